From an optimization exercise on the open Yosys and OpenROAD flow, aimed at small area and a short achievable clock period; shortcuts taken in it are not production practice.
Where RTL was checked, it was by simulation tests only, not by an equivalence proof against the original.
Order is by start time. A run may have started before the one above it ended, and the first run may already hold edits.
Not every run is shown, and edits may drop behaviour that the tests do not exercise.
Only the layout flow was run in runs 2 and 3; the RTL was not checked for function there.
No activity file was given, so power comes from the tool's default toggle rates.

$ cat design/flow/config.mk
export PLATFORM = sky130hd
export DESIGN_NAME = shared_mem_ctrl
export DESIGN_NICKNAME = shared_mem_ctrl
export VERILOG_FILES = /design/flow/design.v
export SDC_FILE = /design/flow/constraint.sdc
export NUM_CORES = 4
export LEC_CHECK = 0
export CAP_MARGIN = 20
export CORE_MARGIN = 2
export CORE_UTILIZATION = 40
export SLEW_MARGIN = 20
$ cat design/flow/constraint.sdc
create_clock -name core_clock -period 6.0 [get_ports {clk}]
set_input_delay 1.2000 -clock core_clock [delete_from_list [all_inputs] [get_ports {clk}]]
set_output_delay 1.2000 -clock core_clock [all_outputs]
set_load 0.01 [all_outputs]
$ cat design/flow/design.v
package shared_mem_pkg;
  localparam logic [1:0] GNT_NONE = 2'b00;
  localparam logic [1:0] GNT1     = 2'b01;
  localparam logic [1:0] GNT2     = 2'b10;
  localparam logic [1:0] GNT3     = 2'b11;
  localparam int WAIT_MAX = 7;
  localparam int CNT_W    = 3;
  typedef enum logic [1:0] {
    S_IDLE = 2'b00,
    S_WAIT = 2'b01,
    S_ACK  = 2'b10
  } state_t;
  function automatic logic [2:0] ack_onehot(input logic [1:0] g);
    logic [2:0] a;
    a = 3'b000;
    case (g)
      GNT1:    a = 3'b001;
      GNT2:    a = 3'b010;
      GNT3:    a = 3'b100;
      default: a = 3'b000;
    endcase
    ack_onehot = a;
  endfunction
endpackage
module sp_ram #(
  parameter int ADDR_W = 8,
  parameter int DATA_W = 16
) (
  input  logic              clk,
  input  logic              st_valid,
  input  logic [ADDR_W-1:0] st_addr,
  input  logic [DATA_W-1:0] st_data,
  output logic              st_done,
  input  logic [ADDR_W-1:0] rd_addr,
  output logic              tap_hit,
  output logic [DATA_W-1:0] tap_word
);
  localparam int NG = 2**(ADDR_W-2);
  localparam int GW = ADDR_W-2;
  logic [1:0]        ph;
  logic [DATA_W-1:0] ring [NG][4];
  logic [DATA_W-1:0] tap0, tap2;
  logic [1:0]        rd_pos;
  logic [GW-1:0]     rd_grp;
  always_ff @(posedge clk) ph <= ph + 2'd1;
  assign st_done = st_valid && (st_addr[1:0] + ph == 2'd3);
  for (genvar g = 0; g < NG; g++) begin : g_ring
    always_ff @(posedge clk) begin
      ring[g][1] <= ring[g][0];
      ring[g][2] <= ring[g][1];
      ring[g][3] <= ring[g][2];
      if (st_done && st_addr[ADDR_W-1:2] == GW'(g)) ring[g][0] <= st_data;
      else                                          ring[g][0] <= ring[g][3];
    end
  end
  assign rd_grp  = rd_addr[ADDR_W-1:2];
  assign rd_pos  = rd_addr[1:0] + ph;
  assign tap0    = ring[rd_grp][0];
  assign tap2    = ring[rd_grp][2];
  assign tap_hit = !rd_pos[0];
  always_comb begin
    if (st_valid && st_addr == rd_addr) tap_word = st_data;
    else if (rd_pos[1])                 tap_word = tap2;
    else                                tap_word = tap0;
  end
endmodule
module shared_mem_ctrl #(
  parameter int ADDR_W      = 8,
  parameter int DATA_W      = 16,
  parameter int WAIT_STATES = 2
) (
  input  logic                clk,
  input  logic                reset_n,
  input  logic [1:0]          grant,
  input  logic [2:0]          cpu_we,
  input  logic [3*ADDR_W-1:0] cpu_addr,
  input  logic [3*DATA_W-1:0] cpu_wdata,
  output logic [2:0]          cpu_ack,
  output logic [DATA_W-1:0]   rdata,
  output logic [1:0]          owner,
  output logic                busy
);
  logic              st1, st2;
  logic              we_q;
  logic [ADDR_W-1:0] addr_q;
  logic [DATA_W-1:0] wdata_q;
  logic              sel_we;
  logic [ADDR_W-1:0] sel_addr;
  logic [DATA_W-1:0] sel_wdata;
  logic              start;
  logic              st_valid;
  logic [ADDR_W-1:0] st_addr;
  logic [DATA_W-1:0] st_data;
  logic              st_done;
  logic              tap_hit;
  logic [DATA_W-1:0] tap_word;
  logic              mid_hit;
  logic [DATA_W-1:0] mid_word;
  always_comb begin
    sel_we    = 1'b0;
    sel_addr  = '0;
    sel_wdata = '0;
    case (grant)
      shared_mem_pkg::GNT1: begin
        sel_we    = cpu_we[0];
        sel_addr  = cpu_addr[0 +: ADDR_W];
        sel_wdata = cpu_wdata[0 +: DATA_W];
      end
      shared_mem_pkg::GNT2: begin
        sel_we    = cpu_we[1];
        sel_addr  = cpu_addr[ADDR_W +: ADDR_W];
        sel_wdata = cpu_wdata[DATA_W +: DATA_W];
      end
      shared_mem_pkg::GNT3: begin
        sel_we    = cpu_we[2];
        sel_addr  = cpu_addr[2*ADDR_W +: ADDR_W];
        sel_wdata = cpu_wdata[2*DATA_W +: DATA_W];
      end
      default: ;
    endcase
  end
  assign start = !busy && (grant != shared_mem_pkg::GNT_NONE);
  always_ff @(posedge clk) begin
    if (!busy) begin
      we_q    <= sel_we;
      addr_q  <= sel_addr;
      wdata_q <= sel_wdata;
    end
  end
  always_ff @(posedge clk or negedge reset_n) begin
    if (!reset_n) begin
      busy    <= 1'b0;
      st1     <= 1'b0;
      st2     <= 1'b0;
      owner   <= shared_mem_pkg::GNT_NONE;
      cpu_ack <= 3'b000;
    end else begin
      st1     <= start;
      st2     <= st1;
      cpu_ack <= st2 ? shared_mem_pkg::ack_onehot(owner) : 3'b000;
      if (start) begin
        busy  <= 1'b1;
        owner <= grant;
      end else if (busy && !st1 && !st2) begin
        busy  <= 1'b0;
        owner <= shared_mem_pkg::GNT_NONE;
      end
    end
  end
  always_ff @(posedge clk) begin
    if (st2 && we_q) begin
      st_valid <= 1'b1;
      st_addr  <= addr_q;
      st_data  <= wdata_q;
    end else if (st_done) begin
      st_valid <= 1'b0;
    end
  end
  always_ff @(posedge clk) begin
    mid_hit  <= tap_hit;
    mid_word <= tap_word;
  end
  always_ff @(posedge clk or negedge reset_n) begin
    if (!reset_n)          rdata <= '0;
    else if (st2 && !we_q) rdata <= mid_hit ? mid_word : tap_word;
  end
  sp_ram #(
    .ADDR_W(ADDR_W),
    .DATA_W(DATA_W)
  ) u_ram (
    .clk     (clk),
    .st_valid(st_valid),
    .st_addr (st_addr),
    .st_data (st_data),
    .st_done (st_done),
    .rd_addr (addr_q),
    .tap_hit (tap_hit),
    .tap_word(tap_word)
  );
endmodule
$ cat design/flow/run.sh
#!/bin/bash
# synth_recipe.tcl (not shown) runs the flow's synth.tcl, then flattens the netlist and writes it again
# the make line also repeats each setting of config.mk as NAME=value (left out here)
make -C /OpenROAD-flow-scripts/flow DESIGN_CONFIG=/design/flow/config.mk WORK_HOME=/design/flow/orfs CLKGATE_MAP_FILE= SYNTH_SCRIPT=/design/flow/synth_recipe.tcl finish
==> results of run 1 <==
==> critical path: stages, from the launching register on <==
cell	delay, ps
edfxtp_1	970
nand4bb_1	1160
nor2_2	1140
buf_4	490
a22o_1	220
nor4_1	80
a41oi_1	260
a21oi_1	100
o211ai_1	170
o211a_1	160
==> cell type report <==
| class | count | area (µm²) |
|---|---|---|
| clock inverter | 166 | 2310 |
| timing repair buffer | 404 | 3860 |
| inverter | 8 | 30.0 |
| sequential | 4189 | 84500 |
| antenna | 19 | 47.5 |
| tap | 3743 | 4680 |
| clock buffer | 544 | 11300 |
| fill | 24478 | 148000 |
| multi-input combinational | 3503 | 27900 |
==> metrics by stage <==
stage | power (W) | util [%]
2_1_floorplan | 0.0319 | -
3_3_place_gp | 0.0350 | 42.7
3_5_place_dp | 0.0350 | 42.8
4_1_cts | 0.0606 | 47.6
5_1_grt | 0.0619 | 47.6
6_report | 0.0608 | 47.6
==> logic make-up (layout without fill, tap and decap cells) <==
family	Yosys count	count (layout)
flops	4189	4189
fa+ha+maj	2	2
buf+inv	534	1122
other cells	0	19
simple gates	1646	1646
compound gates	725	725
mux	1116	1116
xor+xnor	14	14
==> registers in the layout (all words and copies together), names as in the netlist, 2 cells and up <==
register    flops
addr_q          8
cpu_ack         3
mid_word       16
owner           2
rdata          16
st_addr         8
st_data        16
u_ram.ph        2
u_ram.ring   4096
wdata_q        16
==> worst max-delay path by stage <==
stage | from | cells after the start | slack (ps) | endpoint
CTS | addr_q[4] | 10 | 1330 | rdata[11]
finish | addr_q[5] | 9 | 1100 | rdata[6]
global route | addr_q[4] | 10 | 1260 | rdata[11]
global placement | addr_q[4] | 10 | 1390 | rdata[11]
detailed placement | addr_q[4] | 10 | 1360 | rdata[11]
floorplan | st_addr[0] | 10 | 3260 | u_ram.ring[24][10]
==> cells in the mapped netlist, types with 13 or more instances <==
cell	count
a221oi_1	19
nor3_1	31
a2111oi_0	27
dfrtp_1	24
nand3b_1	14
o21ai_0	64
nor2_1	131
nand3_1	792
nand2_1	120
mux2_2	1032
a21o_1	14
a21oi_1	46
a22o_1	48
a32oi_1	17
or4_1	22
nand2b_1	13
o211ai_1	14
and4_1	13
dfxtp_1	4116
edfxtp_1	49
nor4_1	78
and3_1	79
nand4_1	267
a22oi_1	400
buf_1	57
buf_2	121
mux2i_1	80
clkbuf_1	335
==> where the power goes <==
part	total [W]	switching [W]	internal, W
combinational	0.00504	0.00405	0.000992
clock	0.0261	0.0110	0.0152
sequential	0.0296	0.000711	0.0289
==> metal layers <==
| layer | track usage [%] | part of all wire (%) | vias to the layer above |
|---|---|---|---|
| met5 | 0 | 0.040 | - |
| li1 | - | - | 29696 |
| met4 | 20.1 | 7.2 | 28 |
| met3 | 8.33 | 11 | 1311 |
| met2 | 46.9 | 42 | 4878 |
| met1 | 43.6 | 41 | 37426 |
==> notes.md, run 1 <==
- Synthesis-to-layout area growth: 18.4%
- Via count: 73339
- Inst Count DP: 11847
- Crit-path max FO: 21
- Hold_ws: 280 ps
- I/O pins: 101
- IO buf count: 100
- Post-synthesis adder-cell area fraction: 0.0220%
- Critical Path Start Type: register
- Routed vias/inst: 5.83
- Fmax: 204 MHz
- Minimum clock period: 4900 ps
- DRC: 0
- RSZ-0062 raised after global routing: false
- Synth area leaders: dfxtp_1 (73%), mux2_2 (10%), nand3_1 (3.5%), a22oi_1 (2.6%), nand4_1 (1.5%)
- Slack of the critical path: 1100 ps
- Clock buffer depth: 4
- Die span in x: 537 µm
- Status: finished clean
- Total GRT Usage: 32.5%
- CP Capture Type: register
- Worst endpoint required time: 6860 ps
- Pre-CTS setup slack: 1360 ps
- Hold Path Sink: u_ram.ring[250][2]
- Crit Path Category: reg2reg
- Worst-skew pair later-pin latency: 960 ps
- Synth Warn #: 3
- Post-synth EDFFs: 49
- First-pass GRT wire length: 634000 µm
- Simple-gate share of the synthesized area: 7.84%
- CTS root buf: clkbuf_16
- Worst-path clk slew: 70 ps
- Post-CTS Resized: 0
- Die area: 0.288 mm²
- Worst Hold Depth: 0
- TNS Setup: 0 ps
- Worst Path Arrival: 5760 ps
- Avg Cell Area, Syn: 13.8 µm²
- Multiplexer share of the synthesized area: 11.0%
- Post-Synthesis Net Count: 8307
- Main synth FF type: dfxtp_1
- Number of global-route vias before repair: 69983
- Fin cells: 12576
- Initial antenna violation count: 54
- Post-synth top area cell: dfxtp_1
- RD Place Congestion: 1.01
- DP Area: 0.121 mm²
- Gate Count Post-Synth: 8226
- CTS Buf Count: 392
- Worst Tran Pin Value: 1300 ps
- Initial DRT Pass Iterations: 6
- Netlist Area Pre-Place: 0.114 mm²
- Pin count of the biggest net entering global routing: 113
- Share of the synthesized area in the top cell type: 72.5%
- Initial core utilization: 40.2%
- Most frequent cells in the layout: dfxtp_1 (4115), mux2_2 (1032), nand3_1 (782)
- Die Span Y: 537 µm
- Final global-route overflow total: 0
- Max cap viols: 0
- TritonCTS clock tree: built
- Slew Viols, Final: 0
- Synth cell types: 75
- H-tree depth: 5
- Async S/R FF share, synth: 0.573%
- Clock Sinks: 4189
- Core area: 0.283 mm²
- Final ANT Viol Nets: 0
- P per Cell Area: 452 mW/mm²
- Seq cells post-synth: 4189
- Final hold vios: 0
- Worst r2r src: addr_q[5]
- Final setup vio count: 0
- Xor and xnor area share after synthesis: 0.108%
- WL final: 483000 µm
- Wire per inst: 38.4 µm
- Hold_buf cts: 0
- HPWL after DPL: 319000 µm
- Maximum VDD drop: 0.242 mV
- Final #Nets: 8579
- Rows: 195
- Setup Fix Bufs, Post-CTS: 0
- Detailed Route Iter0 Violations: 10865
- Commonest non-fill, non-tap cell in the layout: dfxtp_1
- R2r worst-path depth: 9
- Fin area: 0.135 mm²
- Fraction of layout cells with a size suffix above 1: 24.4%
- Leak: 53.4 nW
- Register area share after synthesis: 74.3%
- Reg2Reg Setup Slack: 1100 ps
- Compound-Gate Fraction of Synth Area: 4.74%
- Skew final: 53.7 ps
- Final period utilization: 81.7%
- Main combinational cell family by area after synthesis: multiplexers
- HP Start: u_ram.ring[249][2]
- Slew headroom: 12.7%
- RR Endpoint: rdata[6]
- Hold Crit Class: reg2reg
==> inputs of run 2 (changes only) <==
--- a/design/flow/design.v
+++ b/design/flow/design.v
@@ -23,45 +23,45 @@
   endfunction
 endpackage
 module sp_ram #(
-  parameter int ADDR_W = 8,
   parameter int DATA_W = 16
 ) (
   input  logic              clk,
-  input  logic              st_valid,
-  input  logic [ADDR_W-1:0] st_addr,
-  input  logic [DATA_W-1:0] st_data,
-  output logic              st_done,
-  input  logic [ADDR_W-1:0] rd_addr,
+  input  logic              wr_go,
+  input  logic [7:0]        wr_hi,
+  input  logic [7:0]        wr_lo,
+  input  logic [DATA_W-1:0] wr_data,
+  output logic [1:0]        ph,
+  input  logic [7:0]        rd_hi,
+  input  logic [7:0]        rd_lo,
+  input  logic [1:0]        rd_idx,
   output logic              tap_hit,
   output logic [DATA_W-1:0] tap_word
 );
-  localparam int NG = 2**(ADDR_W-2);
-  localparam int GW = ADDR_W-2;
-  logic [1:0]        ph;
+  localparam int NG = 64;
   logic [DATA_W-1:0] ring [NG][4];
-  logic [DATA_W-1:0] tap0, tap2;
   logic [1:0]        rd_pos;
-  logic [GW-1:0]     rd_grp;
+  logic [2*NG-1:0]   tap_sel;
   always_ff @(posedge clk) ph <= ph + 2'd1;
-  assign st_done = st_valid && (st_addr[1:0] + ph == 2'd3);
   for (genvar g = 0; g < NG; g++) begin : g_ring
     always_ff @(posedge clk) begin
       ring[g][1] <= ring[g][0];
       ring[g][2] <= ring[g][1];
       ring[g][3] <= ring[g][2];
-      if (st_done && st_addr[ADDR_W-1:2] == GW'(g)) ring[g][0] <= st_data;
-      else                                          ring[g][0] <= ring[g][3];
+      if (wr_go && wr_hi[g/8] && wr_lo[g%8]) ring[g][0] <= wr_data;
+      else                                   ring[g][0] <= ring[g][3];
     end
   end
-  assign rd_grp  = rd_addr[ADDR_W-1:2];
-  assign rd_pos  = rd_addr[1:0] + ph;
-  assign tap0    = ring[rd_grp][0];
-  assign tap2    = ring[rd_grp][2];
+  assign rd_pos  = rd_idx + ph;
   assign tap_hit = !rd_pos[0];
   always_comb begin
-    if (st_valid && st_addr == rd_addr) tap_word = st_data;
-    else if (rd_pos[1])                 tap_word = tap2;
-    else                                tap_word = tap0;
+    for (int g = 0; g < NG; g++) begin
+      tap_sel[2*g]   = rd_hi[g/8] && rd_lo[g%8] && !rd_pos[1];
+      tap_sel[2*g+1] = rd_hi[g/8] && rd_lo[g%8] &&  rd_pos[1];
+    end
+    tap_word = '0;
+    for (int g = 0; g < NG; g++)
+      tap_word = tap_word | ({DATA_W{tap_sel[2*g]}}   & ring[g][0])
+                          | ({DATA_W{tap_sel[2*g+1]}} & ring[g][2]);
   end
 endmodule
 module shared_mem_ctrl #(
@@ -81,17 +81,21 @@
   output logic                busy
 );
   logic              st1, st2;
-  logic              we_q;
-  logic [ADDR_W-1:0] addr_q;
-  logic [DATA_W-1:0] wdata_q;
   logic              sel_we;
   logic [ADDR_W-1:0] sel_addr;
   logic [DATA_W-1:0] sel_wdata;
   logic              start;
+  logic              we_q;
+  logic [1:0]        idx_q;
+  logic [7:0]        hi_q, lo_q;
+  logic [DATA_W-1:0] wdata_q;
+  logic              fwd_q;
   logic              st_valid;
-  logic [ADDR_W-1:0] st_addr;
+  logic [1:0]        st_idx;
+  logic [7:0]        st_hi, st_lo;
   logic [DATA_W-1:0] st_data;
-  logic              st_done;
+  logic              st_go;
+  logic [1:0]        ph;
   logic              tap_hit;
   logic [DATA_W-1:0] tap_word;
   logic              mid_hit;
@@ -123,8 +127,12 @@
   always_ff @(posedge clk) begin
     if (!busy) begin
       we_q    <= sel_we;
-      addr_q  <= sel_addr;
+      idx_q   <= sel_addr[1:0];
+      hi_q    <= 8'b1 << sel_addr[7:5];
+      lo_q    <= 8'b1 << sel_addr[4:2];
       wdata_q <= sel_wdata;
+      fwd_q   <= (sel_addr[1:0] == st_idx) && st_hi[sel_addr[7:5]] &&
+                 st_lo[sel_addr[4:2]];
     end
   end
   always_ff @(posedge clk or negedge reset_n) begin
@@ -147,12 +155,15 @@
       end
     end
   end
+  assign st_go = st_valid && (st_idx + ph == 2'd3);
   always_ff @(posedge clk) begin
     if (st2 && we_q) begin
       st_valid <= 1'b1;
-      st_addr  <= addr_q;
+      st_idx   <= idx_q;
+      st_hi    <= hi_q;
+      st_lo    <= lo_q;
       st_data  <= wdata_q;
-    end else if (st_done) begin
+    end else if (st_go) begin
       st_valid <= 1'b0;
     end
   end
@@ -162,18 +173,21 @@
   end
   always_ff @(posedge clk or negedge reset_n) begin
     if (!reset_n)          rdata <= '0;
-    else if (st2 && !we_q) rdata <= mid_hit ? mid_word : tap_word;
+    else if (st2 && !we_q) rdata <= fwd_q   ? st_data  :
+                                    mid_hit ? mid_word : tap_word;
   end
   sp_ram #(
-    .ADDR_W(ADDR_W),
     .DATA_W(DATA_W)
   ) u_ram (
     .clk     (clk),
-    .st_valid(st_valid),
-    .st_addr (st_addr),
-    .st_data (st_data),
-    .st_done (st_done),
-    .rd_addr (addr_q),
+    .wr_go   (st_go),
+    .wr_hi   (st_hi),
+    .wr_lo   (st_lo),
+    .wr_data (st_data),
+    .ph      (ph),
+    .rd_hi   (hi_q),
+    .rd_lo   (lo_q),
+    .rd_idx  (idx_q),
     .tap_hit (tap_hit),
     .tap_word(tap_word)
   );
--- a/design/flow/config.mk
+++ b/design/flow/config.mk
@@ -7,5 +7,6 @@
 export LEC_CHECK = 0
 export CAP_MARGIN = 20
 export CORE_MARGIN = 2
-export CORE_UTILIZATION = 40
+export CORE_UTILIZATION = 55
+export SETUP_SLACK_MARGIN = 2.5
 export SLEW_MARGIN = 20
==> notes.md, run 2 <==
- Via count: 71822 (was 73339)
- Wire per inst: 41.3 µm (was 38.4 µm)
- RSZ-0062 raised after global routing: true (was false)
- Gate Count Post-Synth: 7873 (was 8226)
- Crit-path max cell delay: 850 ps (was 1160 ps)
- Routed vias/inst: 6.43 (was 5.83)
- Critical Path Source: hi_q[4] (was addr_q[5])
- Most frequent cells in the layout: dfxtp_1 (4115), mux2_2 (1031), a22oi_1 (477) (was dfxtp_1 (4115), mux2_2 (1032), nand3_1 (782))
- Fraction of layout cells with a size suffix above 1: 25.1% (was 24.4%)
- Clock Sinks: 4210 (was 4189)
- IO buf count: 100 (unchanged)
- Final setup vio count: 0 (unchanged)
- Worst Hold Depth: 0 (unchanged)
- Final #Nets: 8220 (was 8579)
- Hold Path Sink: u_ram.ring[174][15] (was u_ram.ring[250][2])
- DRT met1 WL: 178000 µm (was 196000 µm)
- Rows: 166 (was 195)
- CP Capture Type: register (unchanged)
- Register area share after synthesis: 75.3% (was 74.3%)
- Post-Synthesis Net Count: 7954 (was 8307)
- Leak: 54.1 nW (was 53.4 nW)
- Async S/R FF share, synth: 0.570% (was 0.573%)
- H-tree depth: 5 (unchanged)
- Crit-path max FO: 34 (was 21)
- Initial antenna violation count: 49 (was 54)
- Reg area: 0.0851 mm² (was 0.0845 mm²)
- Worst endpoint required time: 6950 ps (was 6860 ps)
- Crit Path Category: reg2reg (unchanged)
- Status: finished clean (unchanged)
- Share of the synthesized area in the top cell type: 72.9% (was 72.5%)
- Final period utilization: 59.5% (was 81.7%)
- R2r worst-path depth: 8 (was 9)
- Worst path cell trace: buf_4 > buf_4 > clkinvlp_4 > o2111ai_1 > nor3_1 > a2bb2oi_1 > o2111ai_1 > a221o_1 (was nand4bb_1 > nor2_2 > buf_4 > a22o_1 > nor4_1 > a41oi_1 > a21oi_1 > o211ai_1 > o211a_1)
- Final ANT Viol Nets: 0 (unchanged)
- Synth top cells by count: dfxtp_1 (4116), mux2_2 (1031), a22oi_1 (479) (was dfxtp_1 (4116), mux2_2 (1032), nand3_1 (792))
- DRC: 0 (unchanged)
- RD Place Congestion: 0.937 (was 1.01)
- Reg2Reg Setup Slack: 2430 ps (was 1100 ps)
- Slew headroom: 12.7% (about the same)
- Fmax: 280 MHz (was 204 MHz)
- Critical Path Start Type: register (unchanged)
- I/O pins: 101 (unchanged)
- Avg Cell Area, Syn: 14.3 µm² (was 13.8 µm²)
- Slew Viols, Final: 0 (unchanged)
- First-pass GRT wire length: 602000 µm (was 634000 µm)
- Detailed Route Iter0 Violations: 11804 (was 10865)
- Final global-route overflow total: 0 (unchanged)
- Seq cells post-synth: 4210 (was 4189)
- HPWL after DPL: 272000 µm (was 319000 µm)
- Main synth FF type: dfxtp_1 (unchanged)
- Crit-path slowest cell: clkinvlp_4 (was nand4bb_1)
- Synthesis-to-layout area growth: 17.1% (was 18.4%)
- CTS Buf Count: 403 (was 392)
- Skew final: 72.9 ps (was 53.7 ps)
- Total GRT Usage: 42.8% (was 32.5%)
- HP Start: u_ram.ring[173][15] (was u_ram.ring[249][2])
- RR Endpoint: rdata[2] (was rdata[6])
- Clock buffer depth: 4 (unchanged)
- Fin area: 0.132 mm² (was 0.135 mm²)
- Critical path's top delay family: buffers and inverters (was simple AND/OR/NAND/NOR gates)
- CTS root buf: clkbuf_16 (unchanged)
- Top reg by flops: u_ram.ring (unchanged)
- Commonest non-fill, non-tap cell in the layout: dfxtp_1 (unchanged)
- Worst Path Arrival: 4520 ps (was 5760 ps)
- Synth cell types: 65 (was 75)
- Die area: 0.209 mm² (was 0.288 mm²)
- TNS Setup: 0 ps (unchanged)
- Multi-input gate area: 0.0265 mm² (was 0.0279 mm²)
- Worst Tran Pin Value: 1300 ps (about the same)
- Netlist Area Pre-Place: 0.113 mm² (was 0.114 mm²)
- P per Cell Area: 616 mW/mm² (was 452 mW/mm²)
- Largest register FFs: 4096 (unchanged)
- Highest metal used: met5 (unchanged)
- Max cap viols: 0 (unchanged)
- Worst-path clk slew: 70 ps (about the same)
- Worst-skew pair later-pin latency: 1010 ps (was 960 ps)
- Pin count of the biggest net entering global routing: 86 (was 113)
- Core area: 0.204 mm² (was 0.283 mm²)
- Synth area leaders: dfxtp_1 (73%), mux2_2 (10%), a22oi_1 (3.2%), edfxtp_1 (1.9%), clkbuf_1 (1.5%) (was dfxtp_1 (73%), mux2_2 (10%), nand3_1 (3.5%), a22oi_1 (2.6%), nand4_1 (1.5%))
- Hold Crit Class: reg2reg (unchanged)
- Worst path buffer plus inverter count: 3 (was 1)
- DP Area: 0.118 mm² (was 0.121 mm²)
- Post-synth EDFFs: 70 (was 49)
- Minimum clock period: 3570 ps (was 4900 ps)
- Met2 WL: 189000 µm (was 202000 µm)
- Die span in x: 457 µm (was 537 µm)
- TritonCTS clock tree: built (unchanged)
- WL final: 461000 µm (was 483000 µm)
- Synth Warn #: 3 (unchanged)
- Final hold vios: 0 (unchanged)
- Maximum VDD drop: 0.420 mV (was 0.242 mV)
- Die Span Y: 457 µm (was 537 µm)
- WL met3: 55500 µm (was 51000 µm)
- Most frequent cell after synthesis: dfxtp_1 (unchanged)
- Number of global-route vias before repair: 67938 (was 69983)
- Post-synth top area cell: dfxtp_1 (unchanged)
- Initial DRT Pass Iterations: 10 (was 6)
- Hold_buf cts: 0 (unchanged)
- Worst r2r src: hi_q[4] (was addr_q[5])
- Initial core utilization: 55.3% (was 40.2%)
- Fill cells: 14960 (was 24478)
[run 2: stage by stage]
stage | setup WS, ps | hold WS, ps | util [%] | total power, W | instances
2_1_floorplan | 2940 | 310 | - | 0.0456 | 7873
3_3_place_gp | 1520 | 310 | 57.6 | 0.0537 | 10376
3_5_place_dp | 1830 | 312 | 57.6 | 0.0540 | 10378
4_1_cts | 2420 | 291 | 64.6 | 0.0802 | 11134
5_1_grt | 2440 | 305 | 64.7 | 0.0828 | 11154
6_report | 2430 | 294 | 64.7 | 0.0814 | 11176
[run 2: kinds of logic after synthesis]
group                      Yosys count  synth area share, %
DFF                               4210                 75.3
AOI/OAI and AO/OA                 1140                 8.03
xor gates and xnor gates             9               0.0964
buffers and inverters              538                 1.80
and+or+nand+nor                    905                 4.10
adders and majority gates            2               0.0221
muxes                             1069                 10.6
[run 2: layer usage]
layer,vias to the layer above,track usage [%]
met1,36346,56.8
met2,5306,60.8
li1,28750,-
met5,-,0
met4,8,28.6
met3,1412,12.0
[run 2: how the worst max path moves through the flow]
stage | end | slack [ps] | cells past startpoint
after floorplan | wdata_q[0] | 2940 | 5
after global placement | rdata[8] | 1520 | 8
after detailed placement | rdata[8] | 1830 | 8
after CTS | rdata[8] | 2420 | 9
after global routing | rdata[2] | 2440 | 10
final | rdata[2] | 2430 | 8
[run 2: final cells by class]
| type | instances | share of cell area (%) |
|---|---|---|
| inverter | 21 | 0.0681 |
| clock inverter | 150 | 1.39 |
| clock buffer | 580 | 9.00 |
| tap | 2688 | 2.54 |
| multi-input combinational | 3127 | 20.0 |
| timing repair buffer | 376 | 2.62 |
| sequential | 4210 | 64.3 |
| antenna | 24 | 0.0454 |
[run 2: repair_timing]
action / CTS / global route
hold endpoints to repair: 0 / 0
pin swaps: 8 / 14
resized for setup: 58 / 35
setup endpoints to repair: 34 / 43
setup buffers: 22 / 15
cloned: 4 / 3
[run 2: where the power goes]
part | switching [W] | internal [W]
Combinational | 0.00925 | 0.00436
Clock | 0.0108 | 0.0155
Sequential | 0.00457 | 0.0370
==> inputs of run 3 (changes only) <==
--- a/design/flow/config.mk
+++ b/design/flow/config.mk
@@ -8,5 +8,6 @@
 export CAP_MARGIN = 20
 export CORE_MARGIN = 2
 export CORE_UTILIZATION = 55
+export CTS_BUF_LIST = sky130_fd_sc_hd__clkbuf_4 sky130_fd_sc_hd__clkbuf_8
 export SETUP_SLACK_MARGIN = 2.5
 export SLEW_MARGIN = 20
==> notes.md, run 3 <==
- Slew Viols, Final: 0 (unchanged)
- P per Cell Area: 603 mW/mm² (was 616 mW/mm²)
- Fmax: 269 MHz (was 280 MHz)
- Final global-route overflow total: 0 (unchanged)
- Most frequent cell after synthesis: dfxtp_1 (unchanged)
- Detailed Route Iter0 Violations: 12027 (was 11804)
- Avg Cell Area, Syn: 14.3 µm² (unchanged)
- DP Area: 0.118 mm² (unchanged)
- GR Util met2: 61.0% (was 60.8%)
- Skew final: 96.1 ps (was 72.9 ps)
- Crit-path max FO: 52 (was 34)
- Register area share after synthesis: 75.3% (unchanged)
- Largest register FFs: 4096 (unchanged)
- Clock buffer depth: 4 (unchanged)
- Pin count of the biggest net entering global routing: 86 (unchanged)
- I/O pins: 101 (unchanged)
- Synth cell types: 65 (unchanged)
- M3 GR Usage: 13.2% (was 12.0%)
- Top reg by flops: u_ram.ring (unchanged)
- DRC: 0 (unchanged)
- Maximum VDD drop: 0.351 mV (was 0.420 mV)
- Pre-CTS setup slack: 1830 ps (unchanged)
- Number of global-route vias before repair: 70272 (was 67938)
- Final period utilization: 62.0% (was 59.5%)
- First-pass GRT wire length: 607000 µm (was 602000 µm)
- Hold_buf cts: 0 (unchanged)
- Share of the synthesized area in the top cell type: 72.9% (unchanged)
- Clock Sinks: 4210 (unchanged)
- Leak: 54.3 nW (was 54.1 nW)
- Status: finished clean (unchanged)
- Synth area leaders: dfxtp_1 (73%), mux2_2 (10%), a22oi_1 (3.2%), edfxtp_1 (1.9%), clkbuf_1 (1.5%) (unchanged)
- Die span in x: 457 µm (unchanged)
- Worst Path Arrival: 4700 ps (was 4520 ps)
- Max cap viols: 0 (unchanged)
- Crit Path Category: reg2reg (unchanged)
- Slew headroom: 8.78% (was 12.7%)
- Fin area: 0.132 mm² (about the same)
- Final #Nets: 8438 (was 8220)
- CP Capture Type: register (unchanged)
- Top Usage Layer GRT: met2 (unchanged)
- Fraction of layout cells with a size suffix above 1: 28.9% (was 25.1%)
- WL final: 460000 µm (was 461000 µm)
- Die area: 0.209 mm² (unchanged)
- TNS Setup: 0 ps (unchanged)
- Rows: 166 (unchanged)
- Synthesis-to-layout area growth: 16.5% (was 17.1%)
- Commonest non-fill, non-tap cell in the layout: dfxtp_1 (unchanged)
- Final ANT Viol Nets: 0 (unchanged)
- HPWL after DPL: 272000 µm (unchanged)
- Netlist Area Pre-Place: 0.113 mm² (unchanged)
- CTS Buf Count: 637 (was 403)
- Initial antenna violation count: 53 (was 49)
- Seq cells post-synth: 4210 (unchanged)
- Worst Tran Pin Value: 1360 ps (was 1300 ps)
- Total GRT Usage: 43.0% (was 42.8%)
- Critical Path Start Type: register (unchanged)
- Minimum clock period: 3720 ps (was 3570 ps)
- Via count: 73388 (was 71822)
- IO buf count: 100 (unchanged)
- Inst Count DP: 10378 (unchanged)
- Initial DRT Pass Iterations: 9 (was 10)
- Fin cells: 11538 (was 11176)
- Final hold vios: 0 (unchanged)
- Worst-skew pair later-pin latency: 1170 ps (was 1010 ps)
- H-tree depth: 6 (was 5)
- TritonCTS clock tree: built (unchanged)
- Crit-path slowest cell: and2_1 (was clkinvlp_4)
- Wire per inst: 39.9 µm (was 41.3 µm)
- Most frequent cells in the layout: dfxtp_1 (4115), mux2_2 (1031), clkbuf_8 (786) (was dfxtp_1 (4115), mux2_2 (1031), a22oi_1 (477))
- RD Place Congestion: 0.937 (unchanged)
- Post-synth EDFFs: 70 (unchanged)
- M1 GR Usage: 56.5% (was 56.8%)
- Worst path cell trace: buf_12 > and2_1 > a222oi_1 > nand3_1 > a2111oi_0 > a21oi_1 > or4_1 > o21a_1 (was buf_4 > buf_4 > clkinvlp_4 > o2111ai_1 > nor3_1 > a2bb2oi_1 > o2111ai_1 > a221o_1)
- Slack of the critical path: 2280 ps (was 2430 ps)
- Final core utilization: 64.4% (was 64.7%)
- Initial core utilization: 55.3% (unchanged)
- Worst endpoint required time: 6980 ps (was 6950 ps)
- Synth top cells by count: dfxtp_1 (4116), mux2_2 (1031), a22oi_1 (479) (unchanged)
- Post-Synthesis Net Count: 7954 (unchanged)
- Routed vias/inst: 6.36 (was 6.43)
- Async S/R FF share, synth: 0.570% (unchanged)
- Main synth FF type: dfxtp_1 (unchanged)
- Synth Warn #: 3 (unchanged)
- Die Span Y: 457 µm (unchanged)
- Gate Count Post-Synth: 7873 (unchanged)
- Crit-path max cell delay: 700 ps (was 850 ps)
- Core area: 0.204 mm² (unchanged)
- CTS root buf: clkbuf_8 (was clkbuf_16)
- RSZ-0062 raised after global routing: true (unchanged)
- Post-synth top area cell: dfxtp_1 (unchanged)
- Hold Crit Class: in2async (was reg2reg)
- Final setup vio count: 0 (unchanged)
- Worst-path clk slew: 60 ps (was 70 ps)
## run 3: what timing repair did
action                                  CTS  global route
pin swaps                                 7            11
endpoints found under the setup margin   35            32
setup buffers                            18             6
gates cloned                              4             0
resized for setup                        60            26
## run 3: power breakdown
group / internal (W) / switching [W] / total, W
sequential: 0.0370 / 0.00455 / 0.0415
clock: 0.0135 / 0.0110 / 0.0245
combinational: 0.00429 / 0.00911 / 0.0134
## run 3: kinds of logic after synthesis
logic type / share of synthesized area, %
buf+inv: 1.80
compound gates: 8.03
simple gates: 4.10
flops: 75.3
mux: 10.6
fa+ha+maj: 0.0221
xor+xnor: 0.0964
## run 3: final timing paths
check	slack, ps	cells after the start	end	start
worst max-delay path	2280	8	rdata[13]	hi_q[4]
worst min-delay path	210	2	cpu_ack[2]	reset_n
worst max register to register	2280	8	rdata[13]	hi_q[4]
worst min register to register	270	0	u_ram.ring[234][12]	u_ram.ring[233][12]
max in group asynchronous	4990	2	rdata[13]	reset_n
min in group core_clock	270	0	u_ram.ring[234][12]	u_ram.ring[233][12]
## run 3: metal layers
layer	part of all wire (%)	wire [µm]
met1	39	178000
met2	41	191000
met3	12	55900
met4	7.7	35500
met5	0.057	261
## run 3: worst max-delay path: cells and delay by family, from the launching register on
family	cells	cell delay, ps
AND/OR/NAND/NOR	3	1430
AO/OA/AOI/OAI	4	1290
flip-flops	1	480
buffers and inverters	1	240
## run 3: stage by stage
stage,hold WS [ps],total power (W)
4_1_cts,191,0.0783
6_report,207,0.0794
3_3_place_gp,310,0.0537
3_5_place_dp,312,0.0540
5_1_grt,173,0.0810
2_1_floorplan,310,0.0456
## run 3: area by class of cell
class                   count  area [µm²]
multi-input cells        3127       26400
fillers                 15234       72800
diodes                     37        92.6
clock inverters            75         667
flip-flops and latches   4210       85100
repair buffers            360        3280
clock buffers            1020       12600
inverters                  21        86.3
well taps                2688        3360
==> inputs of run 4 (changes only) <==
--- a/design/flow/design.v
+++ b/design/flow/design.v
@@ -31,8 +31,7 @@
   input  logic [7:0]        wr_lo,
   input  logic [DATA_W-1:0] wr_data,
   output logic [1:0]        ph,
-  input  logic [7:0]        rd_hi,
-  input  logic [7:0]        rd_lo,
+  input  logic [63:0]       rd_grp,
   input  logic [1:0]        rd_idx,
   output logic              tap_hit,
   output logic [DATA_W-1:0] tap_word
@@ -40,7 +39,7 @@
   localparam int NG = 64;
   logic [DATA_W-1:0] ring [NG][4];
   logic [1:0]        rd_pos;
-  logic [2*NG-1:0]   tap_sel;
+  logic [DATA_W-1:0] tap0, tap2;
   always_ff @(posedge clk) ph <= ph + 2'd1;
   for (genvar g = 0; g < NG; g++) begin : g_ring
     always_ff @(posedge clk) begin
@@ -54,14 +53,13 @@
   assign rd_pos  = rd_idx + ph;
   assign tap_hit = !rd_pos[0];
   always_comb begin
+    tap0 = '0;
+    tap2 = '0;
     for (int g = 0; g < NG; g++) begin
-      tap_sel[2*g]   = rd_hi[g/8] && rd_lo[g%8] && !rd_pos[1];
-      tap_sel[2*g+1] = rd_hi[g/8] && rd_lo[g%8] &&  rd_pos[1];
+      tap0 = tap0 | ({DATA_W{rd_grp[g]}} & ring[g][0]);
+      tap2 = tap2 | ({DATA_W{rd_grp[g]}} & ring[g][2]);
     end
-    tap_word = '0;
-    for (int g = 0; g < NG; g++)
-      tap_word = tap_word | ({DATA_W{tap_sel[2*g]}}   & ring[g][0])
-                          | ({DATA_W{tap_sel[2*g+1]}} & ring[g][2]);
+    tap_word = rd_pos[1] ? tap2 : tap0;
   end
 endmodule
 module shared_mem_ctrl #(
@@ -88,6 +86,7 @@
   logic              we_q;
   logic [1:0]        idx_q;
   logic [7:0]        hi_q, lo_q;
+  logic [63:0]       grp_q;
   logic [DATA_W-1:0] wdata_q;
   logic              fwd_q;
   logic              st_valid;
@@ -130,6 +129,7 @@
       idx_q   <= sel_addr[1:0];
       hi_q    <= 8'b1 << sel_addr[7:5];
       lo_q    <= 8'b1 << sel_addr[4:2];
+      grp_q   <= 64'b1 << sel_addr[7:2];
       wdata_q <= sel_wdata;
       fwd_q   <= (sel_addr[1:0] == st_idx) && st_hi[sel_addr[7:5]] &&
                  st_lo[sel_addr[4:2]];
@@ -185,8 +185,7 @@
     .wr_lo   (st_lo),
     .wr_data (st_data),
     .ph      (ph),
-    .rd_hi   (hi_q),
-    .rd_lo   (lo_q),
+    .rd_grp  (grp_q),
     .rd_idx  (idx_q),
     .tap_hit (tap_hit),
     .tap_word(tap_word)
--- a/design/flow/config.mk
+++ b/design/flow/config.mk
@@ -8,6 +8,5 @@
 export CAP_MARGIN = 20
 export CORE_MARGIN = 2
 export CORE_UTILIZATION = 55
-export CTS_BUF_LIST = sky130_fd_sc_hd__clkbuf_4 sky130_fd_sc_hd__clkbuf_8
-export SETUP_SLACK_MARGIN = 2.5
+export SETUP_SLACK_MARGIN = 3.0
 export SLEW_MARGIN = 20
==> notes.md, run 4 <==
- Main combinational cell family by area after synthesis: multiplexers (unchanged)
- Register area share after synthesis: 77.3% (was 75.3%)
- TNS Setup: 0 ps (unchanged)
- Worst r2r src: grp_q[41] (was hi_q[4])
- Wire per inst: 38.1 µm (was 39.9 µm)
- Critical Path Source: grp_q[41] (was hi_q[4])
- Worst Tran Pin Value: 1150 ps (was 1360 ps)
- Fraction of layout cells with a size suffix above 1: 25.7% (was 28.9%)
- Post-synth EDFFs: 134 (was 70)
- Top reg by flops: u_ram.ring (unchanged)
- Simple-gate share of the synthesized area: 2.38% (was 4.10%)
- Maximum VDD drop: 0.411 mV (was 0.351 mV)
- WL final: 412000 µm (was 460000 µm)
- Seq cells post-synth: 4274 (was 4210)
- Final period utilization: 50.8% (was 62.0%)
- RSZ-0062 raised after global routing: true (unchanged)
- WL met3: 37800 µm (was 55900 µm)
- Largest register FFs: 4096 (unchanged)
- IO buf count: 100 (unchanged)
- Final ANT Viol Nets: 0 (unchanged)
- Worst-skew pair later-pin latency: 990 ps (was 1170 ps)
- CTS root buf: clkbuf_16 (was clkbuf_8)
- Most frequent cell after synthesis: dfxtp_1 (unchanged)
- Via count: 66122 (was 73388)
- Leak: 54.0 nW (was 54.3 nW)
- Slew Viols, Final: 0 (unchanged)
- Avg Cell Area, Syn: 15.2 µm² (was 14.3 µm²)
- Worst endpoint required time: 6800 ps (was 6980 ps)
- Top flop regs: u_ram.ring (4096), grp_q (64)
- I/O pins: 101 (unchanged)
- Reg2Reg Setup Slack: 2950 ps (was 2280 ps)
- Most frequent cells in the layout: dfxtp_1 (4116), mux2_2 (1028), a22oi_1 (656) (was dfxtp_1 (4115), mux2_2 (1031), clkbuf_8 (786))
- Slew headroom: 23.5% (was 8.78%)
- Hold Crit Class: reg2reg (was in2async)
- Synthesis-to-layout area growth: 17.5% (was 16.5%)
- Final #Nets: 7887 (was 8438)
- R2r worst-path depth: 8 (unchanged)
- Synth cell types: 41 (was 65)
- Synth area leaders: dfxtp_1 (73%), mux2_2 (10%), a22oi_1 (4.4%), edfxtp_1 (3.6%), a22o_1 (1.5%) (was dfxtp_1 (73%), mux2_2 (10%), a22oi_1 (3.2%), edfxtp_1 (1.9%), clkbuf_1 (1.5%))
- DP Area: 0.118 mm² (about the same)
- Final hold vios: 0 (unchanged)
- Skew final: 47.7 ps (was 96.1 ps)
- Critical Path Start Type: register (unchanged)
- Initial DRT Pass Iterations: 5 (was 9)
- Main synth FF type: dfxtp_1 (unchanged)
- Rows: 166 (unchanged)
- CP Capture Type: register (unchanged)
- Pin count of the biggest net entering global routing: 90 (was 86)
- Gate Count Post-Synth: 7425 (was 7873)
- Async S/R FF share, synth: 0.562% (was 0.570%)
- DRC: 0 (unchanged)
- Final global-route overflow total: 0 (unchanged)
- Compound-Gate Fraction of Synth Area: 8.07% (was 8.03%)
- RR Endpoint: rdata[6] (was rdata[13])
- HPWL after DPL: 240000 µm (was 272000 µm)
- Multiplexer share of the synthesized area: 10.5% (was 10.6%)
- Fmax: 328 MHz (was 269 MHz)
- First-pass GRT wire length: 548000 µm (was 607000 µm)
- Clock buffer depth: 4 (unchanged)
- Pre-CTS setup slack: 1870 ps (was 1830 ps)
- Synth Warn #: 3 (unchanged)
- Minimum clock period: 3050 ps (was 3720 ps)
- P per Cell Area: 618 mW/mm² (was 603 mW/mm²)
- Worst-path clk slew: 60 ps (about the same)
- Commonest non-fill, non-tap cell in the layout: dfxtp_1 (unchanged)
- Initial antenna violation count: 27 (was 53)
- Share of the synthesized area in the top cell type: 73.2% (was 72.9%)
- Final setup vio count: 0 (unchanged)
- TritonCTS clock tree: built (unchanged)
- Clock Sinks: 4274 (was 4210)
- Netlist Area Pre-Place: 0.113 mm² (about the same)
- Post-Synthesis Net Count: 7506 (was 7954)
- Number of global-route vias before repair: 64118 (was 70272)
- Initial core utilization: 55.2% (was 55.3%)
- H-tree depth: 5 (was 6)
- Worst Path Arrival: 3850 ps (was 4700 ps)
- Hold_ws: 296 ps (was 207 ps)
- Worst setup path endpoint: rdata[6] (was rdata[13])
- Detailed Route Iter0 Violations: 8448 (was 12027)
- Crit-path max FO: 21 (was 52)
- RD Place Congestion: 0.888 (was 0.937)
- Xor and xnor area share after synthesis: 0.0622% (was 0.0964%)
- Max cap viols: 0 (unchanged)
- Crit Path Category: reg2reg (unchanged)
- Status: finished clean (unchanged)
- DRT met1 WL: 166000 µm (was 178000 µm)
- Synth top cells by count: dfxtp_1 (4116), mux2_2 (1028), a22oi_1 (656) (was dfxtp_1 (4116), mux2_2 (1031), a22oi_1 (479))
- Slack of the critical path: 2950 ps (was 2280 ps)
- Total GRT Usage: 38.7% (was 43.0%)
- Highest metal used: met5 (unchanged)
- Routed vias/inst: 6.11 (was 6.36)
- Fin area: 0.132 mm² (about the same)
- Die area: 0.208 mm² (was 0.209 mm²)
- Met2 WL: 183000 µm (was 191000 µm)
- Die span in x: 456 µm (was 457 µm)
- Core area: 0.204 mm² (about the same)
- Fill cells: 14870 (was 15234)
- CTS Buf Count: 406 (was 637)
- Post-synth top area cell: dfxtp_1 (unchanged)
- Die Span Y: 456 µm (was 457 µm)
- Post-synthesis adder-cell area fraction: 0.0222% (about the same)
==> run 4: cell count changes after synthesis, moves of 59 or more <==
cell      delta
nand3_1    -210
buf_2      +105
a222oi_1   -139
and3_1     -116
clkbuf_1   -212
a22oi_1    +177
and2_1      -59
edfxtp_1    +64
nand2_1    -111
a221oi_1   +106
nand4_1     +86
==> run 4: repair_timing <==
| item | CTS | global route |
|---|---|---|
| endpoints found under the setup margin | 819 | 543 |
| setup buffers | 60 | 5 |
| resized for setup | 113 | 24 |
| hold buffers | 0 | 0 |
| pin swaps | 1 | 5 |
| gates cloned | 1 | 0 |
==> run 4: worst max-delay path, cell delays in order (launching register included) <==
cell and delay, ps:
edfxtp_1 360, buf_4 190, buf_12 190, a22o_1 240, a221oi_1 380, nand4_1 150
or4_1 600, o41ai_2 520, o221ai_1 200
==> run 4: per-layer routing <==
| metal | vias up | global-route usage, % |
|---|---|---|
| li1 | 27393 | - |
| met1 | 33884 | 51.1 |
| met2 | 3822 | 59.3 |
| met3 | 1021 | 8.48 |
| met4 | 2 | 21.2 |
| met5 | - | 0 |
==> run 4: final cells by class <==
class	instances	area (µm²)	area share (%)
Tap cell	2688	3360	2.54
Clock buffer	582	11800	8.92
Clock inverter	143	1980	1.50
Timing Repair Buffer	382	3620	2.74
Sequential cell	4274	87000	65.8
Antenna cell	7	17.5	0.0132
Timing Repair inverter	1	5.00	0.00378
Multi-Input combinational cell	2704	24300	18.4
Inverter	37	145	0.110
==> run 4: how the worst min path moves through the flow <==
stage	startpoint	to	slack (ps)	cells after the start
after floorplan	u_ram.ring[101][0]	u_ram.ring[102][0]	310	0
after global placement	u_ram.ring[185][9]	u_ram.ring[186][9]	310	0
after detailed placement	u_ram.ring[101][1]	u_ram.ring[102][1]	310	0
after CTS	u_ram.ring[161][12]	u_ram.ring[162][12]	300	0
after global routing	u_ram.ring[73][6]	u_ram.ring[74][6]	310	0
final	u_ram.ring[161][12]	u_ram.ring[162][12]	300	0
==> run 4: cells by family (layout without fill, tap and decap cells) <==
| kind of cell | Yosys count | after routing |
|---|---|---|
| flip-flops | 4274 | 4274 |
| AO/OA/AOI/OAI | 1118 | 1118 |
| multiplexers | 1056 | 1056 |
| AND/OR/NAND/NOR | 520 | 520 |
| buffers and inverters | 447 | 1145 |
| XOR/XNOR | 8 | 8 |
| adder cells (fa/ha/maj) | 2 | 2 |
| other | 0 | 7 |
==> run 4: power by group <==
| part | leakage [nW] | internal (W) | switching, W |
|---|---|---|---|
| logic | 11.8 | 0.00463 | 0.00889 |
| registers | 35.4 | 0.0376 | 0.00417 |
| clock network | 6.80 | 0.0157 | 0.0108 |
| total | 54.0 | 0.0579 | 0.0239 |
==> run 4: through the flow <==
| stage | std cells | total power (W) | utilization, % |
|---|---|---|---|
| floorplan | 7425 | 0.0467 | - |
| global placement | 10018 | 0.0544 | 57.5 |
| detailed placement | 10020 | 0.0547 | 57.6 |
| CTS | 10806 | 0.0812 | 64.7 |
| global route | 10812 | 0.0836 | 64.8 |
| finish | 10818 | 0.0818 | 64.8 |
==> inputs of run 5 (changes only) <==
--- a/design/flow/design.v
+++ b/design/flow/design.v
@@ -26,11 +26,12 @@
   parameter int DATA_W = 16
 ) (
   input  logic              clk,
-  input  logic              wr_go,
   input  logic [7:0]        wr_hi,
+  input  logic [7:0]        wr_nhi,
   input  logic [7:0]        wr_lo,
+  input  logic [7:0]        wr_nlo,
   input  logic [DATA_W-1:0] wr_data,
-  output logic [1:0]        ph,
+  output logic [2:0]        ph,
   input  logic [63:0]       rd_grp,
   input  logic [1:0]        rd_idx,
   output logic              tap_hit,
@@ -38,19 +39,21 @@
 );
   localparam int NG = 64;
   logic [DATA_W-1:0] ring [NG][4];
-  logic [1:0]        rd_pos;
+  logic [2:0]        rd_pos;
   logic [DATA_W-1:0] tap0, tap2;
-  always_ff @(posedge clk) ph <= ph + 2'd1;
+  always_ff @(posedge clk) ph <= ph + 3'd1;
   for (genvar g = 0; g < NG; g++) begin : g_ring
+    logic wen, wen_n;
+    assign wen   = wr_hi[g/8]  &  wr_lo[g%8];
+    assign wen_n = wr_nhi[g/8] | wr_nlo[g%8];
     always_ff @(posedge clk) begin
+      ring[g][0] <= ~(({DATA_W{wen_n}} | wr_data) & ({DATA_W{wen}} | ring[g][3]));
       ring[g][1] <= ring[g][0];
       ring[g][2] <= ring[g][1];
       ring[g][3] <= ring[g][2];
-      if (wr_go && wr_hi[g/8] && wr_lo[g%8]) ring[g][0] <= wr_data;
-      else                                   ring[g][0] <= ring[g][3];
-    end
-  end
-  assign rd_pos  = rd_idx + ph;
+    end
+  end
+  assign rd_pos  = {1'b0, rd_idx} + ph;
   assign tap_hit = !rd_pos[0];
   always_comb begin
     tap0 = '0;
@@ -59,7 +62,7 @@
       tap0 = tap0 | ({DATA_W{rd_grp[g]}} & ring[g][0]);
       tap2 = tap2 | ({DATA_W{rd_grp[g]}} & ring[g][2]);
     end
-    tap_word = rd_pos[1] ? tap2 : tap0;
+    tap_word = (rd_pos[1] ? tap2 : tap0) ^ {DATA_W{rd_pos[2]}};
   end
 endmodule
 module shared_mem_ctrl #(
@@ -84,17 +87,22 @@
   logic [DATA_W-1:0] sel_wdata;
   logic              start;
   logic              we_q;
-  logic [1:0]        idx_q;
-  logic [7:0]        hi_q, lo_q;
+  logic [ADDR_W-1:0] addr_q;
   logic [63:0]       grp_q;
   logic [DATA_W-1:0] wdata_q;
   logic              fwd_q;
   logic              st_valid;
   logic [1:0]        st_idx;
-  logic [7:0]        st_hi, st_lo;
+  logic [7:0]        st_hi, st_lo, st_nlo;
   logic [DATA_W-1:0] st_data;
-  logic              st_go;
-  logic [1:0]        ph;
+  logic              stage;
+  logic              go_nx;
+  logic [1:0]        idx_nx;
+  logic [7:0]        hi_nx;
+  logic [2:0]        gpos_nx;
+  logic [7:0]        go_hi, go_nhi;
+  logic              go_inv;
+  logic [2:0]        ph;
   logic              tap_hit;
   logic [DATA_W-1:0] tap_word;
   logic              mid_hit;
@@ -126,14 +134,14 @@
   always_ff @(posedge clk) begin
     if (!busy) begin
       we_q    <= sel_we;
-      idx_q   <= sel_addr[1:0];
-      hi_q    <= 8'b1 << sel_addr[7:5];
-      lo_q    <= 8'b1 << sel_addr[4:2];
-      grp_q   <= 64'b1 << sel_addr[7:2];
+      addr_q  <= sel_addr;
       wdata_q <= sel_wdata;
       fwd_q   <= (sel_addr[1:0] == st_idx) && st_hi[sel_addr[7:5]] &&
                  st_lo[sel_addr[4:2]];
     end
+  end
+  always_ff @(posedge clk) begin
+    grp_q <= 64'b1 << (busy ? addr_q[7:2] : sel_addr[7:2]);
   end
   always_ff @(posedge clk or negedge reset_n) begin
     if (!reset_n) begin
@@ -155,15 +163,25 @@
       end
     end
   end
-  assign st_go = st_valid && (st_idx + ph == 2'd3);
-  always_ff @(posedge clk) begin
-    if (st2 && we_q) begin
+  assign stage   = st2 && we_q;
+  assign idx_nx  = stage ? addr_q[1:0] : st_idx;
+  assign hi_nx   = stage ? (8'b1 << addr_q[7:5]) : st_hi;
+  assign gpos_nx = {1'b0, idx_nx} + ph + 3'd1;
+  assign go_nx   = (stage || st_valid) && (gpos_nx[1:0] == 2'd3);
+  always_ff @(posedge clk) begin
+    go_hi  <= go_nx ? hi_nx : 8'h00;
+    go_nhi <= go_nx ? ~hi_nx : 8'hff;
+    go_inv <= gpos_nx[2];
+  end
+  always_ff @(posedge clk) begin
+    if (stage) begin
       st_valid <= 1'b1;
-      st_idx   <= idx_q;
-      st_hi    <= hi_q;
-      st_lo    <= lo_q;
+      st_idx   <= addr_q[1:0];
+      st_hi    <= 8'b1 << addr_q[7:5];
+      st_lo    <= 8'b1 << addr_q[4:2];
+      st_nlo   <= ~(8'b1 << addr_q[4:2]);
       st_data  <= wdata_q;
-    end else if (st_go) begin
+    end else if (|go_hi) begin
       st_valid <= 1'b0;
     end
   end
@@ -180,13 +198,14 @@
     .DATA_W(DATA_W)
   ) u_ram (
     .clk     (clk),
-    .wr_go   (st_go),
-    .wr_hi   (st_hi),
+    .wr_hi   (go_hi),
+    .wr_nhi  (go_nhi),
     .wr_lo   (st_lo),
-    .wr_data (st_data),
+    .wr_nlo  (st_nlo),
+    .wr_data (st_data ^ {DATA_W{go_inv}}),
     .ph      (ph),
     .rd_grp  (grp_q),
-    .rd_idx  (idx_q),
+    .rd_idx  (addr_q[1:0]),
     .tap_hit (tap_hit),
     .tap_word(tap_word)
   );
--- a/design/flow/config.mk
+++ b/design/flow/config.mk
@@ -8,5 +8,7 @@
 export CAP_MARGIN = 20
 export CORE_MARGIN = 2
 export CORE_UTILIZATION = 55
+export CTS_CLUSTER_DIAMETER = 70
+export CTS_CLUSTER_SIZE = 25
 export SETUP_SLACK_MARGIN = 3.0
 export SLEW_MARGIN = 20
==> notes.md, run 5 <==
- Status: finished clean (unchanged)
- CTS root buf: clkbuf_16 (unchanged)
- Max cap viols: 0 (unchanged)
- Worst Tran Pin Value: 1230 ps (was 1150 ps)
- Clock Sinks: 4290 (was 4274)
- I/O pins: 101 (unchanged)
- Detailed Route Iter0 Violations: 15231 (was 8448)
- H-tree depth: 4 (was 5)
- Worst-skew pair later-pin latency: 920 ps (was 990 ps)
- Worst path cell trace: buf_6 > a22oi_1 > nand4_1 > nor4_1 > nand4_1 > o221ai_2 > o2111ai_2 > a22o_1 (was buf_4 > buf_12 > a22o_1 > a221oi_1 > nand4_1 > or4_1 > o41ai_2 > o221ai_1)
- Worst path buffer plus inverter count: 1 (was 2)
- Post-synth top area cell: dfxtp_1 (unchanged)
- Routed vias/inst: 7.35 (was 6.11)
- Worst endpoint required time: 6810 ps (was 6800 ps)
- Synth Warn #: 3 (unchanged)
- CP Capture Type: register (unchanged)
- Crit Path Category: reg2reg (unchanged)
- WL final: 511000 µm (was 412000 µm)
- Skew final: 40.5 ps (was 47.7 ps)
- Crit-path max cell delay: 580 ps (was 600 ps)
- Synth area leaders: dfxtp_1 (77%), o22ai_1 (5.9%), a22oi_1 (4.2%), a22o_1 (1.6%), edfxtp_1 (1.6%) (was dfxtp_1 (73%), mux2_2 (10%), a22oi_1 (4.4%), edfxtp_1 (3.6%), a22o_1 (1.5%))
- Crit-path slowest cell: dfxtp_2 (was or4_1)
- Final period utilization: 52.6% (was 50.8%)
- Fmax: 317 MHz (was 328 MHz)
- Die area: 0.202 mm² (was 0.208 mm²)
- Gate Count Post-Synth: 7835 (was 7425)
- Worst Path Arrival: 3970 ps (was 3850 ps)
- First-pass GRT wire length: 654000 µm (was 548000 µm)
- TNS Setup: 0 ps (unchanged)
- Share of the synthesized area in the top cell type: 77.3% (was 73.2%)
- Minimum clock period: 3160 ps (was 3050 ps)
- Top reg by flops: u_ram.ring (unchanged)
- DRC: 0 (unchanged)
- Async S/R FF share, synth: 0.559% (was 0.562%)
- Clock buffer depth: 3 (was 4)
- TritonCTS clock tree: built (unchanged)
- Pin count of the biggest net entering global routing: 65 (was 90)
- Most frequent cells in the layout: dfxtp_1 (4142), o22ai_1 (1026), a22oi_1 (605) (was dfxtp_1 (4116), mux2_2 (1028), a22oi_1 (656))
- Commonest non-fill, non-tap cell in the layout: dfxtp_1 (unchanged)
- Critical path's top delay family: simple AND/OR/NAND/NOR gates (was compound AO/OA/AOI/OAI gates)
- Number of global-route vias before repair: 68267 (was 64118)
- Netlist Area Pre-Place: 0.109 mm² (was 0.113 mm²)
- Fin area: 0.120 mm² (was 0.132 mm²)
- Seq cells post-synth: 4290 (was 4274)
- Initial core utilization: 55.3% (was 55.2%)
- Top flop regs: u_ram.ring (4096), grp_q (64) (unchanged)
- Main synth FF type: dfxtp_1 (unchanged)
- Final #Nets: 7879 (was 7887)
- Initial DRT Pass Iterations: 7 (was 5)
- Hold Crit Class: reg2reg (unchanged)
- Most used cell, CP: nand4_1
- Final Power: 0.0720 W (was 0.0818 W)
- Final global-route overflow total: 0 (unchanged)
- Synth top cells by count: dfxtp_1 (4208), o22ai_1 (1026), a22oi_1 (608) (was dfxtp_1 (4116), mux2_2 (1028), a22oi_1 (656))
- Initial antenna violation count: 86 (was 27)
- Final hold vios: 0 (unchanged)
- Crit-path max FO: 22 (was 21)
- CTS Buf Count: 196 (was 406)
- Post-synth EDFFs: 58 (was 134)
- Post-Synthesis Net Count: 7919 (was 7506)
- Synthesis-to-layout area growth: 10.1% (was 17.5%)
- Final core utilization: 60.9% (was 64.8%)
- DP Area: 0.113 mm² (was 0.118 mm²)
- IO buf count: 100 (unchanged)
- Hold_ws: 314 ps (was 296 ps)
- RD Place Congestion: 0.998 (was 0.888)
- Total GRT Usage: 49.1% (was 38.7%)
- P per Cell Area: 600 mW/mm² (was 618 mW/mm²)
- Register area share after synthesis: 79.5% (was 77.3%)
- Synth cell types: 52 (was 41)
- Largest register FFs: 4096 (unchanged)
- Maximum VDD drop: 0.599 mV (was 0.411 mV)
- Most frequent cell after synthesis: dfxtp_1 (unchanged)
- Core area: 0.197 mm² (was 0.204 mm²)
- Worst-path clk slew: 100 ps (was 60 ps)
- HPWL after DPL: 299000 µm (was 240000 µm)
- Via count: 78156 (was 66122)
- Leak: 45.6 nW (was 54.0 nW)
- Critical Path Start Type: register (unchanged)
- Slew Viols, Final: 0 (unchanged)
- Final ANT Viol Nets: 0 (unchanged)
- Final setup vio count: 0 (unchanged)
- Wire per inst: 48.0 µm (was 38.1 µm)
- Fraction of layout cells with a size suffix above 1: 9.93% (was 25.7%)
- Die Span Y: 449 µm (was 456 µm)
- Die span in x: 449 µm (was 456 µm)
- Rows: 163 (was 166)
- Slew headroom: 18.0% (was 23.5%)
- Avg Cell Area, Syn: 13.9 µm² (was 15.2 µm²)
- RSZ-0062 raised after global routing: true (unchanged)
-- run 5: changes by cell type after synthesis, sizes merged, moves of 33 or more --
cell,change
a21oi,+33
a22oi,-49
nand3,+67
or2,+77
o22ai,+1024
clkbuf,+145
mux2,-1022
edfxtp,-76
and2,+55
dfxtp,+92
-- run 5: final cells by class --
type                            instances  area [µm²]
Sequential cell                      4290       86800
Fill cell                           15412       77000
Multi-Input combinational cell       2921       20700
Clock buffer                          229        5240
Tap cell                             2640        3300
Timing Repair Buffer                  342        3130
Clock inverter                         30         389
Antenna cell                          140         350
Inverter                               44         170
-- run 5: logic make-up after synthesis --
family                     after synthesis  share of synthesized area [%]
AOI/OAI and AO/OA                     2181                           14.3
and+or+nand+nor                        658                           3.25
buffers and inverters                  624                           2.20
muxes                                   40                          0.374
DFF                                   4290                           79.5
adders and majority gates                5                         0.0712
xor gates and xnor gates                37                          0.304
-- run 5: stage by stage --
stage,instances,setup WS (ps)
6_report,10636,2840
5_1_grt,10508,2870
3_5_place_dp,10223,1830
4_1_cts,10492,2860
3_3_place_gp,10221,1830
2_1_floorplan,7835,3010
-- run 5: routing by layer --
metal	part of all wire (%)	track usage, %	vias to the layer above
met2	39	62.8	8906
met3	18	24.3	2081
met5	0.069	1.25	-
met4	8.2	35.6	25
li1	-	-	28455
met1	36	63.3	38689
-- run 5: power breakdown --
part,leakage (nW),internal [W],switching [W]
Clock,2.76,0.00641,0.00899
Sequential,36.0,0.0406,0.00643
Combinational,6.78,0.00318,0.00636
-- run 5: worst paths after layout --
path,start,end,slack [ps],cells after the start
max,grp_q[34],rdata[7],2840,8
min,u_ram.ring[53][6],u_ram.ring[54][6],310,0
max reg2reg,grp_q[34],rdata[7],2840,8
min reg2reg,u_ram.ring[53][6],u_ram.ring[54][6],310,0
max in group asynchronous,reset_n,rdata[3],4550,2
min in group asynchronous,reset_n,cpu_ack[1],830,2
-- run 5: worst reg2reg max path, stage by stage (launching register included) --
cell       delay, ps
dfxtp_2          580
buf_6            410
a22oi_1          380
nand4_1          150
nor4_1           550
nand4_1          320
o221ai_2         240
o2111ai_2        170
a22o_1           250
-- run 5: what timing repair did --
item,CTS,global route
setup buffers,10,4
pin swaps,2,6
hold buffers,0,0
setup endpoints to repair,147,43
cloned,0,0
gates resized for setup,98,81
==> inputs of run 6 (changes only) <==
==> design/flow/design.v (replaced) <==
package shared_mem_pkg;
  localparam logic [1:0] GNT_NONE = 2'b00;
  localparam logic [1:0] GNT1     = 2'b01;
  localparam logic [1:0] GNT2     = 2'b10;
  localparam logic [1:0] GNT3     = 2'b11;
  localparam int WAIT_MAX = 7;
  localparam int CNT_W    = 3;
  typedef enum logic [1:0] {
    S_IDLE = 2'b00,
    S_WAIT = 2'b01,
    S_ACK  = 2'b10
  } state_t;
  function automatic logic [2:0] ack_onehot(input logic [1:0] g);
    logic [2:0] a;
    a = 3'b000;
    case (g)
      GNT1:    a = 3'b001;
      GNT2:    a = 3'b010;
      GNT3:    a = 3'b100;
      default: a = 3'b000;
    endcase
    ack_onehot = a;
  endfunction
endpackage
module sp_ram #(
  parameter int DATA_W = 16
) (
  input  logic              clk,
  input  logic [7:0]        wra_hi,
  input  logic [7:0]        wra_hi_n,
  input  logic [7:0]        wrb_hi,
  input  logic [7:0]        wrb_hi_n,
  input  logic [7:0]        wr_lo,
  input  logic [7:0]        wr_lo_n,
  input  logic [DATA_W-1:0] wr_data,
  output logic [1:0]        ph,
  input  logic [63:0]       rd_sel0,
  input  logic [63:0]       rd_sel2,
  output logic [DATA_W-1:0] tap_word
);
  localparam int NG = 64;
  logic [DATA_W-1:0] ring [NG][4];
  always_ff @(posedge clk) ph <= ph + 2'd1;
  for (genvar g = 0; g < NG; g++) begin : g_ring
    logic wa, wa_n, wb, wb_n;
    assign wa   = wra_hi[g/8]   &  wr_lo[g%8];
    assign wa_n = wra_hi_n[g/8] |  wr_lo_n[g%8];
    assign wb   = wrb_hi[g/8]   &  wr_lo[g%8];
    assign wb_n = wrb_hi_n[g/8] |  wr_lo_n[g%8];
    always_ff @(posedge clk) begin
      ring[g][0] <= ~(({DATA_W{wa_n}} | wr_data) & ({DATA_W{wa}} | ring[g][3]));
      ring[g][1] <= ring[g][0];
      ring[g][2] <= ~(({DATA_W{wb_n}} | wr_data) & ({DATA_W{wb}} | ring[g][1]));
      ring[g][3] <= ring[g][2];
    end
  end
  always_comb begin
    tap_word = '0;
    for (int g = 0; g < NG; g++)
      tap_word = tap_word | ({DATA_W{rd_sel0[g]}} & ring[g][0])
                          | ({DATA_W{rd_sel2[g]}} & ring[g][2]);
  end
endmodule
module shared_mem_ctrl #(
  parameter int ADDR_W      = 8,
  parameter int DATA_W      = 16,
  parameter int WAIT_STATES = 2
) (
  input  logic                clk,
  input  logic                reset_n,
  input  logic [1:0]          grant,
  input  logic [2:0]          cpu_we,
  input  logic [3*ADDR_W-1:0] cpu_addr,
  input  logic [3*DATA_W-1:0] cpu_wdata,
  output logic [2:0]          cpu_ack,
  output logic [DATA_W-1:0]   rdata,
  output logic [1:0]          owner,
  output logic                busy
);
  logic              st1, st2;
  logic              sel_we;
  logic [ADDR_W-1:0] sel_addr;
  logic [DATA_W-1:0] sel_wdata;
  logic              start;
  logic              we_q;
  logic [ADDR_W-1:0] addr_q;
  logic [ADDR_W-1:0] addr_nx;
  logic [DATA_W-1:0] wdata_q;
  logic [1:0]        ph;
  logic [1:0]        pos_nx;
  logic              wr_go;
  logic [7:0]        wa_hi, wa_hi_n, wb_hi, wb_hi_n, w_lo, w_lo_n;
  logic [DATA_W-1:0] w_data;
  logic              wr_e2, wr_ok;
  logic [63:0]       sel0, sel2;
  logic              on_tap, on_tap0;
  logic [DATA_W-1:0] tap_word;
  logic [DATA_W-1:0] mid_word;
  logic              rd1;
  logic              use_mid, use_mid_n, use_tap, use_tap_n, use_old;
  always_comb begin
    sel_we    = 1'b0;
    sel_addr  = '0;
    sel_wdata = '0;
    case (grant)
      shared_mem_pkg::GNT1: begin
        sel_we    = cpu_we[0];
        sel_addr  = cpu_addr[0 +: ADDR_W];
        sel_wdata = cpu_wdata[0 +: DATA_W];
      end
      shared_mem_pkg::GNT2: begin
        sel_we    = cpu_we[1];
        sel_addr  = cpu_addr[ADDR_W +: ADDR_W];
        sel_wdata = cpu_wdata[DATA_W +: DATA_W];
      end
      shared_mem_pkg::GNT3: begin
        sel_we    = cpu_we[2];
        sel_addr  = cpu_addr[2*ADDR_W +: ADDR_W];
        sel_wdata = cpu_wdata[2*DATA_W +: DATA_W];
      end
      default: ;
    endcase
  end
  assign start = !busy && (grant != shared_mem_pkg::GNT_NONE);
  always_ff @(posedge clk) begin
    if (!busy) begin
      we_q    <= sel_we;
      addr_q  <= sel_addr;
      wdata_q <= sel_wdata;
    end
  end
  assign addr_nx = busy ? addr_q : sel_addr;
  assign pos_nx  = addr_nx[1:0] + ph + 2'd1;
  always_ff @(posedge clk or negedge reset_n) begin
    if (!reset_n) begin
      busy    <= 1'b0;
      st1     <= 1'b0;
      st2     <= 1'b0;
      owner   <= shared_mem_pkg::GNT_NONE;
      cpu_ack <= 3'b000;
    end else begin
      st1     <= start;
      st2     <= st1;
      cpu_ack <= st2 ? shared_mem_pkg::ack_onehot(owner) : 3'b000;
      if (start) begin
        busy  <= 1'b1;
        owner <= grant;
      end else if (busy && !st1 && !st2) begin
        busy  <= 1'b0;
        owner <= shared_mem_pkg::GNT_NONE;
      end
    end
  end
  assign wr_go = (st1 || st2) && we_q && pos_nx[0];
  always_ff @(posedge clk) begin
    wa_hi   <= (wr_go && pos_nx[1]) ? (8'b1 << addr_q[7:5]) : 8'h00;
    wa_hi_n <= (wr_go && pos_nx[1]) ? ~(8'b1 << addr_q[7:5]) : 8'hff;
    wb_hi   <= (wr_go && !pos_nx[1]) ? (8'b1 << addr_q[7:5]) : 8'h00;
    wb_hi_n <= (wr_go && !pos_nx[1]) ? ~(8'b1 << addr_q[7:5]) : 8'hff;
    w_lo    <= 8'b1 << addr_q[4:2];
    w_lo_n  <= ~(8'b1 << addr_q[4:2]);
    w_data  <= pos_nx[1] ? wdata_q : ~wdata_q;
    wr_e2   <= st1;
  end
  assign wr_ok = !wr_e2 || st2;
  always_ff @(posedge clk) begin
    sel0     <= (pos_nx == 2'd0) ? (64'b1 << addr_nx[7:2]) : 64'b0;
    sel2     <= (pos_nx == 2'd2) ? (64'b1 << addr_nx[7:2]) : 64'b0;
    on_tap   <= !pos_nx[0];
    on_tap0  <= (pos_nx == 2'd0);
    mid_word <= tap_word;
  end
  assign rd1 = st1 && !we_q;
  always_ff @(posedge clk or negedge reset_n) begin
    if (!reset_n) begin
      use_mid   <= 1'b0;
      use_mid_n <= 1'b0;
      use_tap   <= 1'b0;
      use_tap_n <= 1'b0;
      use_old   <= 1'b0;
    end else begin
      use_mid   <= rd1 &&  on_tap && !on_tap0;
      use_mid_n <= rd1 &&  on_tap &&  on_tap0;
      use_tap   <= rd1 && !on_tap && (pos_nx != 2'd0);
      use_tap_n <= rd1 && !on_tap && (pos_nx == 2'd0);
      use_old   <= !rd1;
    end
  end
  always_ff @(posedge clk or negedge reset_n) begin
    if (!reset_n) rdata <= '0;
    else          rdata <= ({DATA_W{use_mid}}   &  mid_word) |
                           ({DATA_W{use_mid_n}} & ~mid_word) |
                           ({DATA_W{use_tap}}   &  tap_word) |
                           ({DATA_W{use_tap_n}} & ~tap_word) |
                           ({DATA_W{use_old}}   &  rdata);
  end
  sp_ram #(
    .DATA_W(DATA_W)
  ) u_ram (
    .clk     (clk),
    .wra_hi  (wa_hi & {8{wr_ok}}),
    .wra_hi_n(wa_hi_n | {8{!wr_ok}}),
    .wrb_hi  (wb_hi & {8{wr_ok}}),
    .wrb_hi_n(wb_hi_n | {8{!wr_ok}}),
    .wr_lo   (w_lo),
    .wr_lo_n (w_lo_n),
    .wr_data (w_data),
    .ph      (ph),
    .rd_sel0 (sel0),
    .rd_sel2 (sel2),
    .tap_word(tap_word)
  );
endmodule
--- a/design/flow/config.mk
+++ b/design/flow/config.mk
@@ -10,5 +10,5 @@
 export CORE_UTILIZATION = 55
 export CTS_CLUSTER_DIAMETER = 70
 export CTS_CLUSTER_SIZE = 25
-export SETUP_SLACK_MARGIN = 3.0
+export SETUP_SLACK_MARGIN = 3.3
 export SLEW_MARGIN = 20
==> notes.md, run 6 <==
- CTS Buf Count: 202 (was 196)
- H-tree depth: 4 (unchanged)
- Async S/R FF share, synth: 0.665% (was 0.559%)
- Share of the synthesized area in the top cell type: 72.8% (was 77.3%)
- Register area share after synthesis: 73.8% (was 79.5%)
- Status: stopped before the end (was finished clean)
- HPWL after DPL: 542000 µm (was 299000 µm)
- Pin count of the biggest net entering global routing: 129
- Gate Count Post-Synth: 9470 (was 7835)
- Rows: 170 (was 163)
- Halt point of the flow: global routing (5_1_grt)
- Number of global-route vias before repair: 101050
- Total GRT Usage: 77.7%
- Synth Warn #: 3 (unchanged)
- Synth top cells by count: dfxtp_1 (4317), o22ai_1 (2048), clkbuf_1 (1046) (was dfxtp_1 (4208), o22ai_1 (1026), a22oi_1 (608))
- First-pass GRT wire length: 1110000 µm
- Seq cells post-synth: 4363 (was 4290)
- Initial core utilization: 55.3% (about the same)
- IO buf count: 100 (unchanged)
- I/O pins: 101 (unchanged)
- Main synth FF type: dfxtp_1 (unchanged)
- CTS root buf: clkbuf_16 (unchanged)
- Post-synth EDFFs: 17 (was 58)
- Most frequent cell after synthesis: dfxtp_1 (unchanged)
- Avg Cell Area, Syn: 12.5 µm² (was 13.9 µm²)
- RD Place Congestion: 1.32 (was 0.998)
- Synth cell types: 43 (was 52)
- Die span in x: 469 µm (was 449 µm)
- Synth area leaders: dfxtp_1 (73%), o22ai_1 (11%), clkbuf_1 (3.3%), a22o_1 (2.7%), a221oi_1 (2.7%) (was dfxtp_1 (77%), o22ai_1 (5.9%), a22oi_1 (4.2%), a22o_1 (1.6%), edfxtp_1 (1.6%))
- Final global-route overflow total: 12
- Clock Sinks: 4363 (was 4290)
- Clock buffer depth: 3 (unchanged)
- Netlist Area Pre-Place: 0.119 mm² (was 0.109 mm²)
- Die Span Y: 469 µm (was 449 µm)
- Post-Synthesis Net Count: 9550 (was 7919)
- Error Message: [ERROR GRT-0116] Global routing finished with congestion. Check the congestion regions in the DRC Viewer.
- Post-synth top area cell: dfxtp_1 (unchanged)
==> run 6: cell count changes after synthesis, moves of 129 or more <==
| cell | previous run | this run |
|---|---|---|
| a22oi_1 | 608 | 290 |
| clkbuf_1 | 389 | 1046 |
| a221oi_1 | 159 | 368 |
| o22ai_1 | 1026 | 2048 |
| buf_1 | 171 | 21 |
| a22o_1 | 200 | 372 |
| and3_1 | 1 | 130 |
==> run 6: cells by family after synthesis <==
kind of cell               share of synthesized area [%]
xor gates and xnor gates                           0.140
AOI/OAI and AO/OA                                   18.4
and+or+nand+nor                                     3.71
buffers and inverters                               3.53
adders and majority gates                         0.0105
muxes                                              0.386
DFF                                                 73.8
==> run 6: stage by stage <==
step	worst slack [ps]	instance area [µm²]	utilization (%)	cells
floorplan	2800	119000	-	9470
global placement	1110	122000	56.9	11615
detailed placement	1210	122000	56.9	11620
CTS	3120	131000	60.9	11925
==> run 6: power groups by stage <==
stage	logic, W	registers [W]	clock network [W]
after floorplan	0.00613	0.0330	0
after global placement	0.0108	0.0359	0
after CTS	0.0122	0.0354	0.0157
after detailed placement	0.0109	0.0359	0
==> run 6: metal layers <==
layer | overflow | GRT usage (%)
met4 | 4 | 71.1
met5 | 0 | 49.9
met3 | 0 | 70.6
met2 | 8 | 87.0
met1 | 0 | 79.5
==> run 6: worst max path at each step <==
stage	from	to	slack, ps	cells after the start
CTS	wr_e2	u_ram.ring[212][0]	3120	4
global placement	grant[1]	sel0[29]	1110	7
detailed placement	grant[1]	sel0[25]	1210	7
floorplan	grant[0]	sel0[32]	2800	13
==> run 6: what timing repair did <==
action / in CTS
setup buffers: 32
pin swaps: 54
endpoints found under the setup margin: 1501
gates resized for setup: 585
hold buffers: 0
cloned: 7

port drivers added, routing unchanged:
In the flow no input, the clock included, has a driving cell. The finished layouts below were timed again as built, in two steps. Step 1, drivers: a clkbuf_16 drives clk and a buf_2 each remaining input, both assumed. Step 2, shift: input delay + t, output delay - t, t = (earliest + latest rising clock arrival at the registers) / 2. This alone moves slack from input paths to output paths. Three values: no drivers, after step 1, after step 2; two values: the first two.
run | shift t [ns] | setup WS [ns] | hold WS [ns] | worst setup path after step 2 | latest minus earliest clock arrival (ns)
run 1 | 1.026 | 1.096 / 1.096 / 1.096 | 0.280 / 0.280 / 0.280 | register to register | 0.076 / 0.076
run 2 | 1.077 | 2.431 / 2.419 / 1.783 | 0.294 / 0.294 / 0.294 | input to register | 0.074 / 0.073
run 3 | 1.215 | 2.279 / 2.279 / 1.725 | 0.207 / 0.134 / 0.270 | input to register | 0.100 / 0.100
run 4 | 1.060 | 2.953 / 2.952 / 2.356 | 0.296 / 0.296 / 0.296 | input to register | 0.057 / 0.057
run 5 | 1.004 | 2.841 / 2.841 / 2.207 | 0.314 / 0.314 / 0.314 | input to register | 0.050 / 0.050
After both steps setup and hold are still met in every run listed. The setup slack of run 2, which loses most, moves by -0.012 ns with the drivers and by -0.648 ns with both steps.
